Context: an optimization exercise on an open-source flow, tuned for a short achievable clock period and few clock cycles. The choices shown serve that exercise and are no tape-out recipe. In this exercise RTL edits were held to simulation tests only and were not proved equivalent to the original. The runs stand in the order in which they began. Some may have run side by side, so a run need not build on the results above it, and the first need not be the original design. Not every run is shown, and edits may drop behaviour that the tests do not exercise. Power is estimated from default activity; no workload was simulated.

==> flow/config.mk <==
export PLATFORM = sky130hd
export DESIGN_NAME = cpu_top
export DESIGN_NICKNAME = cpu_top
export VERILOG_FILES = /design/flow/design.v
export SDC_FILE = /design/flow/constraint.sdc
export NUM_CORES = 4
export LEC_CHECK = 0
export CAP_MARGIN = 20
export CORE_MARGIN = 2
export CORE_UTILIZATION = 45
export SLEW_MARGIN = 20
==> flow/constraint.sdc <==
create_clock -name core_clock -period 4.5 [get_ports {CLK}]
set_input_delay 0.9000 -clock core_clock [delete_from_list [all_inputs] [get_ports {CLK}]]
set_output_delay 0.9000 -clock core_clock [all_outputs]
set_load 0.01 [all_outputs]
==> flow/design.v <==
`timescale 1ns/100ps
package cpu_isa_pkg;
	typedef enum logic [3:0] {
		NOP     = 4'h0,
		MV_R_C  = 4'h1,
		ADD_R_C = 4'h2,
		SUB_R_C = 4'h3,
		AND_R_C = 4'h4,
		SHR1    = 4'h5,
		JMP     = 4'h6,
		OUT     = 4'h7,
		HALT    = 4'h8
	} opcode_e;
	typedef enum logic [1:0] {
		ALWAYS   = 2'd0,
		IF_ZERO  = 2'd1,
		IF_NZ    = 2'd2,
		IF_CARRY = 2'd3
	} cond_e;
	typedef struct packed {
		opcode_e opcode;
		cond_e cond;
		logic [$clog2(4)-1:0] reg_addr;
		logic [16-1:0] imm;
	} instr_t;
endpackage
`timescale 1ns/100ps
package cpu_ctrl_pkg;
	typedef enum logic {
		IDLE = 1'b0,
		RUN  = 1'b1
	} run_state_e;
	typedef struct packed {
		logic zero;
		logic carry;
	} flags_t;
endpackage
`timescale 1ns/100ps
module apb_prog_loader (
	input  logic CLK,
	input  logic reset,
	input  logic [8-1:0] paddr,
	input  logic psel,
	input  logic penable,
	input  logic pwrite,
	input  logic [31:0] pwdata,
	output logic [31:0] prdata,
	output logic pready,
	output logic pslverr,
	output logic pl_prog_we,
	output logic [5-1:0] pl_prog_addr,
	output logic [24-1:0] pl_prog_wdata,
	output logic pl_start,
	input  logic pl_running,
	input  logic pl_halted,
	input  logic pl_bad_op
);
	logic [8-1:0] prog_off;
	logic ctrl_hit;
	logic status_hit;
	logic prog_hit;
	logic setup;
	logic access;
	logic bad_access;
	assign prog_off = paddr - 8'h80;
	assign ctrl_hit = (paddr == 8'h00);
	assign status_hit = (paddr == 8'h04);
	assign prog_hit = (paddr >= 8'h80) && (prog_off[1:0] == 2'b00)
		&& (prog_off[8-1:2] < 32);
	assign setup = psel & ~penable;
	assign access = psel & penable;
	assign bad_access = ~(ctrl_hit | status_hit | prog_hit)
		| (pwrite & pl_running & (prog_hit | (ctrl_hit & pwdata[0])));
	always_ff @(posedge CLK) begin
		if (reset) begin
			pslverr <= 1'b0;
			prdata <= '0;
		end else begin
			pslverr <= setup & bad_access;
			if (setup) begin
				prdata <= (status_hit & ~pwrite)
					? {29'b0, pl_bad_op, pl_halted, pl_running} : '0;
			end
		end
	end
	assign pready = 1'b1;
	assign pl_prog_we = access & pwrite & prog_hit & ~pslverr;
	assign pl_prog_addr = prog_off[5+1:2];
	assign pl_prog_wdata = pwdata[24-1:0];
	assign pl_start = access & pwrite & ctrl_hit & pwdata[0] & ~pslverr;
endmodule
`timescale 1ns/100ps
module instr_fetch (
	input logic CLK,
	input logic reset,
	input  logic pl_prog_we,
	input  logic [5-1:0] pl_prog_addr,
	input  logic [24-1:0] pl_prog_wdata,
	input  logic pl_start,
	output logic pl_running,
	output logic pl_halted,
	output logic pl_bad_op,
	output cpu_isa_pkg::instr_t bus_instr,
	output logic bus_instr_valid,
	output logic bus_start,
	input  logic bus_stall,
	input  logic bus_jump,
	input  logic [5-1:0] bus_jump_addr,
	input  logic bus_halt,
	input  logic bus_bad_op
);
	logic [24-1:0] prog_mem [32];
	cpu_ctrl_pkg::run_state_e state;
	logic [5-1:0] pc;
	logic advance;
	always_ff @(posedge CLK) begin
		if (pl_prog_we)
			prog_mem[pl_prog_addr] <= pl_prog_wdata;
	end
	assign advance = (state == cpu_ctrl_pkg::RUN) & ~bus_stall & ~bus_jump & ~bus_halt;
	always_ff @(posedge CLK) begin
		if (advance)
			bus_instr <= cpu_isa_pkg::instr_t'(prog_mem[pc]);
	end
	always_ff @(posedge CLK) begin
		if (reset) begin
			state <= cpu_ctrl_pkg::IDLE;
			pc <= '0;
			bus_instr_valid <= 1'b0;
			pl_halted <= 1'b0;
			pl_bad_op <= 1'b0;
		end else if (pl_start) begin
			state <= cpu_ctrl_pkg::RUN;
			pc <= '0;
			bus_instr_valid <= 1'b0;
			pl_halted <= 1'b0;
			pl_bad_op <= 1'b0;
		end else if (state == cpu_ctrl_pkg::RUN) begin
			if (bus_halt) begin
				state <= cpu_ctrl_pkg::IDLE;
				bus_instr_valid <= 1'b0;
				pl_halted <= 1'b1;
				pl_bad_op <= bus_bad_op;
			end else if (bus_jump) begin
				pc <= bus_jump_addr;
				bus_instr_valid <= 1'b0;
			end else if (!bus_stall) begin
				pc <= (pc == 32 - 1) ? '0 : pc + 1'b1;
				bus_instr_valid <= 1'b1;
			end
		end
	end
	assign pl_running = (state == cpu_ctrl_pkg::RUN);
	assign bus_start = pl_start;
endmodule
`timescale 1ns/100ps
module exec_unit (
	input  logic CLK,
	input  logic reset,
	input  cpu_isa_pkg::instr_t bus_instr,
	input  logic bus_instr_valid,
	input  logic bus_start,
	output logic bus_stall,
	output logic bus_jump,
	output logic [5-1:0] bus_jump_addr,
	output logic bus_halt,
	output logic bus_bad_op,
	output logic push,
	output logic [16-1:0] push_data,
	input  logic full
);
	logic [16-1:0] regs [4];
	cpu_ctrl_pkg::flags_t flags;
	logic [16-1:0] src;
	logic [16-1:0] alu_res;
	logic alu_c;
	logic wr_reg;
	logic sets_z;
	logic sets_c;
	logic is_jmp;
	logic is_out;
	logic is_halt;
	logic undefined;
	logic cond_true;
	logic active;
	logic stall;
	logic exec_ok;
	assign src = regs[bus_instr.reg_addr];
	always_comb begin
		case (bus_instr.cond)
			cpu_isa_pkg::ALWAYS:   cond_true = 1'b1;
			cpu_isa_pkg::IF_ZERO:  cond_true = flags.zero;
			cpu_isa_pkg::IF_NZ:    cond_true = ~flags.zero;
			cpu_isa_pkg::IF_CARRY: cond_true = flags.carry;
			default:               cond_true = 1'b0;
		endcase
	end
	always_comb begin
		alu_res = src;
		alu_c = flags.carry;
		wr_reg = 1'b0;
		sets_z = 1'b0;
		sets_c = 1'b0;
		is_jmp = 1'b0;
		is_out = 1'b0;
		is_halt = 1'b0;
		undefined = 1'b0;
		case (bus_instr.opcode)
			cpu_isa_pkg::NOP: begin
			end
			cpu_isa_pkg::MV_R_C: begin
				alu_res = bus_instr.imm;
				wr_reg = 1'b1;
			end
			cpu_isa_pkg::ADD_R_C: begin
				{alu_c, alu_res} = {1'b0, src} + {1'b0, bus_instr.imm};
				wr_reg = 1'b1;
				sets_z = 1'b1;
				sets_c = 1'b1;
			end
			cpu_isa_pkg::SUB_R_C: begin
				{alu_c, alu_res} = {1'b0, src} - {1'b0, bus_instr.imm};
				wr_reg = 1'b1;
				sets_z = 1'b1;
				sets_c = 1'b1;
			end
			cpu_isa_pkg::AND_R_C: begin
				alu_res = src & bus_instr.imm;
				wr_reg = 1'b1;
				sets_z = 1'b1;
			end
			cpu_isa_pkg::SHR1: begin
				{alu_res, alu_c} = {1'b0, src};
				wr_reg = 1'b1;
				sets_z = 1'b1;
				sets_c = 1'b1;
			end
			cpu_isa_pkg::JMP:  is_jmp = 1'b1;
			cpu_isa_pkg::OUT:  is_out = 1'b1;
			cpu_isa_pkg::HALT: is_halt = 1'b1;
			default:           undefined = 1'b1;
		endcase
	end
	assign active = bus_instr_valid & cond_true;
	assign stall = active & is_out & full;
	assign exec_ok = active & ~stall;
	assign bus_stall = stall;
	assign bus_jump = exec_ok & is_jmp;
	assign bus_jump_addr = bus_instr.imm[5-1:0];
	assign bus_halt = exec_ok & (is_halt | undefined);
	assign bus_bad_op = exec_ok & undefined;
	assign push = exec_ok & is_out;
	assign push_data = src;
	always_ff @(posedge CLK) begin
		if (reset) begin
			flags <= '0;
		end else if (bus_start) begin
			flags <= '0;
		end else if (exec_ok) begin
			if (sets_z)
				flags.zero <= (alu_res == '0);
			if (sets_c)
				flags.carry <= alu_c;
		end
	end
	always_ff @(posedge CLK) begin
		if (bus_start) begin
			for (int i = 0; i < 4; i++)
				regs[i] <= '0;
		end else if (exec_ok & wr_reg) begin
			regs[bus_instr.reg_addr] <= alu_res;
		end
	end
endmodule
`timescale 1ns/100ps
module out_stream_buf (
	input  logic CLK,
	input  logic reset,
	input  logic push,
	input  logic [16-1:0] push_data,
	output logic full,
	input  logic out_ready,
	output logic [16-1:0] out_data,
	output logic out_valid
);
	localparam int PTR_W = $clog2(4);
	logic [16-1:0] fifo_mem [4];
	logic [PTR_W-1:0] wr_ptr;
	logic [PTR_W-1:0] rd_ptr;
	logic [PTR_W:0] count;
	logic wr_en;
	logic rd_en;
	assign full = (count == 4);
	assign out_valid = (count != '0);
	assign out_data = fifo_mem[rd_ptr];
	assign wr_en = push & ~full;
	assign rd_en = out_valid & out_ready;
	always_ff @(posedge CLK) begin
		if (wr_en)
			fifo_mem[wr_ptr] <= push_data;
	end
	always_ff @(posedge CLK) begin
		if (reset) begin
			wr_ptr <= '0;
			rd_ptr <= '0;
			count <= '0;
		end else begin
			if (wr_en)
				wr_ptr <= wr_ptr + 1'b1;
			if (rd_en)
				rd_ptr <= rd_ptr + 1'b1;
			case ({wr_en, rd_en})
				2'b10:   count <= count + 1'b1;
				2'b01:   count <= count - 1'b1;
				default: count <= count;
			endcase
		end
	end
endmodule
`timescale 1ns/100ps
module cpu_top (
	input  logic CLK,
	input  logic reset,
	input  logic [8-1:0] paddr,
	input  logic psel,
	input  logic penable,
	input  logic pwrite,
	input  logic [31:0] pwdata,
	output logic [31:0] prdata,
	output logic pready,
	output logic pslverr,
	input  logic out_ready,
	output logic [16-1:0] out_data,
	output logic out_valid
);
	logic push;
	logic [16-1:0] push_data;
	logic full;
	logic pl_prog_we;
	logic [5-1:0] pl_prog_addr;
	logic [24-1:0] pl_prog_wdata;
	logic pl_start;
	logic pl_running;
	logic pl_halted;
	logic pl_bad_op;
	cpu_isa_pkg::instr_t ib_instr;
	logic ib_instr_valid;
	logic ib_start;
	logic ib_stall;
	logic ib_jump;
	logic [5-1:0] ib_jump_addr;
	logic ib_halt;
	logic ib_bad_op;
	apb_prog_loader loader_i (
		.CLK(CLK),
		.reset(reset),
		.paddr(paddr),
		.psel(psel),
		.penable(penable),
		.pwrite(pwrite),
		.pwdata(pwdata),
		.prdata(prdata),
		.pready(pready),
		.pslverr(pslverr),
		.pl_prog_we(pl_prog_we),
		.pl_prog_addr(pl_prog_addr),
		.pl_prog_wdata(pl_prog_wdata),
		.pl_start(pl_start),
		.pl_running(pl_running),
		.pl_halted(pl_halted),
		.pl_bad_op(pl_bad_op)
	);
	instr_fetch fetch_i (
		.CLK(CLK),
		.reset(reset),
		.pl_prog_we(pl_prog_we),
		.pl_prog_addr(pl_prog_addr),
		.pl_prog_wdata(pl_prog_wdata),
		.pl_start(pl_start),
		.pl_running(pl_running),
		.pl_halted(pl_halted),
		.pl_bad_op(pl_bad_op),
		.bus_instr(ib_instr),
		.bus_instr_valid(ib_instr_valid),
		.bus_start(ib_start),
		.bus_stall(ib_stall),
		.bus_jump(ib_jump),
		.bus_jump_addr(ib_jump_addr),
		.bus_halt(ib_halt),
		.bus_bad_op(ib_bad_op)
	);
	exec_unit exec_i (
		.CLK(CLK),
		.reset(reset),
		.bus_instr(ib_instr),
		.bus_instr_valid(ib_instr_valid),
		.bus_start(ib_start),
		.bus_stall(ib_stall),
		.bus_jump(ib_jump),
		.bus_jump_addr(ib_jump_addr),
		.bus_halt(ib_halt),
		.bus_bad_op(ib_bad_op),
		.push(push),
		.push_data(push_data),
		.full(full)
	);
	out_stream_buf obuf_i (
		.CLK(CLK),
		.reset(reset),
		.push(push),
		.push_data(push_data),
		.full(full),
		.out_ready(out_ready),
		.out_data(out_data),
		.out_valid(out_valid)
	);
endmodule
==> flow/run.sh <==
#!/bin/bash
# synth_recipe.tcl (not shown) runs the flow's synth.tcl, then flattens the netlist and writes it again
# the make line also repeats each setting of config.mk as NAME=value (left out here)
make -C /OpenROAD-flow-scripts/flow DESIGN_CONFIG=/design/flow/config.mk WORK_HOME=/design/flow/orfs CLKGATE_MAP_FILE= SYNTH_SCRIPT=/design/flow/synth_recipe.tcl finish
==> metrics.md, run 1 <==
| Metric | Value |
|---|---|
| Status | complete, no violations |
| Starting density of the core | 0.452 |
| Final wirelength | 94,400 um |
| RR Startpoint | fetch_i.bus_instr[16] |
| CTS Hold Bufs | 0 |
| Req. time, crit path | 5.09 ns |
| Starting DRC count in detailed routing | 2,232 |
| Synthesized instance count | 2,021 |
| Clock tree from TritonCTS | built |
| Grt total ovfl | 0 |
| Depth of the CTS H-tree | 3 |
| HPWL Detailed | 53,700 um |
| Most common cell after layout, fill and taps aside | edfxtp_1 |
| Worst-path fanout max | 9 |
| Ports | 97 |
| Crit path launch type | flop |
| Clock Pin Slew Worst Setup and Hold Paths | 0.06 ns |
| CP Class | flop to flop |
| Final TNS setup | 0 ns |
| Final GP Congestion | 0.910 |
| Clock Skew | 0.0144 ns |
| Lkg Pwr | 0.0138 uW |
| Main flop type after synthesis | edfxtp_1 |
| CTS sink count | 944 |
| DIE WIDTH | 299 um |
| Synth top area cells | edfxtp_1, mux4_2, nor2_1 |
| Slew @ Worst Pin | 1.11 ns |
| Slew margin rel. | 0.257 |
| Post-Syn Area | 39,100 um2 |
| Critical hold path startpoint | fetch_i.pl_halted |
| Final Slew Violations | 0 |
| Number of synthesis warnings | 4 |
| R2R Setup Slk | 0.26 ns |
| Buffers on Ports | 58 |
| Power Density | 389 nW/um2 |
| Initial antenna violation count | 4 |
| RSZ-0062 raised after global routing | false |
| WHS | 0.509 ns |
| Worst EP arrival | 4.82 ns |
| Die Y-Extent | 299 um |
| Max_cap viols | 0 |
| Seq cells post-synth | 944 |
| Worst r2r dst | exec_i.flags[1] |
| Commonest cells after routing, fill and taps aside | edfxtp_1, mux4_2, nor2_1, clkbuf_16, buf_4 |
| Share of cells above drive strength 1 | 0.261 |
| Root Driver | clkbuf_16 |
| Final setup fails | 0 |
| Routed via count | 19,800 |
| Synthesized area per cell | 19.3 um2 |
| Post-synth top area cell | edfxtp_1 |
| Die ar. | 89,300 um2 |
| Hold/Removal Path Class | flop to flop |
| Final ANT Viol Nets | 0 |
| Max frequency | 0.236 GHz |
| Vias/cell | 5.84 |
| Vias in the first global route | 19,900 |
| Clock Path Buffers | 3 |
| Sequential area share after synthesis | 0.719 |
| CP endpoint kind | flop |
| Layout area overhead | 14.1% |
| Period utilization | 0.941 |
| Global-route wire length before repair | 137,000 um |
| Share of the synthesized area in the top cell type | 0.707 |
| Hold Vio Cnt, Final | 0 |
| Nets | 2,246 |
| Crit path time final | 4.24 ns |
| Avg WL per Cell | 27.9 um |
| Netlist cell types | 79 |
| Latest clock arrival within the worst-skew pair | 0.65 ns |
| Core Area | 86,500 um2 |
| Critical Path Sink | exec_i.flags[1] |
| Pin count of the biggest net entering global routing | 56 |
| Drt pass-1 iters | 8 |
| R2R depth | 12 |
| DR DRC count | 0 |
| Max IR drop VDD | 308 uV |
| EDFF count, synth | 920 |
| Ys async rst share | 0 |
| CTS Buf Count | 96 |
| All-Layer GR Usage | 0.212 |
| Critical path origin | fetch_i.bus_instr[16] |
| Row Count | 108 |
==> synth_stat cells (all sizes together), types with 7 or more instances <==
| cell | count |
|---|---|
| mux2 | 26 |
| xor2 | 10 |
| o22ai | 9 |
| or2 | 7 |
| nand2b | 15 |
| nor2 | 165 |
| dfxtp | 24 |
| a21oi | 45 |
| o21ai | 52 |
| nand3 | 19 |
| nand4 | 10 |
| ha | 44 |
| and2 | 8 |
| nor2b | 17 |
| or3 | 7 |
| o211ai | 10 |
| inv | 43 |
| a31oi | 7 |
| clkbuf | 60 |
| buf | 76 |
| a211oi | 11 |
| xnor2 | 8 |
| nor3 | 25 |
| nand2 | 45 |
| mux2i | 7 |
| edfxtp | 920 |
| mux4 | 272 |
==> power by group <==
group / internal, uW / leakage, uW / switching, uW
Clock: 4330 / 0.00146 / 3250
Combinational: 36.6 / 0.00381 / 135
Sequential: 9620 / 0.00856 / 0.980
Total: 14000 / 0.0138 / 3380
==> metal layers <==
layer | routed length [um] | up-vias | GRT usage | part of all wire
met5 | 22 | - | 0 | 0.00023
met4 | 2250 | 4 | 0.0581 | 0.024
met3 | 6830 | 155 | 0.0421 | 0.072
met2 | 46100 | 758 | 0.347 | 0.49
met1 | 39100 | 10400 | 0.294 | 0.41
li1 | - | 8475 | - | -
==> worst min path at each step <==
stage / to / slack [ns] / cells past startpoint
after floorplan: fetch_i.pl_halted / 0.44 / 2
after global placement: fetch_i.bus_instr_valid / 0.48 / 1
final: fetch_i.pl_halted / 0.51 / 2
after CTS: fetch_i.bus_instr_valid / 0.51 / 1
after global routing: fetch_i.bus_instr_valid / 0.52 / 1
after detailed placement: fetch_i.bus_instr_valid / 0.50 / 1
==> registers in the layout, summed over array words and instances (netlist names), 2 cells and up, named ones only <==
register	cells
obuf_i.wr_ptr	2
obuf_i.rd_ptr	2
loader_i.prdata	3
obuf_i.fifo_mem	64
exec_i.flags	2
fetch_i.bus_instr	24
fetch_i.prog_mem	768
exec_i.regs	64
obuf_i.count	3
fetch_i.pc	5
==> worst max-delay path, stage by stage (launching register included) <==
cell,delay [ns]
edfxtp_1,0.51
buf_4,0.30
mux4_2,0.67
ha_1,0.48
inv_1,0.10
a211oi_2,0.41
o211ai_1,0.26
or3_1,0.42
mux2i_1,0.17
o32ai_2,0.36
nand4_1,0.16
nor4_2,0.17
a31o_1,0.16
==> through the flow <==
| stage | utilization | instance area [um2] | setup WS, ns | std cells | total power (uW) |
|---|---|---|---|---|---|
| after floorplan | - | 39200 | 0.847 | 2049 | 9850 |
| after global placement | 0.481 | 41600 | 0.315 | 3210 | 9960 |
| after detailed placement | 0.481 | 41600 | 0.296 | 3210 | 9980 |
| after CTS | 0.516 | 44600 | 0.249 | 3385 | 17500 |
| after global routing | 0.516 | 44600 | 0.00226 | 3385 | 17900 |
| final | 0.516 | 44600 | 0.264 | 3387 | 17400 |
==> cell families after synthesis <==
kind of cell	share of synthesized area
buf+inv	0.0218
xor+xnor	0.00403
compound gates	0.0320
mux	0.166
flops	0.719
fa+ha+maj	0.0156
simple gates	0.0414
other cells	0.000192
==> final cells by class <==
class,count,area (um2)
Fill cell,6908,41900
Sequential cell,944,28100
Multi-Input combinational cell,926,10500
Clock buffer,118,2530
Tap cell,1155,1450
Timing Repair Buffer,142,1380
Clock inverter,57,465
Inverter,43,161
Antenna cell,2,5.00
==> what timing repair did <==
action / CTS / global route
endpoints found under the hold margin: 0 / 0
resized for setup: 0 / 1
setup buffers: 0 / 0
setup endpoints to repair: 0 / 1
Testbench counts, summed over its fixed seeds: cycles 40,546.
==> inputs of run 2 (changes only) <==
--- a/flow/design.v
+++ b/flow/design.v
@@ -107,4 +107,6 @@
 	input  logic bus_jump,
 	input  logic [5-1:0] bus_jump_addr,
+	output logic bus_pred,
+	output logic [5-1:0] bus_alt,
 	input  logic bus_halt,
 	input  logic bus_bad_op
@@ -114,4 +116,10 @@
 	logic [5-1:0] pc;
 	logic advance;
+	logic [24-1:0] fw;
+	logic fpred;
+	logic [5-1:0] pc_inc;
+	assign fw = prog_mem[pc];
+	assign fpred = (fw[23:20] == 4'h6) & ~fw[18];
+	assign pc_inc = (pc == 32 - 1) ? '0 : pc + 1'b1;
 	always_ff @(posedge CLK) begin
 		if (pl_prog_we)
@@ -120,6 +128,9 @@
 	assign advance = (state == cpu_ctrl_pkg::RUN) & ~bus_stall & ~bus_jump & ~bus_halt;
 	always_ff @(posedge CLK) begin
-		if (advance)
-			bus_instr <= cpu_isa_pkg::instr_t'(prog_mem[pc]);
+		if (advance) begin
+			bus_instr <= cpu_isa_pkg::instr_t'(fw);
+			bus_pred <= fpred;
+			bus_alt <= pc_inc;
+		end
 	end
 	always_ff @(posedge CLK) begin
@@ -146,5 +157,5 @@
 				bus_instr_valid <= 1'b0;
 			end else if (!bus_stall) begin
-				pc <= (pc == 32 - 1) ? '0 : pc + 1'b1;
+				pc <= fpred ? fw[5-1:0] : pc_inc;
 				bus_instr_valid <= 1'b1;
 			end
@@ -161,4 +172,6 @@
 	input  logic bus_instr_valid,
 	input  logic bus_start,
+	input  logic bus_pred,
+	input  logic [5-1:0] bus_alt,
 	output logic bus_stall,
 	output logic bus_jump,
@@ -246,6 +259,6 @@
 	assign exec_ok = active & ~stall;
 	assign bus_stall = stall;
-	assign bus_jump = exec_ok & is_jmp;
-	assign bus_jump_addr = bus_instr.imm[5-1:0];
+	assign bus_jump = bus_instr_valid & is_jmp & (cond_true ^ bus_pred);
+	assign bus_jump_addr = bus_pred ? bus_alt : bus_instr.imm[5-1:0];
 	assign bus_halt = exec_ok & (is_halt | undefined);
 	assign bus_bad_op = exec_ok & undefined;
@@ -352,4 +365,6 @@
 	logic ib_halt;
 	logic ib_bad_op;
+	logic ib_pred;
+	logic [5-1:0] ib_alt;
 	apb_prog_loader loader_i (
 		.CLK(CLK),
@@ -387,4 +402,6 @@
 		.bus_jump(ib_jump),
 		.bus_jump_addr(ib_jump_addr),
+		.bus_pred(ib_pred),
+		.bus_alt(ib_alt),
 		.bus_halt(ib_halt),
 		.bus_bad_op(ib_bad_op)
@@ -399,4 +416,6 @@
 		.bus_jump(ib_jump),
 		.bus_jump_addr(ib_jump_addr),
+		.bus_pred(ib_pred),
+		.bus_alt(ib_alt),
 		.bus_halt(ib_halt),
 		.bus_bad_op(ib_bad_op),
==> run 2 against run 1 <==
Sequential share of layout area is essentially flat; critical path type unchanged; synthesized cell count shrank 1.4%; sequential power grew 1%; routed wire length shrank 1.5%; non-clock buffer count grew 29; register-to-register slack lost 0.05 ns.
==> metrics.md, run 2 <==
| Metric | Value |
|---|---|
| Initial antenna violation count | 0 (-4) |
| Crit path launch type | flop |
| Final TNS setup | 0 ns (unchanged) |
| RSZ-0062 raised after global routing | false |
| Multi-input logic area | 10,300 um2 (-1.9%) |
| Final worst slack | 0.216 ns (-0.0485 ns) |
| Starting DRC count in detailed routing | 2,139 (-4.2%) |
| Final setup fails | 0 (unchanged) |
| Final Slew Violations | 0 (unchanged) |
| CP endpoint kind | flop |
| EDFF count, synth | 926 (+0.65%) |
| Drt pass-1 iters | 8 (unchanged) |
| Vias in the first global route | 20,200 (+1.7%) |
| Final wirelength | 93,000 um (-1.5%) |
| CTS Hold Bufs | 0 (unchanged) |
| Row Count | 108 (unchanged) |
| Core Area | 86,500 um2 (unchanged) |
| Top post-synthesis cells by count | edfxtp_1, mux4_2, nor2_1 |
| Synth top area cells | edfxtp_1, mux4_2, dfxtp_1 |
| Post-synth top area cell | edfxtp_1 |
| Worst EP arrival | 4.88 ns (+0.06 ns) |
| Clk network pwr share | 0.440 (+0.004) |
| Final ANT Viol Nets | 0 (unchanged) |
| Post-cts sizing count | 0 (unchanged) |
| Root Driver | clkbuf_16 |
| Vias/cell | 5.79 (-0.86%) |
| HPWL Detailed | 55,900 um (+4.2%) |
| Die Y-Extent | 299 um (about the same) |
| Max frequency | 0.233 GHz (-1.1%) |
| Register share of total power | 0.550 (-0.004) |
| Routed via count | 19,700 (-0.30%) |
| Starting density of the core | 0.453 (+0.000637) |
| Post-Syn Area | 39,200 um2 (+0.14%) |
| Number of fill cells in the layout | 6,834 (-1.1%) |
| Clock tree from TritonCTS | built |
| Buffers on Ports | 58 (unchanged) |
| Depth of the CTS H-tree | 3 (unchanged) |
| Grt total ovfl | 0 (unchanged) |
| Slew margin rel. | 0.277 (+0.0203) |
| Nets | 2,261 (+0.67%) |
| Power Density | 393 nW/um2 (+0.90%) |
| CTS Buf Count | 98 (+2.1%) |
| Max IR drop VDD | 273 uV (-11%) |
| Register area | 28,400 um2 (+1.1%) |
| Max_cap viols | 0 (unchanged) |
| Clock Path Buffers | 3 (unchanged) |
| Sequential area share after synthesis | 0.726 (+0.00717) |
| Lkg Pwr | 0.0141 uW (+2.1%) |
| Net Sw Frac | 0.196 (+0.000816) |
| Commonest cells after routing, fill and taps aside | edfxtp_1, mux4_2, nor2_1, clkbuf_16, buf_4 |
| WHS Path Cells | 2 (unchanged) |
| CTS sink count | 957 (+1.4%) |
| Share of the synthesized area in the top cell type | 0.710 (+0.00361) |
| Main flop type after synthesis | edfxtp_1 |
| # diodes | 0 (-2) |
| DR DRC count | 0 (unchanged) |
| Postcts setup bufs | 0 (unchanged) |
| Layout area overhead | 15.3% |
| Die ar. | 89,400 um2 (+0.14%) |
| Worst-path fanout max | 8 (-1) |
| Most used standard cell by instance count after synthesis | edfxtp_1 |
| Pin count of the biggest net entering global routing | 65 (+16%) |
| Hold/Removal Path Class | flop to flop |
| Status | complete, no violations |
| Biggest registers after layout | fetch_i.prog_mem: 768 flops, exec_i.regs: 64 flops, obuf_i.fifo_mem: 64 flops |
| Worst r2r dst | exec_i.flags[1] |
| Ports | 97 (unchanged) |
| Seq cells post-synth | 957 (+1.4%) |
| CP Class | flop to flop |
| Final GP Congestion | 0.910 (about the same) |
| Critical hold path startpoint | fetch_i.pl_halted |
| R2R Setup Slk | 0.22 ns (-0.05 ns) |
| Period utilization | 0.952 (+0.0108) |
| Most common cell after layout, fill and taps aside | edfxtp_1 |
| Combinational Power Share | 0.010 (about the same) |
| Largest Register | fetch_i.prog_mem |
| Clock Skew | 0.0208 ns (+0.00636 ns) |
| Worst slack, placed | 0.118 ns (-0.178 ns) |
| Worst hold path endpoint | fetch_i.pl_halted |
| Latest clock arrival within the worst-skew pair | 0.66 ns (about the same) |
| Number of synthesis warnings | 4 (unchanged) |
| DIE WIDTH | 299 um (about the same) |
| Hold Vio Cnt, Final | 0 (unchanged) |
| Pint | 14,300 uW (+2.0%) |
| Crit path time final | 4.28 ns (+0.0485 ns) |
| Synthesized area per cell | 19.6 um2 (+1.5%) |
| Max FFs per register | 768 (unchanged) |
| Global-route wire length before repair | 136,000 um (-0.69%) |
| All-Layer GR Usage | 0.210 (-0.00259) |
| Netlist cell types | 73 (-7.6%) |
| R2R depth | 14 (+2) |
| Slew @ Worst Pin | 1.08 ns (-0.0304 ns) |
| Synthesized instance count | 1,993 (-1.4%) |
| Clock Pin Slew Worst Setup and Hold Paths | 0.06 ns (about the same) |
| Share of cells above drive strength 1 | 0.266 (+0.00512) |
| Ys async rst share | 0 (unchanged) |
| Avg WL per Cell | 27.3 um (-2.0%) |
| Switch Pwr | 3470 uW (+2.5%) |
| Req. time, crit path | 5.09 ns (about the same) |
[run 2: cell types whose count changed after synthesis, sizes merged, moves of 9 or more]
cell and delta:
a21oi -11, buf -11, nor3 -11, nor2 -10, a21o +9
[run 2: cells by family (layout without fill, tap and decap cells)]
group / Yosys count / after routing / share of synthesized area
compound gates: 188 / 188 / 0.0318
flops: 957 / 957 / 0.726
simple gates: 302 / 302 / 0.0352
xor+xnor: 17 / 17 / 0.00380
buf+inv: 170 / 400 / 0.0202
mux: 310 / 310 / 0.167
fa+ha+maj: 47 / 47 / 0.0156
other cells: 2 / 30 / 0.000192
[run 2: metrics by stage]
| stage | instances | cell area [um2] | total power, uW | hold WS [ns] | utilization |
|---|---|---|---|---|---|
| final | 3406 | 45100 | 17700 | 0.464 | 0.522 |
| after global placement | 3222 | 42000 | 10100 | 0.446 | 0.486 |
| after global routing | 3406 | 45100 | 18200 | 0.510 | 0.522 |
| after floorplan | 2021 | 39300 | 9980 | 0.425 | - |
| after detailed placement | 3222 | 42000 | 10100 | 0.453 | 0.486 |
| after CTS | 3405 | 45100 | 17900 | 0.462 | 0.522 |
[run 2: layout make-up]
type / count / share of cell area
multi-input cells: 894 / 0.228
repair buffers: 171 / 0.0370
well taps: 1155 / 0.0320
clock inverters: 56 / 0.0102
flip-flops and latches: 957 / 0.630
clock buffers: 127 / 0.0584
inverters: 46 / 0.00383
[run 2: critical path, cell delays in order (launching register included)]
cell and delay, ns:
dfxtp_1 0.55, mux4_2 0.42, ha_1 0.20, inv_1 0.07, fa_1 0.40, o21ba_2 0.24
or4_1 0.48, a31oi_1 0.27, xnor2_1 0.16, nor2_1 0.06, o32ai_1 0.49, and4_1 0.33
o2111ai_1 0.13, and4b_1 0.29, a31o_1 0.14
[run 2: how the worst max path moves through the flow]
stage	start	endpoint	slack [ns]	cells past startpoint
after floorplan	flop	exec_i.flags[1]	0.15	14
after global placement	flop	exec_i.flags[1]	0.12	13
after detailed placement	flop	exec_i.flags[1]	0.12	13
after CTS	flop	exec_i.flags[1]	0.1	13
after global routing	flop	exec_i.flags[1]	0.04	13
final	flop	exec_i.flags[1]	0.22	14
[run 2: layer usage]
| layer | part of all wire | wire length, um | vias up | global-route usage |
|---|---|---|---|---|
| li1 | - | - | 8458 | - |
| met2 | 0.49 | 45600 | 696 | 0.342 |
| met3 | 0.060 | 5540 | 133 | 0.0297 |
| met1 | 0.43 | 40100 | 10400 | 0.302 |
| met5 | 0 | 0 | - | 0 |
| met4 | 0.018 | 1670 | 0 | 0.0511 |
[run 2: power by group through the flow]
stage	logic [uW]	clock network, uW	registers (uW)
after global placement	165	0	9930
after floorplan	48.5	0	9930
final	179	7810	9740
after detailed placement	177	0	9930
after global routing	196	8300	9740
after CTS	177	7950	9740
Testbench counts for the RTL of run 2, summed over its fixed seeds: cycles 35,560.
==> inputs of run 3 (changes only) <==
--- a/flow/config.mk
+++ b/flow/config.mk
@@ -9,3 +9,4 @@
 export CORE_MARGIN = 2
 export CORE_UTILIZATION = 45
+export SETUP_SLACK_MARGIN = 0.5
 export SLEW_MARGIN = 20
==> run 3 against run 2 <==
Clock power shrank 3.7%; cell count shrank 0.76%; worst setup slack improved by 0.39 ns; non-clock buffer count is 12 lower; clock skew fell by 0.0011 ns; worst hold slack improved by 0.0045 ns; die area unchanged; routed wire length decreased by 4.7%; synthesized area did not move; still clean on timing, DRC and antenna; power fell by 1.6%.
==> metrics.md, run 3 <==
| Metric | Value |
|---|---|
| Status | complete, no violations |
| Latest clock arrival within the worst-skew pair | 0.65 ns (about the same) |
| WHS Path Cells | 2 (unchanged) |
| Synthesized instance count | 1,993 (unchanged) |
| Clock Skew | 0.0197 ns (-0.00110 ns) |
| Max IR drop VDD | 295 uV (+7.8%) |
| CP endpoint kind | flop |
| Global-route wire length before repair | 132,000 um (-2.8%) |
| Post-synth top area cell | edfxtp_1 |
| Worst r2r dst | exec_i.flags[1] |
| Top post-synthesis cells by count | edfxtp_1, mux4_2, nor2_1 |
| Clock Pin Slew Worst Setup and Hold Paths | 0.06 ns (about the same) |
| Row Count | 108 (unchanged) |
| Seq cells post-synth | 957 (unchanged) |
| Root Driver | clkbuf_16 |
| Final Slew Violations | 0 (unchanged) |
| Nets | 2,245 (-0.71%) |
| CTS sink count | 957 (unchanged) |
| Largest Register | fetch_i.prog_mem |
| Die Y-Extent | 299 um (unchanged) |
| Pwr Total | 17,400 uW (-1.6%) |
| Worst EP arrival | 4.49 ns (-0.39 ns) |
| Buffers on Ports | 58 (unchanged) |
| Drt pass-1 iters | 5 (-3) |
| CTS Buf Count | 94 (-4.1%) |
| Crit path launch type | flop |
| Switch Pwr | 3390 uW (-2.2%) |
| Slew margin rel. | 0.269 (-0.00864) |
| Combinational Power Share | 0.011 (about the same) |
| DIE WIDTH | 299 um (unchanged) |
| Pint | 14,100 uW (-1.5%) |
| Starting DRC count in detailed routing | 1,927 (-9.9%) |
| Power Density | 387 nW/um2 (-1.5%) |
| Commonest cells after routing, fill and taps aside | edfxtp_1, mux4_2, nor2_1, clkbuf_16, buf_4 |
| Post-Syn Area | 39,200 um2 (unchanged) |
| Pin count of the biggest net entering global routing | 82 (+26%) |
| Grt total ovfl | 0 (unchanged) |
| Final setup fails | 0 (unchanged) |
| Number of synthesis warnings | 4 (unchanged) |
| Netlist cell types | 73 (unchanged) |
| Final GP Congestion | 0.872 (-4.2%) |
| Critical hold path startpoint | fetch_i.pl_halted |
| CTS Hold Bufs | 0 (unchanged) |
| R2R Setup Slk | 0.61 ns (+0.39 ns) |
| Main flop type after synthesis | edfxtp_1 |
| Period utilization | 0.865 (-0.0871) |
| Ys async rst share | 0 (unchanged) |
| Ports | 97 (unchanged) |
| All-Layer GR Usage | 0.200 (-0.0100) |
| Routed via count | 19,500 (-1.2%) |
| Sequential area share after synthesis | 0.726 (unchanged) |
| Max FFs per register | 768 (unchanged) |
| CP Class | flop to flop |
| Core Area | 86,500 um2 (unchanged) |
| Final wirelength | 88,600 um (-4.7%) |
| Biggest registers after layout | fetch_i.prog_mem: 768 flops, exec_i.regs: 64 flops, obuf_i.fifo_mem: 64 flops |
| Initial antenna violation count | 6 (+6) |
| Depth of the CTS H-tree | 3 (unchanged) |
| Placed Instances | 3,194 (-0.87%) |
| Net Sw Frac | 0.195 (-0.00110) |
| Synthesized area per cell | 19.6 um2 (unchanged) |
| Max frequency | 0.257 GHz (+10%) |
| RSZ-0062 raised after global routing | true |
| Final ANT Viol Nets | 0 (unchanged) |
| Share of the synthesized area in the top cell type | 0.710 (unchanged) |
| Clock Path Buffers | 3 (unchanged) |
| Share of cells above drive strength 1 | 0.276 (+0.0104) |
| Worst hold path endpoint | fetch_i.pl_halted |
| Worst-path fanout max | 6 (-2) |
| R2R depth | 12 (-2) |
| Final TNS setup | 0 ns (unchanged) |
| Avg WL per Cell | 26.2 um (-4.0%) |
| Final Util | 0.521 (-0.000607) |
| Post-Layout Cell Count | 3,380 (-0.76%) |
| Starting density of the core | 0.453 (unchanged) |
| DR DRC count | 0 (unchanged) |
| EDFF count, synth | 926 (unchanged) |
| Clock tree from TritonCTS | built |
| Req. time, crit path | 5.10 ns (about the same) |
| Most used standard cell by instance count after synthesis | edfxtp_1 |
| Hold/Removal Path Class | flop to flop |
| Clk network pwr share | 0.431 (-0.009) |
| HPWL Detailed | 54,000 um (-3.5%) |
| Synth top area cells | edfxtp_1, mux4_2, dfxtp_1 |
| Vias in the first global route | 20,100 (-0.54%) |
| Slew @ Worst Pin | 1.09 ns (+0.00954 ns) |
| Max_cap viols | 0 (unchanged) |
| Lkg Pwr | 0.0140 uW (-0.69%) |
| Vias/cell | 5.77 (-0.44%) |
| Register share of total power | 0.558 (+0.008) |
| Crit path time final | 3.89 ns (-0.392 ns) |
| Hold Vio Cnt, Final | 0 (unchanged) |
| Most common cell after layout, fill and taps aside | edfxtp_1 |
| Layout area overhead | 15.1% |
| Die ar. | 89,400 um2 (unchanged) |
run 3: cell types whose count changed in the layout (fill, tap and decap cells not counted), moves of 3 or more:
cell | previous run | this run
ha_2 | 0 | 4
buf_2 | 3 | 12
ha_1 | 44 | 40
a2111oi_2 | 0 | 4
a2111oi_0 | 4 | 1
buf_4 | 92 | 70
clkdlybuf4s50_1 | 55 | 46
clkbuf_1 | 25 | 17
buf_12 | 20 | 28
clkbuf_16 | 101 | 97
run 3: how the worst max path moves through the flow:
stage,cells after the start,startpoint,to,slack [ns]
detailed placement,13,flop,exec_i.regs[1][14],0.02
global placement,12,flop,exec_i.flags[1],0.06
global route,13,flop,exec_i.regs[2][15],0.45
CTS,14,flop,exec_i.regs[1][14],0.52
floorplan,14,flop,exec_i.flags[1],0.51
finish,12,flop,exec_i.flags[1],0.61
run 3: cell type report:
class	count	area (um2)
clock inverter	54	434
fill	6781	41400
antenna	1	2.50
inverter	46	173
tap	1155	1450
multi-input combinational	894	10400
timing repair buffer	159	1650
sequential	957	28400
clock buffer	114	2490
run 3: timing repair:
action / 4_1_cts / 5_1_grt
setup buffers: 6 / 9
setup endpoints to repair: 22 / 18
resized for setup: 11 / 26
pin swaps: 0 / 4
run 3: cells by family (layout without fill, tap and decap cells):
logic type      after synthesis  count (layout)  share of synthesized area
buf+inv                     170             373                     0.0202
other cells                   2              31                   0.000192
simple gates                302             302                     0.0352
flops                       957             957                      0.726
mux                         310             310                      0.167
xor+xnor                     17              17                    0.00380
fa+ha+maj                    47              47                     0.0156
compound gates              188             188                     0.0318
run 3: worst max-delay path, cell delays in order (launching register included):
cell and delay (ns):
dfxtp_4 0.39, mux4_2 0.41, inv_1 0.08, ha_1 0.21
fa_1 0.49, o21ai_0 0.08, a2111oi_0 0.67, o211ai_1 0.23
nor4bb_1 0.41, and4_1 0.31, o2111ai_1 0.12, and4b_1 0.32
a31o_1 0.14
run 3: per-stage QoR:
| stage | instance area [um2] | hold WS, ns | setup slack, ns |
|---|---|---|---|
| final | 45100 | 0.468 | 0.607 |
| after floorplan | 39300 | 0.425 | 0.508 |
| after global routing | 45100 | 0.494 | 0.446 |
| after detailed placement | 41900 | 0.466 | 0.0196 |
| after CTS | 44900 | 0.475 | 0.520 |
| after global placement | 41900 | 0.449 | 0.0638 |
run 3: power by group through the flow:
stage / clock network [uW] / registers, uW / logic (uW)
floorplan: 0 / 9930 / 48.5
global placement: 0 / 9930 / 172
detailed placement: 0 / 9930 / 186
CTS: 7670 / 9740 / 186
global route: 8000 / 9730 / 203
finish: 7520 / 9740 / 186
run 3: per-layer routing:
layer  routed length (um)  global-route usage  vias up
met5                   10                   0        -
met4                 1440              0.0463        2
met3                 5210              0.0271       89
met2                44200               0.336      611
met1                37700               0.280    10400
li1                     -                   -     8435
==> inputs of run 4 (changes only) <==
--- a/flow/config.mk
+++ b/flow/config.mk
@@ -9,4 +9,4 @@
 export CORE_MARGIN = 2
 export CORE_UTILIZATION = 45
-export SETUP_SLACK_MARGIN = 0.5
+export SETUP_SLACK_MARGIN = 2.0
 export SLEW_MARGIN = 20
==> run 4 against run 3 <==
Non-clock buffer count rose by 169; cell area grew 8.3%; critical path depth unchanged; synthesized area stayed put; via count up 7.5%; cell count up 5.4%; power increased by 2.3%; worst setup slack improved by 0.15 ns; maximum frequency up 4.0%; register-to-register slack gained 0.15 ns; critical path type unchanged; highest routed layer unchanged.
==> metrics.md, run 4 <==
| Metric | Value |
|---|---|
| Final ANT Viol Nets | 0 (unchanged) |
| Final Slew Violations | 0 (unchanged) |
| Most common cell after layout, fill and taps aside | edfxtp_1 |
| Clock Path Buffers | 3 (unchanged) |
| Power Density | 366 nW/um2 (-5.5%) |
| EDFF count, synth | 926 (unchanged) |
| Starting density of the core | 0.453 (unchanged) |
| Post-Syn Area | 39,200 um2 (unchanged) |
| Share of cells above drive strength 1 | 0.381 (+0.105) |
| Post-route cell area | 48,800 um2 (+8.3%) |
| Vias in the first global route | 21,300 (+6.0%) |
| Placed Instances | 3,192 (-0.063%) |
| Worst-path fanout max | 7 (+1) |
| Final GP Congestion | 0.859 (-1.5%) |
| Starting DRC count in detailed routing | 2,082 (+8.0%) |
| DR DRC count | 0 (unchanged) |
| RSZ-0062 raised after global routing | true |
| Ys async rst share | 0 (unchanged) |
| Post-Layout Cell Count | 3,564 (+5.4%) |
| Synthesized instance count | 1,993 (unchanged) |
| Netlist cell types | 73 (unchanged) |
| Synthesized area per cell | 19.6 um2 (unchanged) |
| Biggest registers after layout | fetch_i.prog_mem: 768 flops, exec_i.regs: 64 flops, obuf_i.fifo_mem: 64 flops |
| Pwr Total | 17,900 uW (+2.3%) |
| Ports | 97 (unchanged) |
| Core Area | 86,500 um2 (unchanged) |
| All-Layer GR Usage | 0.225 (+0.0252) |
| Lkg Pwr | 0.0156 uW (+11%) |
| Slew margin rel. | 0.280 (+0.0115) |
| Most used standard cell by instance count after synthesis | edfxtp_1 |
| Max FFs per register | 768 (unchanged) |
| Die Y-Extent | 299 um (unchanged) |
| Latest clock arrival within the worst-skew pair | 0.69 ns (+0.04 ns) |
| Clock Pin Slew Worst Setup and Hold Paths | 0.06 ns (about the same) |
| Number of synthesis warnings | 4 (unchanged) |
| Clock Skew | 0.0247 ns (+0.00499 ns) |
| WHS | 0.476 ns (+0.00809 ns) |
| Cell mode on critical path | a211o_1 |
| CP endpoint kind | flop |
| CTS Buf Count | 98 (+4.3%) |
| Post-synth top area cell | edfxtp_1 |
| CP Class | flop to flop |
| Max IR drop VDD | 335 uV (+14%) |
| Root Driver | clkbuf_16 |
| Depth of the CTS H-tree | 3 (unchanged) |
| Met1 Track Usage GR | 0.302 (+0.0224) |
| DIE WIDTH | 299 um (unchanged) |
| Max frequency | 0.267 GHz (+4.0%) |
| Drt pass-1 iters | 6 (+1) |
| Top post-synthesis cells by count | edfxtp_1, mux4_2, nor2_1 |
| Period utilization | 0.832 (-0.0330) |
| Initial antenna violation count | 6 (unchanged) |
| Final wirelength | 101,000 um (+14%) |
| Pin count of the biggest net entering global routing | 35 (-57%) |
| Crit path time final | 3.74 ns (-0.149 ns) |
| Buffers on Ports | 58 (unchanged) |
| Grt total ovfl | 0 (unchanged) |
| Worst EP arrival | 4.15 ns (-0.34 ns) |
| Slew @ Worst Pin | 1.08 ns (-0.0172 ns) |
| Layout area overhead | 24.7% |
| CP max-delay cell | or4_4 |
| Final setup fails | 0 (unchanged) |
| Sequential area share after synthesis | 0.726 (unchanged) |
| Hold Vio Cnt, Final | 0 (unchanged) |
| Max_cap viols | 0 (unchanged) |
| Die ar. | 89,400 um2 (unchanged) |
| Avg WL per Cell | 28.4 um (+8.2%) |
| Max stage delay on crit path | 0.46 ns (-0.21 ns) |
| Placed cell area | 42,200 um2 (+0.62%) |
| Req. time, crit path | 4.91 ns (-0.19 ns) |
| CTS sink count | 957 (unchanged) |
| Crit path cell chain | mux4_2 -> ha_4 -> inv_2 -> fa_2 -> o21ba_4 -> or4_4 -> a211oi_2 -> nor2_2 -> a211o_1 -> a211o_1 -> o32ai_4 -> nor2_1 |
| Share of the synthesized area in the top cell type | 0.710 (unchanged) |
| Synth top area cells | edfxtp_1, mux4_2, dfxtp_1 |
| Main flop type after synthesis | edfxtp_1 |
| Largest Register | fetch_i.prog_mem |
| Seq cells post-synth | 957 (unchanged) |
| Clock tree from TritonCTS | built |
| Final TNS setup | 0 ns (unchanged) |
| GRT Max-Usage Layer | met2 |
| Crit path launch type | flop |
| Vias/cell | 5.88 (+2.0%) |
| Status | complete, no violations |
| Grt met2 use | 0.380 (+0.0437) |
| Routed via count | 21,000 (+7.5%) |
| Row Count | 108 (unchanged) |
| Nets | 2,420 (+7.8%) |
| Hold/Removal Path Class | flop to flop |
| HPWL Detailed | 54,300 um (+0.71%) |
| Global-route wire length before repair | 145,000 um (+9.6%) |
| Commonest cells after routing, fill and taps aside | edfxtp_1, mux4_2, buf_4, nor2_1, clkbuf_16 |
| Grt met3 use | 0.0361 (+0.00901) |
[run 4: what timing repair did]
action                                   CTS  global route
pin swaps                                 49            38
resized for setup                        287           100
cloned                                    21            12
endpoints found under the setup margin  1046           693
setup buffers                            121            35
hold buffers                               0             0
[run 4: final cells by class]
cell class | instances | area [um2]
flip-flops and latches | 957 | 28500
fillers | 6460 | 37700
clock inverters | 55 | 554
repair buffers | 328 | 4290
multi-input cells | 896 | 11300
well taps | 1155 | 1450
diodes | 2 | 5.00
inverters | 46 | 189
clock buffers | 125 | 2570
[run 4: kinds of logic (layout without fill, tap and decap cells)]
family,count (synthesis),in the layout,synth area share
fa+ha+maj,47,47,0.0156
compound gates,188,188,0.0318
other cells,2,32,0.000192
mux,310,310,0.167
buf+inv,170,554,0.0202
flops,957,957,0.726
xor+xnor,17,17,0.00380
simple gates,302,304,0.0352
[run 4: layer usage]
layer	routed length, um	part of all wire	up-vias
met2	51200	0.51	784
met3	7330	0.073	166
met5	28	0.00028	-
li1	-	-	8815
met4	2710	0.027	4
met1	39800	0.39	11200
[run 4: report_power, final]
group	internal, uW	total (uW)	switching (uW)	leakage [uW]
Sequential	9740	9740	0.726	0.00867
Combinational	43.3	191	148	0.00546
Clock	4530	7920	3390	0.00151
Total	14300	17900	3540	0.0156
[run 4: path summary, 6_finish.rpt]
check | to | startpoint | cells past startpoint | slack [ns]
setup / recovery | exec_i.regs[2][14] | flop | 12 | 0.76
hold / removal | fetch_i.pl_halted | fetch_i.pl_halted | 2 | 0.48
setup reg to reg | exec_i.regs[2][14] | flop | 12 | 0.76
hold reg to reg | fetch_i.pl_halted | fetch_i.pl_halted | 2 | 0.48
[run 4: worst max-delay path: cells and delay by family, from the launching register on]
kind	cells	cell delay [ns]
flops	1	0.39
simple gates	3	0.65
fa+ha+maj	2	0.50
compound gates	5	1.44
mux	1	0.44
buf+inv	1	0.04
[run 4: per-stage QoR]
step                      setup WS [ns]   util
after floorplan                   0.990      -
after detailed placement          0.202  0.488
final                             0.756  0.565
after global placement            0.238  0.488
after CTS                         0.780  0.554
after global routing              0.631  0.565
==> inputs of run 5 (changes only) <==
--- a/flow/config.mk
+++ b/flow/config.mk
@@ -9,4 +9,4 @@
 export CORE_MARGIN = 2
 export CORE_UTILIZATION = 45
-export SETUP_SLACK_MARGIN = 2.0
+export SETUP_SLACK_MARGIN = 1.2
 export SLEW_MARGIN = 20
==> run 5 against run 4 <==
Still clean on timing, DRC and antenna; die area did not move; via count fell by 5.3%; power rose by 0.54%; cell area fell by 5.3%; clock skew barely moved; sequential power barely moved; first-iteration DRC count fell by 22%; sequential share of layout area rose by 3.3 points; critical path depth did not move; non-clock buffer count fell by 121; routed wire length fell by 12%; critical endpoint is now exec_i.flags[1]; largest cell class unchanged.
==> metrics.md, run 5 <==
| Metric | Value |
|---|---|
| Post-Syn Area | 39,200 um2 (unchanged) |
| Number of synthesis warnings | 4 (unchanged) |
| Seq cells post-synth | 957 (unchanged) |
| Depth of the CTS H-tree | 3 (unchanged) |
| DR DRC count | 0 (unchanged) |
| RSZ-0062 raised after global routing | true |
| CTS sink count | 957 (unchanged) |
| Multi-input logic area | 11,000 um2 (-3.1%) |
| Met3 wire len | 4660 um (-36%) |
| DIE WIDTH | 299 um (unchanged) |
| Ports | 97 (unchanged) |
| Die ar. | 89,400 um2 (unchanged) |
| Met2 WL post-DR | 43,900 um (-14%) |
| Nets | 2,298 (-5.0%) |
| Sequential area share after synthesis | 0.726 (unchanged) |
| Share of the synthesized area in the top cell type | 0.710 (unchanged) |
| Largest Register | fetch_i.prog_mem |
| Core Area | 86,500 um2 (unchanged) |
| Die Y-Extent | 299 um (unchanged) |
| Synthesized area per cell | 19.6 um2 (unchanged) |
| Starting DRC count in detailed routing | 1,629 (-22%) |
| Placed cell area | 41,900 um2 (-0.66%) |
| Number of fill cells in the layout | 6,717 (+4.0%) |
| Hold Vio Cnt, Final | 0 (unchanged) |
| Lkg Pwr | 0.0145 uW (-7.5%) |
| HPWL Detailed | 53,200 um (-2.1%) |
| Starting density of the core | 0.453 (unchanged) |
| Grt total ovfl | 0 (unchanged) |
| Crit path launch type | flop |
| Crit path time final | 3.71 ns (-0.0303 ns) |
| CP endpoint kind | flop |
| Crit path cell chain | buf_8 -> mux4_2 -> ha_4 -> o21ba_4 -> or4_4 -> a211oi_2 -> nor2_2 -> a211o_1 -> a211o_1 -> o32ai_4 -> buf_4 -> a31o_1 |
| Final Slew Violations | 0 (unchanged) |
| Top post-synthesis cells by count | edfxtp_1, mux4_2, nor2_1 |
| Status | complete, no violations |
| Worst slack, placed | 0.382 ns (+0.180 ns) |
| Clock Pin Slew Worst Setup and Hold Paths | 0.06 ns (about the same) |
| Biggest registers after layout | fetch_i.prog_mem: 768 flops, exec_i.regs: 64 flops, obuf_i.fifo_mem: 64 flops |
| CP Class | flop to flop |
| Max_cap viols | 0 (unchanged) |
| Max frequency | 0.269 GHz (+0.82%) |
| Post-Layout Cell Count | 3,442 (-3.4%) |
| Vias/cell | 5.77 (-2.0%) |
| Netlist cell types | 73 (unchanged) |
| WHS | 0.451 ns (-0.0256 ns) |
| Top Layer Used | met4 |
| Post-route cell area | 46,200 um2 (-5.3%) |
| Synthesized instance count | 1,993 (unchanged) |
| Layout area overhead | 18.1% |
| # diodes | 0 (-2) |
| Register area | 28,500 um2 (about the same) |
| Power Density | 388 nW/um2 (+6.2%) |
| Hold/Removal Path Class | flop to flop |
| Global-route wire length before repair | 132,000 um (-8.7%) |
| Final TNS setup | 0 ns (unchanged) |
| CTS Buf Count | 99 (+1.0%) |
| Clock Skew | 0.0248 ns (+0.000172 ns) |
| Placed Instances | 3,194 (+0.063%) |
| Critical path buffers and inverters | 2 (+1) |
| Met1 Wirelength | 39,100 um (-1.8%) |
| Buffers on Ports | 58 (unchanged) |
| All-Layer GR Usage | 0.199 (-0.0257) |
| Top delay family on crit path | compound AO/OA/AOI/OAI gates |
| Final wirelength | 89,200 um (-12%) |
| Post-synth top area cell | edfxtp_1 |
| Ys async rst share | 0 (unchanged) |
| Clock Path Buffers | 3 (unchanged) |
| Final ANT Viol Nets | 0 (unchanged) |
| Main flop type after synthesis | edfxtp_1 |
| Slew @ Worst Pin | 1.07 ns (-0.00456 ns) |
| CP max-delay cell | mux4_2 |
| Routed via count | 19,800 (-5.3%) |
| Worst EP arrival | 4.31 ns (+0.16 ns) |
| Share of cells above drive strength 1 | 0.318 (-0.0627) |
| Final GP Congestion | 0.890 (+3.6%) |
| Pin count of the biggest net entering global routing | 87 (+150%) |
| Cell mode on critical path | a211o_1 |
| Row Count | 108 (unchanged) |
| Worst-path fanout max | 5 (-2) |
| Root Driver | clkbuf_16 |
| Final worst slack | 0.786 ns (+0.0303 ns) |
| Most used standard cell by instance count after synthesis | edfxtp_1 |
| Synth top area cells | edfxtp_1, mux4_2, dfxtp_1 |
| Max stage delay on crit path | 0.62 ns (+0.16 ns) |
| Avg WL per Cell | 25.9 um (-8.7%) |
| Final setup fails | 0 (unchanged) |
| EDFF count, synth | 926 (unchanged) |
| Slew margin rel. | 0.283 (+0.00305) |
| Most common cell after layout, fill and taps aside | edfxtp_1 |
| Max IR drop VDD | 304 uV (-9.0%) |
| Latest clock arrival within the worst-skew pair | 0.67 ns (-0.02 ns) |
| Clock tree from TritonCTS | built |
| Req. time, crit path | 5.10 ns (+0.19 ns) |
| Initial antenna violation count | 3 (-3) |
| Drt pass-1 iters | 5 (-1) |
| Commonest cells after routing, fill and taps aside | edfxtp_1, mux4_2, nor2_1, buf_4, clkbuf_16 |
| Period utilization | 0.825 (-0.00674) |
| Vias in the first global route | 20,300 (-4.5%) |
| Max FFs per register | 768 (unchanged) |
==> run 5: cell counts after synthesis <==
Identical to the previous run, type by type.
==> run 5: power by group <==
part | internal, uW | switching (uW)
Combinational | 34.3 | 151
Clock | 4670 | 3350
Sequential | 9740 | 0.886
Total | 14400 | 3500
==> run 5: worst paths after layout <==
path / endpoint / cells after the start / startpoint / slack [ns]
worst max-delay path: exec_i.flags[1] / 12 / flop / 0.79
worst min-delay path: fetch_i.pl_halted / 2 / fetch_i.pl_halted / 0.45
worst max register to register: exec_i.flags[1] / 12 / flop / 0.79
worst min register to register: fetch_i.pl_halted / 2 / fetch_i.pl_halted / 0.45
==> run 5: final cells by class <==
type,instances,share of cell area
Inverter,46,0.00384
Clock buffer,138,0.0585
Timing Repair Buffer,207,0.0430
Multi-Input combinational cell,894,0.237
Clock inverter,45,0.0109
Tap cell,1155,0.0313
Sequential cell,957,0.615
==> run 5: worst register-to-register path, delay by kind of cell (launching register included) <==
kind	cells	cell delay [ns]
buffers and inverters	2	0.31
muxes	1	0.62
and+or+nand+nor	2	0.54
AOI/OAI and AO/OA	6	1.54
adders and majority gates	1	0.27
DFF	1	0.37
==> run 5: timing repair <==
| item | 4_1_cts | 5_1_grt |
|---|---|---|
| resized for setup | 79 | 59 |
| hold buffers | 0 | 0 |
| setup buffers | 40 | 22 |
| setup endpoints to repair | 91 | 82 |
| pin swaps | 27 | 18 |
| cloned | 0 | 2 |
==> run 5: stage by stage <==
step	utilization	total power [uW]
after floorplan	-	9980
after global placement	0.484	10100
after detailed placement	0.484	10100
after CTS	0.529	18100
after global routing	0.535	18500
final	0.535	17900
==> run 5: kinds of logic (layout without fill, tap and decap cells) <==
group / count (synthesis) / after routing / synth area share
DFF: 957 / 957 / 0.726
muxes: 310 / 310 / 0.167
and+or+nand+nor: 302 / 302 / 0.0352
AOI/OAI and AO/OA: 188 / 188 / 0.0318
buffers and inverters: 170 / 436 / 0.0202
adders and majority gates: 47 / 47 / 0.0156
xor gates and xnor gates: 17 / 17 / 0.00380
other: 2 / 30 / 0.000192
==> run 5: metal layers <==
layer	vias to the layer above	global-route usage
li1	8555	-
met1	10600	0.286
met2	576	0.326
met3	110	0.0273
met4	0	0.0490
met5	-	0
==> inputs of run 6 (changes only) <==
--- a/flow/design.v
+++ b/flow/design.v
@@ -62,5 +62,7 @@
 	logic setup;
 	logic access;
-	logic bad_access;
+	logic status_rd;
+	logic err_addr;
+	logic run_only;
 	assign prog_off = paddr - 8'h80;
 	assign ctrl_hit = (paddr == 8'h00);
@@ -70,18 +72,17 @@
 	assign setup = psel & ~penable;
 	assign access = psel & penable;
-	assign bad_access = ~(ctrl_hit | status_hit | prog_hit)
-		| (pwrite & pl_running & (prog_hit | (ctrl_hit & pwdata[0])));
 	always_ff @(posedge CLK) begin
 		if (reset) begin
-			pslverr <= 1'b0;
-			prdata <= '0;
-		end else begin
-			pslverr <= setup & bad_access;
-			if (setup) begin
-				prdata <= (status_hit & ~pwrite)
-					? {29'b0, pl_bad_op, pl_halted, pl_running} : '0;
-			end
+			err_addr <= 1'b0;
+			run_only <= 1'b0;
+			status_rd <= 1'b0;
+		end else if (setup) begin
+			err_addr <= ~(ctrl_hit | status_hit | prog_hit);
+			run_only <= pwrite & (prog_hit | (ctrl_hit & pwdata[0]));
+			status_rd <= status_hit & ~pwrite;
 		end
 	end
+	assign pslverr = err_addr | (run_only & pl_running);
+	assign prdata = {29'b0, {3{status_rd}} & {pl_bad_op, pl_halted, pl_running}};
 	assign pready = 1'b1;
 	assign pl_prog_we = access & pwrite & prog_hit & ~pslverr;
--- a/flow/config.mk
+++ b/flow/config.mk
@@ -9,4 +9,4 @@
 export CORE_MARGIN = 2
 export CORE_UTILIZATION = 45
-export SETUP_SLACK_MARGIN = 1.2
+export SETUP_SLACK_MARGIN = 1.5
 export SLEW_MARGIN = 20
==> run 6 against run 5 <==
Clock power shrank 3.9%; power shrank 1.8%; synthesized cell count grew 1.3%; die area grew 0.48%; largest cell class unchanged; non-clock buffer count grew 29.
==> metrics.md, run 6 <==
| Metric | Value |
|---|---|
| Share of cells above drive strength 1 | 0.337 (+0.0189) |
| CTS Buf Count | 100 (+1.0%) |
| Pin count of the biggest net entering global routing | 105 (+21%) |
| Final TNS setup | 0 ns (unchanged) |
| Lkg Pwr | 0.0148 uW (+2.2%) |
| Critical Path Sink | exec_i.flags[1] |
| Ports | 97 (unchanged) |
| Biggest registers after layout | fetch_i.prog_mem: 768 flops, exec_i.regs: 64 flops, obuf_i.fifo_mem: 64 flops |
| Worst r2r dst | exec_i.flags[1] |
| Netlist cell types | 79 (+8.2%) |
| Die ar. | 89,800 um2 (+0.48%) |
| Worst-path fanout max | 5 (unchanged) |
| CP Class | flop to flop |
| Period utilization | 0.846 (+0.0205) |
| Critical hold path startpoint | fetch_i.pl_halted |
| GRT Max-Usage Layer | met2 |
| Initial antenna violation count | 7 (+4) |
| Largest Register | fetch_i.prog_mem |
| All-Layer GR Usage | 0.213 (+0.0136) |
| Worst EP arrival | 4.33 ns (+0.02 ns) |
| Most used standard cell by instance count after synthesis | edfxtp_1 |
| R2R Setup Slk | 0.69 ns (-0.09 ns) |
| Crit path cell chain | buf_12 -> buf_4 -> mux4_2 -> buf_6 -> ha_4 -> nand2b_4 -> a2111o_1 -> a211oi_2 -> o31ai_1 -> o311a_1 -> a311o_1 -> and4b_1 -> nand3_1 -> and4b_1 -> a31o_1 |
| Nets | 2,347 (+2.1%) |
| DR DRC count | 0 (unchanged) |
| Starting DRC count in detailed routing | 1,818 (+12%) |
| Commonest cells after routing, fill and taps aside | edfxtp_1, mux4_2, nor2_1, clkbuf_16, buf_4 |
| Status | complete, no violations |
| CP endpoint kind | flop |
| Most common cell after layout, fill and taps aside | edfxtp_1 |
| Avg WL per Cell | 27.2 um (+4.8%) |
| Clock tree from TritonCTS | built |
| Grt met3 use | 0.0262 (-0.00117) |
| Row Count | 108 (unchanged) |
| Grt met2 use | 0.360 (+0.0339) |
| CP max-delay cell | mux4_2 |
| Final setup fails | 0 (unchanged) |
| Max_cap viols | 0 (unchanged) |
| RSZ-0062 raised after global routing | true |
| Placed Instances | 3,218 (+0.75%) |
| Global-route wire length before repair | 139,000 um (+5.0%) |
| Met1 Track Usage GR | 0.294 (+0.00808) |
| Crit path time final | 3.81 ns (+0.0921 ns) |
| Slew margin rel. | 0.244 (-0.0390) |
| Placed cell area | 42,100 um2 (+0.38%) |
| Clock Pin Slew Worst Setup and Hold Paths | 0.07 ns (about the same) |
| Sequential area share after synthesis | 0.722 (-0.00400) |
| Main flop type after synthesis | edfxtp_1 |
| Layout area overhead | 19.4% |
| Slew @ Worst Pin | 1.13 ns (+0.0619 ns) |
| Vias/cell | 5.78 (+0.33%) |
| Final ANT Viol Nets | 0 (unchanged) |
| Latest clock arrival within the worst-skew pair | 0.66 ns (about the same) |
| Root Driver | clkbuf_16 |
| Clock Skew | 0.0407 ns (+0.0158 ns) |
| EDFF count, synth | 926 (unchanged) |
| Max IR drop VDD | 331 uV (+8.6%) |
| DIE WIDTH | 300 um (+0.24%) |
| Max stage delay on crit path | 0.56 ns (-0.06 ns) |
| Buffers on Ports | 58 (unchanged) |
| Seq cells post-synth | 956 (-0.10%) |
| Post-route cell area | 47,000 um2 (+1.6%) |
| Post-Syn Area | 39,300 um2 (+0.48%) |
| Req. time, crit path | 5.03 ns (-0.07 ns) |
| Number of fill cells in the layout | 6,781 (+0.95%) |
| Cell mode on critical path | and4b_1 |
| Max FFs per register | 768 (unchanged) |
| Number of synthesis warnings | 4 (unchanged) |
| Drt pass-1 iters | 5 (unchanged) |
| Synth top area cells | edfxtp_1, mux4_2, nor2_1 |
| Routed via count | 20,200 (+1.8%) |
| Final wirelength | 94,800 um (+6.4%) |
| Clock Path Buffers | 3 (unchanged) |
| Depth of the CTS H-tree | 3 (unchanged) |
| Post-synth top area cell | edfxtp_1 |
| Synthesized area per cell | 19.5 um2 (-0.81%) |
| HPWL Detailed | 53,400 um (+0.39%) |
| CTS Hold Bufs | 0 (unchanged) |
| Ys async rst share | 0 (unchanged) |
| Final Slew Violations | 0 (unchanged) |
| Share of the synthesized area in the top cell type | 0.707 (-0.00341) |
| Power Density | 375 nW/um2 (-3.4%) |
| Synthesized instance count | 2,019 (+1.3%) |
| CTS sink count | 956 (-0.10%) |
| Hold Vio Cnt, Final | 0 (unchanged) |
| Starting density of the core | 0.453 (+0.000767) |
| Hold/Removal Path Class | flop to flop |
| Vias in the first global route | 21,100 (+4.0%) |
| Core Area | 86,800 um2 (+0.31%) |
| Post-Layout Cell Count | 3,492 (+1.5%) |
| Grt total ovfl | 0 (unchanged) |
| Max frequency | 0.263 GHz (-2.4%) |
| Final GP Congestion | 0.891 (+0.11%) |
| Die Y-Extent | 300 um (+0.24%) |
| Top post-synthesis cells by count | edfxtp_1, mux4_2, nor2_1 |
| R2R depth | 15 (+3) |
| Crit path launch type | flop |
-- run 6: changes by cell type after synthesis, moves of 5 or more --
| cell | previous run | this run |
|---|---|---|
| nor2_1 | 155 | 167 |
| nand2b_1 | 12 | 17 |
| and2_1 | 6 | 13 |
| o21ai_1 | 6 | 0 |
| a21oi_1 | 34 | 51 |
| buf_1 | 19 | 6 |
| a21o_1 | 10 | 2 |
| nor3_1 | 14 | 7 |
| buf_2 | 13 | 29 |
-- run 6: cell families (layout without fill, tap and decap cells) --
group / after synthesis / after routing / share of synthesized area
flops: 956 / 956 / 0.722
simple gates: 323 / 323 / 0.0389
mux: 307 / 307 / 0.165
compound gates: 187 / 187 / 0.0318
buf+inv: 177 / 464 / 0.0215
fa+ha+maj: 47 / 47 / 0.0155
xor+xnor: 20 / 20 / 0.00445
other cells: 2 / 33 / 0.000191
-- run 6: repair_timing --
action,in CTS,in global routing
gates cloned,6,0
setup buffers,57,26
endpoints found under the setup margin,240,486
pin swaps,63,39
gates resized for setup,165,67
-- run 6: worst min-delay path by stage --
stage | depth (start not counted) | slack, ns | endpoint
CTS | 2 | 0.45 | fetch_i.pl_halted
detailed placement | 2 | 0.44 | fetch_i.pl_halted
global placement | 2 | 0.44 | loader_i.run_only
finish | 2 | 0.44 | fetch_i.pl_halted
global route | 2 | 0.48 | loader_i.run_only
floorplan | 2 | 0.42 | fetch_i.pl_halted
-- run 6: per-stage QoR --
step | total power [uW] | hold WS (ns) | worst slack [ns] | util
4_1_cts | 17800 | 0.451 | 0.652 | 0.536
2_1_floorplan | 9970 | 0.421 | 0.817 | -
3_3_place_gp | 10100 | 0.440 | 0.274 | 0.485
3_5_place_dp | 10100 | 0.441 | 0.222 | 0.485
5_1_grt | 18100 | 0.477 | 0.571 | 0.542
6_report | 17600 | 0.445 | 0.694 | 0.542
-- run 6: area by class of cell --
class                      count  area (um2)  area share
timing repair buffer         236        2570      0.0548
clock inverter                60         420     0.00895
multi-input combinational    914       11300       0.240
clock buffer                 122        2660      0.0566
tap                         1155        1450      0.0308
antenna                        3        7.51    0.000160
inverter                      46         179     0.00381
sequential                   956       28400       0.605
-- run 6: metal layers --
layer	part of all wire	up-vias
li1	-	8651
met1	0.42	10800
met4	0.026	0
met5	0	-
met2	0.50	625
met3	0.053	153
-- run 6: power breakdown --
part | switching, uW | internal, uW
sequential | 1.01 | 9730
combinational | 142 | 38.0
clock | 3340 | 4370
-- run 6: critical path: cells and delay by family, from the launching register on --
kind	cells	cell delay (ns)
and+or+nand+nor	4	0.65
DFF	1	0.37
muxes	1	0.56
adders and majority gates	1	0.23
AOI/OAI and AO/OA	6	1.52
buffers and inverters	3	0.36
Testbench counts for the RTL of run 6, summed over its fixed seeds: cycles 35,394.
==> inputs of run 7 (changes only) <==
--- a/flow/design.v
+++ b/flow/design.v
@@ -120,7 +120,11 @@
 	logic fpred;
 	logic [5-1:0] pc_inc;
+	logic [24-1:0] w0;
+	logic pred0;
 	assign fw = prog_mem[pc];
 	assign fpred = (fw[23:20] == 4'h6) & ~fw[18];
 	assign pc_inc = (pc == 32 - 1) ? '0 : pc + 1'b1;
+	assign w0 = prog_mem[0];
+	assign pred0 = (w0[23:20] == 4'h6) & ~w0[18];
 	always_ff @(posedge CLK) begin
 		if (pl_prog_we)
@@ -129,5 +133,9 @@
 	assign advance = (state == cpu_ctrl_pkg::RUN) & ~bus_stall & ~bus_jump & ~bus_halt;
 	always_ff @(posedge CLK) begin
-		if (advance) begin
+		if (pl_start) begin
+			bus_instr <= cpu_isa_pkg::instr_t'(w0);
+			bus_pred <= pred0;
+			bus_alt <= 5'(1);
+		end else if (advance) begin
 			bus_instr <= cpu_isa_pkg::instr_t'(fw);
 			bus_pred <= fpred;
@@ -144,6 +152,6 @@
 		end else if (pl_start) begin
 			state <= cpu_ctrl_pkg::RUN;
-			pc <= '0;
-			bus_instr_valid <= 1'b0;
+			pc <= pred0 ? w0[5-1:0] : 5'(1);
+			bus_instr_valid <= 1'b1;
 			pl_halted <= 1'b0;
 			pl_bad_op <= 1'b0;
--- a/flow/config.mk
+++ b/flow/config.mk
@@ -9,4 +9,4 @@
 export CORE_MARGIN = 2
 export CORE_UTILIZATION = 45
-export SETUP_SLACK_MARGIN = 1.5
+export SETUP_SLACK_MARGIN = 1.2
 export SLEW_MARGIN = 20
==> run 7 against run 6 <==
Still clean; count of clock-buffer cells in the layout rose by 9; sequential power hardly changed; combinational power is essentially flat; global-route usage rose by 0.92 points; clock skew is 0.012 ns lower; cell count grew 3.2%; critical path depth is 1 higher; synthesized cell count grew 5.6%; sequential cell count did not move; largest power group unchanged; highest routed layer is now met5.
==> metrics.md, run 7 <==
| Metric | Value |
|---|---|
| Depth of the CTS H-tree | 3 (unchanged) |
| Multi-input logic area | 11,700 um2 (+3.7%) |
| Initial antenna violation count | 2 (-5) |
| Final GP Congestion | 0.886 (-0.59%) |
| Root Driver | clkbuf_16 |
| RSZ-0062 raised after global routing | true |
| Crit path launch type | flop |
| Number of fill cells in the layout | 6,909 (+1.9%) |
| Pwr Total | 17,900 uW (+1.4%) |
| Power Density | 378 nW/um2 (+0.88%) |
| Starting density of the core | 0.453 (about the same) |
| Final Slew Violations | 0 (unchanged) |
| Die ar. | 91,100 um2 (+1.4%) |
| Sequential area share after synthesis | 0.710 (-0.0117) |
| Biggest registers after layout | fetch_i.prog_mem: 768 flops, exec_i.regs: 64 flops, obuf_i.fifo_mem: 64 flops |
| Synthesized area per cell | 18.7 um2 (-4.0%) |
| Max IR drop VDD | 319 uV (-3.4%) |
| Max_cap viols | 0 (unchanged) |
| Register area | 28,400 um2 (-0.19%) |
| Clock tree from TritonCTS | built |
| Most used standard cell by instance count after synthesis | edfxtp_1 |
| Final wirelength | 100,000 um (+5.8%) |
| Nets | 2,452 (+4.5%) |
| Final Util | 0.536 (-0.00548) |
| Post-Syn Area | 39,900 um2 (+1.5%) |
| HPWL Detailed | 60,800 um (+14%) |
| Clock Pin Slew Worst Setup and Hold Paths | 0.06 ns (about the same) |
| Slew margin rel. | 0.256 (+0.0117) |
| # diodes | 0 (-3) |
| Clock Skew | 0.0287 ns (-0.0119 ns) |
| CTS Buf Count | 98 (-2.0%) |
| Hold Vio Cnt, Final | 0 (unchanged) |
| Latest clock arrival within the worst-skew pair | 0.67 ns (about the same) |
| Worst-path fanout max | 7 (+2) |
| Synth top area cells | edfxtp_1, mux4_2, dfxtp_1 |
| Most common cell after layout, fill and taps aside | edfxtp_1 |
| Vias in the first global route | 21,300 (+0.89%) |
| Max frequency | 0.263 GHz (about the same) |
| Starting DRC count in detailed routing | 2,207 (+21%) |
| Final ANT Viol Nets | 0 (unchanged) |
| Period utilization | 0.845 (about the same) |
| Post-Layout Cell Count | 3,605 (+3.2%) |
| CTS sink count | 956 (unchanged) |
| Top post-synthesis cells by count | edfxtp_1, mux4_2, nor2_1 |
| Die Y-Extent | 302 um (+0.72%) |
| Placed Instances | 3,365 (+4.6%) |
| Commonest cells after routing, fill and taps aside | edfxtp_1, mux4_2, buf_4, nor2_1, clkbuf_16 |
| Lkg Pwr | 0.0149 uW (+0.94%) |
| All-Layer GR Usage | 0.222 (+0.00919) |
| Grt total ovfl | 0 (unchanged) |
| Share of the synthesized area in the top cell type | 0.693 (-0.0140) |
| Hold/Removal Path Class | flop to flop |
| Vias/cell | 5.89 (+1.8%) |
| Crit path time final | 3.80 ns (-0.00221 ns) |
| Req. time, crit path | 5.12 ns (+0.09 ns) |
| Seq cells post-synth | 956 (unchanged) |
| Number of synthesis warnings | 4 (unchanged) |
| Pin count of the biggest net entering global routing | 85 (-19%) |
| WHS | 0.470 ns (+0.0251 ns) |
| Ports | 97 (unchanged) |
| DR DRC count | 0 (unchanged) |
| Status | complete, no violations |
| Drt pass-1 iters | 6 (+1) |
| Post-synth top area cell | edfxtp_1 |
| Core Area | 88,100 um2 (+1.6%) |
| Largest Register | fetch_i.prog_mem |
| Slew @ Worst Pin | 1.11 ns (-0.0211 ns) |
| Synthesized instance count | 2,133 (+5.6%) |
| Netlist cell types | 83 (+5.1%) |
| EDFF count, synth | 921 (-0.54%) |
| Clock Path Buffers | 3 (unchanged) |
| Share of cells above drive strength 1 | 0.309 (-0.0286) |
| CP endpoint kind | flop |
| Layout area overhead | 18.3% |
| Avg WL per Cell | 27.8 um (+2.5%) |
| Max FFs per register | 768 (unchanged) |
| CP Class | flop to flop |
| Final setup fails | 0 (unchanged) |
| Buffers on Ports | 58 (unchanged) |
| Ys async rst share | 0 (unchanged) |
| DIE WIDTH | 302 um (+0.72%) |
| Global-route wire length before repair | 145,000 um (+4.5%) |
| Routed via count | 21,200 (+5.1%) |
| Worst EP arrival | 4.42 ns (+0.09 ns) |
| Final TNS setup | 0 ns (unchanged) |
| CTS Hold Bufs | 0 (unchanged) |
| Row Count | 109 (+0.93%) |
| Main flop type after synthesis | edfxtp_1 |
==> run 7: cell types whose count changed in the layout (fill, tap and decap cells not counted), sizes merged, moves of 13 or more <==
cell,previous run,this run
mux2i,8,40
mux2,27,9
nor3,9,23
clkdlybuf4s50,35,48
dlygate4sd2,18,0
clkinv,50,37
nand2,49,73
==> run 7: final cells by class <==
class,instances,area share
repair buffers,241,0.0503
well taps,1165,0.0309
multi-input cells,1013,0.247
inverters,49,0.00389
flip-flops and latches,956,0.601
clock buffers,131,0.0565
clock inverters,50,0.0102
==> run 7: final timing paths <==
kind / from / end / slack (ns) / cells past startpoint
worst max-delay path: flop / exec_i.flags[1] / 0.70 / 16
worst min-delay path: exec_i.flags[1] / exec_i.flags[1] / 0.47 / 2
worst max register to register: flop / exec_i.flags[1] / 0.70 / 16
worst min register to register: exec_i.flags[1] / exec_i.flags[1] / 0.47 / 2
==> run 7: kinds of logic after synthesis <==
family / synth area share
flip-flops: 0.710
AND/OR/NAND/NOR: 0.0466
multiplexers: 0.167
AO/OA/AOI/OAI: 0.0342
buffers and inverters: 0.0232
adder cells (fa/ha/maj): 0.0153
XOR/XNOR: 0.00307
other: 0.000188
==> run 7: power breakdown <==
group / switching, uW / leakage [uW] / total [uW] / internal, uW
Sequential: 1.48 / 0.00866 / 9730 / 9730
Combinational: 144 / 0.00473 / 183 / 38.9
Clock: 3330 / 0.00153 / 7960 / 4630
Total: 3480 / 0.0149 / 17900 / 14400
==> run 7: per-stage QoR <==
step | instance area (um2) | setup WS [ns]
2_1_floorplan | 40200 | 1.07
5_1_grt | 47200 | 0.568
6_report | 47200 | 0.696
3_5_place_dp | 42900 | 0.251
3_3_place_gp | 42900 | 0.225
4_1_cts | 46800 | 0.606
==> run 7: layer usage <==
| layer | wire, um | global-route usage |
|---|---|---|
| met2 | 50200 | 0.370 |
| met1 | 41400 | 0.310 |
| met3 | 6650 | 0.0297 |
| met5 | 13 | 0 |
| met4 | 2060 | 0.0609 |
==> run 7: timing repair <==
item	in CTS	in global routing
setup buffers	37	20
endpoints found under the setup margin	175	108
cloned	0	2
resized for setup	75	65
pin swaps	27	27
==> run 7: worst max-delay path, cell delays in order (launching register included) <==
cell      delay, ns
dfxtp_2        0.34
buf_12         0.13
mux4_2         0.58
inv_2          0.12
ha_4           0.14
fa_2           0.22
nor2b_2        0.05
o31a_1         0.31
a211oi_4       0.27
mux2_4         0.34
o32ai_4        0.36
nand3_2        0.14
nor4b_4        0.29
buf_4          0.15
nand4_1        0.07
buf_4          0.17
nand2_1        0.05
Testbench counts for the RTL of run 7, summed over its fixed seeds: cycles 35,240.
==> inputs of run 8 (changes only) <==
--- a/flow/config.mk
+++ b/flow/config.mk
@@ -9,4 +9,4 @@
 export CORE_MARGIN = 2
 export CORE_UTILIZATION = 45
-export SETUP_SLACK_MARGIN = 1.2
+export SETUP_SLACK_MARGIN = 2.0
 export SLEW_MARGIN = 20
==> run 8 against run 7 <==
Sequential cell count unchanged; synthesized cell count unchanged; synthesized area unchanged; routed wire length up 11%; count of clock-buffer cells in the layout down 3; combinational power up 3%; clock skew up 0.0068 ns; register-to-register slack better by 0.07 ns; die area unchanged; sequential power about the same; critical path type unchanged; largest cell class unchanged; highest routed layer unchanged.
==> metrics.md, run 8 <==
| Metric | Value |
|---|---|
| Synth top area cells | edfxtp_1, mux4_2, dfxtp_1 |
| Clock Path Buffers | 3 (unchanged) |
| Pin count of the biggest net entering global routing | 37 (-56%) |
| Share of the synthesized area in the top cell type | 0.693 (unchanged) |
| Avg WL per Cell | 29.6 um (+6.5%) |
| Depth of the CTS H-tree | 3 (unchanged) |
| Worst-path fanout max | 6 (-1) |
| Crit path cell chain | buf_8 -> mux4_2 -> buf_4 -> ha_2 -> nor2b_2 -> a211oi_4 -> nor3_4 -> o41ai_4 -> buf_4 -> a21oi_2 -> and3_1 -> o32ai_1 -> nand4_1 -> nand2_1 |
| Max frequency | 0.268 GHz (+1.8%) |
| Switch Pwr | 3600 uW (+3.3%) |
| Ys async rst share | 0 (unchanged) |
| Global-route wire length before repair | 157,000 um (+7.9%) |
| CTS sink count | 956 (unchanged) |
| Post-route cell area | 50,900 um2 (+7.7%) |
| Final TNS setup | 0 ns (unchanged) |
| Root Driver | clkbuf_16 |
| Number of synthesis warnings | 4 (unchanged) |
| RSZ-0062 raised after global routing | true |
| Starting density of the core | 0.453 (unchanged) |
| Final ANT Viol Nets | 0 (unchanged) |
| Register share of total power | 0.533 (-0.011) |
| Routed via count | 22,400 (+5.3%) |
| Starting DRC count in detailed routing | 2,619 (+19%) |
| Core Area | 88,100 um2 (unchanged) |
| Largest Register | fetch_i.prog_mem |
| Status | complete, no violations |
| CP Class | flop to flop |
| Max IR drop VDD | 341 uV (+6.6%) |
| Max FFs per register | 768 (unchanged) |
| Post-Syn Area | 39,900 um2 (unchanged) |
| CP endpoint kind | flop |
| Period utilization | 0.830 (-0.0150) |
| All-Layer GR Usage | 0.242 (+0.0203) |
| Ports | 97 (unchanged) |
| Hold/Removal Path Class | flop to flop |
| Clock Skew | 0.0355 ns (+0.00680 ns) |
| Sequential area share after synthesis | 0.710 (unchanged) |
| Max stage delay on crit path | 0.60 ns (+0.02 ns) |
| Synthesized area per cell | 18.7 um2 (unchanged) |
| Drt pass-1 iters | 5 (-1) |
| Combinational Power Share | 0.010 (about the same) |
| Crit path time final | 3.74 ns (-0.0673 ns) |
| Synthesized instance count | 2,133 (unchanged) |
| Worst EP arrival | 4.36 ns (-0.06 ns) |
| Max_cap viols | 0 (unchanged) |
| Clock tree from TritonCTS | built |
| Cell mode on critical path | buf_4 |
| Commonest cells after routing, fill and taps aside | edfxtp_1, mux4_2, buf_4, nor2_1, clkbuf_16 |
| Crit path launch type | flop |
| Buffers on Ports | 58 (unchanged) |
| Req. time, crit path | 5.12 ns (about the same) |
| CP max-delay cell | mux4_2 |
| Number of fill cells in the layout | 6,475 (-6.3%) |
| Row Count | 109 (unchanged) |
| Lkg Pwr | 0.0165 uW (+10%) |
| DIE WIDTH | 302 um (unchanged) |
| R2R depth | 14 (-2) |
| Hold Vio Cnt, Final | 0 (unchanged) |
| Multi-input logic area | 12,400 um2 (+6.5%) |
| Final setup fails | 0 (unchanged) |
| Post-synth top area cell | edfxtp_1 |
| Power Density | 359 nW/um2 (-5.2%) |
| Most used standard cell by instance count after synthesis | edfxtp_1 |
| Netlist cell types | 83 (unchanged) |
| Most common cell after layout, fill and taps aside | edfxtp_1 |
| Pwr Total | 18,200 uW (+2.1%) |
| WHS Path Cells | 2 (unchanged) |
| Net Sw Frac | 0.197 (+0.00242) |
| Share of cells above drive strength 1 | 0.395 (+0.0860) |
| Latest clock arrival within the worst-skew pair | 0.69 ns (+0.02 ns) |
| Seq cells post-synth | 956 (unchanged) |
| Vias in the first global route | 22,400 (+5.2%) |
| Top post-synthesis cells by count | edfxtp_1, mux4_2, nor2_1 |
| Biggest registers after layout | fetch_i.prog_mem: 768 flops, exec_i.regs: 64 flops, obuf_i.fifo_mem: 64 flops |
| Placed cell area | 43,000 um2 (about the same) |
| Clk network pwr share | 0.456 (+0.011) |
| Grt total ovfl | 0 (unchanged) |
| Final Slew Violations | 0 (unchanged) |
| CTS Buf Count | 99 (+1.0%) |
| Vias/cell | 5.95 (+1.1%) |
| Layout area overhead | 27.4% |
| Clock Pin Slew Worst Setup and Hold Paths | 0.06 ns (about the same) |
| Die ar. | 91,100 um2 (unchanged) |
| Nets | 2,599 (+6.0%) |
| Final GP Congestion | 0.878 (-0.85%) |
| EDFF count, synth | 921 (unchanged) |
| Pint | 14,600 uW (+1.8%) |
| HPWL Detailed | 56,500 um (-7.1%) |
| Initial antenna violation count | 4 (+2) |
| Register area | 28,400 um2 (about the same) |
| Die Y-Extent | 302 um (unchanged) |
| Slew margin rel. | 0.290 (+0.0339) |
| DR DRC count | 0 (unchanged) |
| Slew @ Worst Pin | 1.06 ns (-0.0507 ns) |
| Final wirelength | 111,000 um (+11%) |
| Main flop type after synthesis | edfxtp_1 |
[run 8: stage by stage]
stage	instances	util	hold WS, ns	setup WS [ns]
3_3_place_gp	3327	0.488	0.465	0.524
5_1_grt	3755	0.577	0.533	0.708
2_1_floorplan	2161	-	0.439	1.16
4_1_cts	3674	0.561	0.471	0.839
3_5_place_dp	3327	0.488	0.463	0.500
6_report	3757	0.577	0.491	0.764
[run 8: critical path, delay by kind of cell, from the launching register on]
family                     cells  cell delay [ns]
AOI/OAI and AO/OA              4             1.05
adders and majority gates      1             0.21
buffers and inverters          3             0.51
DFF                            1             0.43
muxes                          1             0.60
and+or+nand+nor                5             0.86
[run 8: cell type report]
cell class,instances,share of cell area
diodes,2,0.0000984
clock buffers,128,0.0521
clock inverters,57,0.0128
inverters,49,0.00376
multi-input cells,1017,0.245
flip-flops and latches,956,0.558
well taps,1165,0.0287
repair buffers,383,0.0997
[run 8: power by group through the flow]
stage	logic [uW]	registers (uW)	clock network, uW
6_report	189	9730	8320
4_1_cts	186	9730	8450
3_3_place_gp	166	9920	0
3_5_place_dp	178	9920	0
2_1_floorplan	59.1	9920	0
5_1_grt	206	9720	8810
[run 8: cell families after synthesis]
kind of cell	synth area share
compound gates	0.0342
xor+xnor	0.00307
fa+ha+maj	0.0153
buf+inv	0.0232
flops	0.710
mux	0.167
other cells	0.000188
simple gates	0.0466
[run 8: timing repair]
item | CTS | global route
gates resized for setup | 376 | 146
hold endpoints to repair | 0 | 0
pin swaps | 68 | 68
gates cloned | 32 | 14
setup buffers | 130 | 67
hold buffers | 0 | 0
setup endpoints to repair | 928 | 380
[run 8: final timing paths]
path | start | end | slack, ns
setup / recovery | flop | exec_i.flags[1] | 0.76
hold / removal | fetch_i.bus_instr_valid | fetch_i.bus_instr_valid | 0.49
setup reg to reg | flop | exec_i.flags[1] | 0.76
hold reg to reg | fetch_i.bus_instr_valid | fetch_i.bus_instr_valid | 0.49
[run 8: layer usage]
layer,track usage,wire [um]
met1,0.329,43300
met2,0.407,55200
met3,0.0377,9060
met4,0.0757,3750
met5,0,26

separate check: timing with driven ports:
The flow's constraints put no driver on any port. The routed layouts listed below were extracted and timed again, unchanged, in two steps. Step 1 (the two cells are an assumption about what drives the block):
set clk [get_ports {CLK}]
set_driving_cell -lib_cell sky130_fd_sc_hd__clkbuf_16 $clk
set_driving_cell -lib_cell sky130_fd_sc_hd__buf_2 [delete_from_list [all_inputs] $clk]
Step 2 adds t to the input delays and takes it off the output delays; t is the mean of the earliest and latest rising clock arrival at the registers after step 1. Input paths then give back, and output paths get back, about the clock's delay inside the block. Slacks: no drivers / after step 1 / after step 2; pairs: no drivers / after step 1.
| run | shift t [ns] | slack for setup (ns) | worst setup path at the end |
|---|---|---|---|
| run 1 | 0.712 | 0.264 / 0.264 / 0.264 | register to register |
| run 2 | 0.711 | 0.216 / 0.216 / 0.216 | register to register |
| run 3 | 0.706 | 0.607 / 0.607 / 0.450 | input to register |
| run 4 | 0.734 | 0.756 / 0.756 / 0.756 | register to register |
| run 5 | 0.722 | 0.786 / 0.786 / 0.541 | input to register |
| run 6 | 0.704 | 0.694 / 0.694 / 0.694 | register to register |
| run 7 | 0.727 | 0.696 / 0.696 / 0.494 | input to register |
| run 8 | 0.736 | 0.764 / 0.764 / 0.764 | register to register |
After both steps setup and hold are still met in every run listed. The setup slack of run 5, which loses most, moves by 0.000 ns with the drivers and by -0.245 ns with both steps.
